What follows belongs to an exercise in optimizing a design on an open flow for small area and a short achievable clock period; a production flow would make more cautious choices. Function was checked by simulation only, so behaviour that the tests miss may differ from the original. Order is by start time. A run may have started before the one above it ended, and the first run may already hold edits. Not every run is shown, and edits may drop behaviour that the tests do not exercise. No activity file was given, so power comes from the tool's default toggle rates.

$ cat run.sh
#!/bin/bash
# synth_recipe.tcl (not shown) runs the flow's synth.tcl, then flattens the netlist and writes it again
# the make line also repeats each setting of config.mk as NAME=value (left out here)
make -C /OpenROAD-flow-scripts/flow DESIGN_CONFIG=/design/flow/config.mk WORK_HOME=/design/flow/orfs CLKGATE_MAP_FILE= SYNTH_SCRIPT=/design/flow/synth_recipe.tcl finish
$ cat config.mk
export PLATFORM = sky130hd
export DESIGN_NAME = dac_wave_player
export DESIGN_NICKNAME = dac_wave_player
export VERILOG_FILES = /design/flow/design.v
export SDC_FILE = /design/flow/constraint.sdc
export NUM_CORES = 4
export LEC_CHECK = 0
export CAP_MARGIN = 20
export CORE_MARGIN = 2
export CORE_UTILIZATION = 50
export SLEW_MARGIN = 20
$ cat constraint.sdc
create_clock -name core_clock -period 6.0 [get_ports {clk}]
set_input_delay 1.2000 -clock core_clock [delete_from_list [all_inputs] [get_ports {clk}]]
set_output_delay 1.2000 -clock core_clock [all_outputs]
set_load 0.01 [all_outputs]
$ cat design.v
module dac_wave_player #(
    parameter int                ND_DAC   = 14,
    parameter int                NA_DAC   = 8,
    parameter int                NDIV     = 16,
    parameter logic [ND_DAC-1:0] MIDSCALE = 14'h2000
) (
    input  logic              clk,
    input  logic              rst,
    input  logic              wr_en,
    input  logic [NA_DAC-1:0] wr_addr,
    input  logic [ND_DAC-1:0] wr_data,
    input  logic [NA_DAC-1:0] play_len,
    input  logic [NDIV-1:0]   div,
    input  logic              loop_en,
    input  logic              start,
    input  logic              stop,
    output logic [ND_DAC-1:0] dac_data,
    output logic              dac_clk,
    output logic [NA_DAC-1:0] rd_addr,
    output logic              busy,
    output logic              done,
    output logic              wr_err,
    output logic [1:0]        dbg_state
);
    typedef enum logic [1:0] {
        S_IDLE = 2'd0,
        S_PLAY = 2'd1,
        S_DONE = 2'd2
    } state_t;
    state_t            r_state;
    state_t            w_state_nxt;
    logic [ND_DAC-1:0] r_mem [0:(1<<NA_DAC)-1];
    logic [ND_DAC-1:0] r_ram_q;
    logic [NA_DAC-1:0] r_len;
    logic [NDIV-1:0]   r_div;
    logic              r_loop;
    logic [NDIV-1:0]   r_cnt;
    logic [NA_DAC-1:0] r_fetch_idx;
    logic              r_first;
    logic [ND_DAC-1:0] r_dac_data;
    logic              r_dac_clk;
    logic [NA_DAC-1:0] r_rd_addr;
    logic              r_wr_err;
    logic [NDIV-1:0]   w_div_clamped;
    logic [NDIV-1:0]   w_half;
    logic              w_start_ok;
    logic              w_cnt_pre;
    logic              w_cnt_end;
    logic              w_last;
    logic              w_finish;
    assign w_div_clamped = (div == '0) ? NDIV'(1) : div;
    assign w_half        = NDIV'(({1'b0, r_div} + (NDIV+1)'(1)) >> 1);
    assign w_start_ok    = start && !stop && (r_state != S_PLAY);
    assign w_cnt_pre     = (r_cnt == (r_div - NDIV'(1)));
    assign w_cnt_end     = (r_cnt == r_div);
    assign w_last        = !r_first && (r_rd_addr == r_len);
    assign w_finish      = (r_state == S_PLAY) && w_cnt_end && w_last && !r_loop;
    always_ff @(posedge clk or negedge rst) begin
        if (!rst) begin
            r_state <= S_IDLE;
        end else begin
            r_state <= w_state_nxt;
        end
    end
    always_comb begin
        w_state_nxt = r_state;
        if (stop) begin
            w_state_nxt = S_IDLE;
        end else begin
            case (r_state)
                S_IDLE:  if (start)    w_state_nxt = S_PLAY;
                S_PLAY:  if (w_finish) w_state_nxt = S_DONE;
                S_DONE:  if (start)    w_state_nxt = S_PLAY;
                default: w_state_nxt = S_IDLE;
            endcase
        end
    end
    always_ff @(posedge clk) begin
        if (wr_en && (r_state != S_PLAY)) begin
            r_mem[wr_addr] <= wr_data;
        end
        if ((r_state == S_PLAY) && w_cnt_pre) begin
            r_ram_q <= r_mem[r_fetch_idx];
        end
    end
    always_ff @(posedge clk or negedge rst) begin
        if (!rst) begin
            r_len       <= '0;
            r_div       <= NDIV'(1);
            r_loop      <= 1'b0;
            r_cnt       <= '0;
            r_fetch_idx <= '0;
            r_first     <= 1'b0;
            r_dac_data  <= MIDSCALE;
            r_dac_clk   <= 1'b0;
            r_rd_addr   <= '0;
            r_wr_err    <= 1'b0;
        end else if (stop) begin
            r_cnt       <= '0;
            r_fetch_idx <= '0;
            r_first     <= 1'b0;
            r_dac_data  <= MIDSCALE;
            r_dac_clk   <= 1'b0;
            r_rd_addr   <= '0;
            r_wr_err    <= 1'b0;
        end else if (w_start_ok) begin
            r_len       <= play_len;
            r_div       <= w_div_clamped;
            r_loop      <= loop_en;
            r_cnt       <= w_div_clamped - NDIV'(1);
            r_fetch_idx <= '0;
            r_first     <= 1'b1;
            r_dac_clk   <= 1'b0;
            r_rd_addr   <= '0;
            r_wr_err    <= 1'b0;
        end else if (r_state == S_PLAY) begin
            if (wr_en) begin
                r_wr_err <= 1'b1;
            end
            if (w_cnt_end) begin
                r_cnt     <= '0;
                r_dac_clk <= 1'b0;
                if (!w_finish) begin
                    r_dac_data  <= {~r_ram_q[ND_DAC-1], r_ram_q[ND_DAC-2:0]};
                    r_rd_addr   <= r_fetch_idx;
                    r_fetch_idx <= (r_fetch_idx == r_len) ? '0 : r_fetch_idx + NA_DAC'(1);
                    r_first     <= 1'b0;
                end
            end else begin
                r_cnt     <= r_cnt + NDIV'(1);
                r_dac_clk <= !r_first && ((r_cnt + NDIV'(1)) >= w_half);
            end
        end
    end
    assign dac_data  = r_dac_data;
    assign dac_clk   = r_dac_clk;
    assign rd_addr   = r_rd_addr;
    assign busy      = (r_state == S_PLAY);
    assign done      = (r_state == S_DONE);
    assign wr_err    = r_wr_err;
    assign dbg_state = r_state;
endmodule
==> results_dict.tcl, run 1 <==
set metrics [dict create \
    dp_hpwl_um 250000 \
    synth.yosys.warnings 1 \
    placed_cells 10780 \
    insertion_delay_ns 0.96 \
    die-area_mm2 0.291 \
    hold_violations 0 \
    tns_ns 0 \
    vdd_ir_drop_max_v 0.000259 \
    cp_num_buf_inv 2 \
    postCtsResizedCells 0 \
    grt_usage_pct 28.2 \
    clkPwrFrac_pct 40.8 \
    synth.mux.area_fraction_pct 14.4 \
    drc 0 \
    setup_ws_ns 1.13 \
    postSynthAreaPerCell_um2 20.9 \
    cts_tree "built" \
    synth_edf_count 3598 \
    maxCapViolations 0 \
    viasPerCell 6.53 \
    dp_worst_setup_slack_ns 1.09 \
    drive_above_1_share_pct 24.9 \
    synth_xor_area_share_pct 0.490 \
    grt_pass1_vias 73211 \
    clk_pin_slew_ns 0.07 \
    synth-simple-area-share_pct 2.37 \
    synth_nets 6929 \
    power_leakage_nw 51.4 \
    p_int_mw 44.2 \
    clockBufferDepth 4 \
    ys_seq_elements 3674 \
    rsz0062_at_grt "false" \
    overflow 0 \
    grt_max_degree 161 \
    finalClockSkew_ns 0.0521 \
    slew_violations 0 \
    cts.sinks 3674 \
    postCtsSetupBuffers 0 \
    synth-async-reset-ratio_pct 2.07 \
    routabilityCongestion 0.884 \
    holdWs_ns 0.137 \
    vias 75115 \
    critPathMaxStageDelay_ns 1.00 \
    swShare_pct 23.6 \
    slowest_stage "dfrtp_4" \
    rows 196 \
    min-delay-path-class "primary input to async pin" \
    power_density_mw_per_mm2 354 \
    grt_first_pass_wirelength_um 577000 \
    fill_cells 20932 \
    wirelength_um 413000 \
    path_class "register to register" \
    p_sw_mw 13.7 \
    max_slew_margin_pct 13.4 \
    final-setup-viol-count 0 \
    synth_compound_area_share_pct 3.98 \
    initial_utilization_pct 50.2 \
    cts-root-buf "clkbuf_16" \
    cp_top_family "compound AO/OA/AOI/OAI gates" \
    ios 80 \
    p_seq_share_pct 49.1 \
    synth_comb_area_leader "multiplexers" \
    tightest_slew_ns 1.30 \
    max_freq_mhz 205 \
    ys_seq_area_share_pct 76.8 \
    dominantRegCellSynth "edfxtp_1" \
    syn_inst 6856 \
    fp.dieH_um 539 \
    synthAdderAreaFrac_pct 0.184 \
    power_frac_comb_pct 10.1 \
    netlist_area_mm2 0.143 \
    fin_nets 7477 \
    cts_hold_buf 0 \
    finalCritPeriodShare_pct 81.2 \
    multiInputGateArea_mm2 0.0309 \
    cp_cell_sequence "buf_12 -> buf_12 -> mux4_2 -> or2_2 -> a221oi_1 -> nor3_1 -> nand3b_1 -> a21oi_1 -> o32ai_1" \
    start_kind "register" \
    outcome "complete, no violations" \
    fin_crit_ns 4.87 \
    design.core.area_mm2 0.285 \
    wl_per_cell_um 36.0 \
    cp.arrival_ns 5.51 \
    crit_required_ns 6.64 \
    end_kind "register" \
    worstPathMaxFanout 38 \
    antenna_found_initial 21 \
    cts-htree-levels 5 \
    areaGrowthSynthToFinish_pct 14.2 \
    seq_area_mm2 0.110 \
    portBuffers 79 \
    ant_nets 0 \
    drtPass1Iterations 6 \
    fin_cells 11495 \
    synth.distinct_cells 83 \
    fp.dieW_um 539 \
    drtIter0Drc 10749 \
    cts_inserted_buffers 380 \
    crit_top_cell "buf_12" \
]
-- layer usage --
layer  wire length (µm)  track usage [%]  part of all wire (%)  vias up
met5                 27                0                0.0065        -
met4              13700             8.40                   3.3        4
met3              40500             5.48                   9.8      634
met2             191000             43.1                    46     4148
met1             168000             41.5                    41    40502
li1                   -                -                     -    29827
-- cells by family (layout without fill, tap and decap cells) --
family,count (synthesis),count (layout)
simple gates,752,752
flops,3674,3674
compound gates,804,804
buf+inv,445,1312
other cells,0,10
xor+xnor,80,80
fa+ha+maj,21,21
mux,1080,1080
-- synth_stat cells (all sizes together) (74+ instances only) --
master | number | area, µm²
dfrtp | 74 | 1850
a22oi | 210 | 1580
mux4 | 781 | 17600
a22o | 76 | 666
mux2i | 294 | 2940
a21oi | 137 | 686
nand2 | 179 | 672
nor2 | 334 | 1250
o21ai | 78 | 390
buf | 223 | 1690
a221oi | 89 | 792
clkbuf | 202 | 762
edfxtp | 3598 | 108000
-- final cells by class --
class / instances / area share [%]
Antenna cell: 10 / 0.0153
Clock buffer: 450 / 6.00
Clock inverter: 251 / 1.61
Inverter: 20 / 0.0490
Multi-Input combinational cell: 2737 / 18.9
Sequential cell: 3674 / 67.3
Tap cell: 3762 / 2.88
Timing Repair Buffer: 591 / 3.30
-- path summary, 6_finish.rpt --
path,from,endpoint,slack [ns],cells past startpoint
min,rst,r_div[6]$_DFFE_PN0P_,0.14,1
max reg2reg,r_fetch_idx[0]$_DFFE_PN0P_,r_ram_q[3]$_DFFE_PP_,1.13,9
min reg2reg,r_loop$_DFFE_PN0P_,r_loop$_DFFE_PN0P_,0.48,2
max in group asynchronous,rst,r_fetch_idx[0]$_DFFE_PN0P_,4.74,2
min in group core_clock,r_loop$_DFFE_PN0P_,r_loop$_DFFE_PN0P_,0.48,2
max,r_fetch_idx[0]$_DFFE_PN0P_,r_ram_q[3]$_DFFE_PP_,1.13,9
-- power by group through the flow --
stage / sequential, mW / combinational [mW] / clock [mW]
2_1_floorplan: 28.8 / 3.80 / 0
3_3_place_gp: 28.9 / 5.81 / 0
3_5_place_dp: 29.0 / 5.86 / 0
4_1_cts: 28.4 / 5.87 / 23.8
5_1_grt: 28.4 / 6.16 / 24.9
6_report: 28.4 / 5.85 / 23.6
-- per-stage QoR --
stage,power (mW),util (%),cell area [µm²]
2_1_floorplan,32.6,-,143000
3_3_place_gp,34.8,52.9,151000
3_5_place_dp,34.8,53.0,151000
4_1_cts,58.1,57.3,163000
5_1_grt,59.4,57.4,163000
6_report,57.8,57.4,163000
-- worst reg2reg max path, stage by stage, from the launching register on --
cell and delay, ns:
dfrtp_4 1.00, buf_12 0.42, buf_12 0.31, mux4_2 0.58, or2_2 0.28, a221oi_1 0.75, nor3_1 0.39, nand3b_1 0.38
a21oi_1 0.32, o32ai_1 0.15
-- flip-flops by register name, summed over array words and instances, names as in the netlist --
register / cells
r_fetch_idx: 8
r_dac_clk: 1
r_ram_q: 14
r_cnt: 16
r_len: 8
r_div: 16
r_first: 1
r_wr_err: 1
r_loop: 1
r_rd_addr: 8
r_dac_data: 14
r_state: 2
r_mem: 3584
-- cell usage in the layout, fill, tap and decap left out, drive strengths merged, types with 44 or more instances in the layout --
cell | netlist | layout
buf | 223 | 525
o22ai | 69 | 69
mux4 | 781 | 781
a21oi | 137 | 137
dfrtp | 74 | 74
o21ai | 78 | 78
nor3 | 47 | 47
mux2i | 294 | 294
clkinv | 0 | 183
xor2 | 44 | 44
nor2 | 334 | 334
clkdlybuf4s50 | 0 | 64
a22o | 76 | 76
a22oi | 210 | 210
a221oi | 89 | 89
clkbuf | 202 | 452
nand3 | 67 | 67
edfxtp | 3598 | 3598
nand2 | 179 | 179
==> run 2, diff against run 1 <==
==> design.v (replaced) <==
module dac_wave_player #(
    parameter int                ND_DAC   = 14,
    parameter int                NA_DAC   = 8,
    parameter int                NDIV     = 16,
    parameter logic [ND_DAC-1:0] MIDSCALE = 14'h2000
) (
    input  logic              clk,
    input  logic              rst,
    input  logic              wr_en,
    input  logic [NA_DAC-1:0] wr_addr,
    input  logic [ND_DAC-1:0] wr_data,
    input  logic [NA_DAC-1:0] play_len,
    input  logic [NDIV-1:0]   div,
    input  logic              loop_en,
    input  logic              start,
    input  logic              stop,
    output logic [ND_DAC-1:0] dac_data,
    output logic              dac_clk,
    output logic [NA_DAC-1:0] rd_addr,
    output logic              busy,
    output logic              done,
    output logic              wr_err,
    output logic [1:0]        dbg_state
);
    logic              r_busy;
    logic              r_done;
    logic [(1<<NA_DAC)-1:0][ND_DAC-1:0] r_mem;
    logic [ND_DAC-1:0] r_ram_q;
    logic [ND_DAC-1:0] w_rd_word;
    logic [NA_DAC-1:0] r_len;
    logic [NDIV-1:0]   r_div;
    logic              r_loop;
    logic [NDIV-1:0]   r_rem;         
    logic [NA_DAC-1:0] r_fetch_idx;
    logic              r_first;
    logic [ND_DAC-1:0] r_dac_data;
    logic              r_dac_clk;
    logic [NA_DAC-1:0] r_rd_addr;
    logic              r_wr_err;
    logic [NDIV-1:0]   w_rem_dec;
    logic              w_end;
    logic              w_hit;
    logic              w_start_ok;
    logic              w_finish;
    logic              w_show;
    assign w_start_ok = start && !stop && !r_busy;
    assign w_rem_dec  = r_rem - NDIV'(1);
    assign w_end      = (r_rem == '0);
    assign w_hit      = (w_rem_dec == {1'b0, r_div[NDIV-1:1]});
    assign w_finish   = r_busy && w_end && !r_first && (r_rd_addr == r_len) && !r_loop;
    assign w_show     = r_busy && w_end && !w_finish;
    always_ff @(posedge clk or negedge rst) begin
        if (!rst) begin
            r_busy <= 1'b0;
            r_done <= 1'b0;
        end else begin
            r_busy <= !stop && (r_busy ? !w_finish : start);
            r_done <= !stop && (r_busy ? w_finish : (r_done && !start));
        end
    end
    always_comb begin
        w_rd_word = '0;
        for (int w = 0; w < (1<<NA_DAC); w++) begin
            w_rd_word = w_rd_word | ({ND_DAC{r_fetch_idx == NA_DAC'(w)}} & r_mem[w]);
        end
    end
    for (genvar w = 0; w < (1<<NA_DAC); w++) begin : g_word
        always_ff @(posedge clk) begin
            if (wr_en && !r_busy && (wr_addr == NA_DAC'(w))) begin
                r_mem[w] <= wr_data;
            end
        end
    end
    always_ff @(posedge clk) begin
        r_ram_q <= w_rd_word;
    end
    always_ff @(posedge clk) begin
        if (w_start_ok) begin
            r_len  <= play_len;
            r_div  <= {div[NDIV-1:1], div[0] | (div == '0)};
            r_loop <= loop_en;
        end
        if (w_start_ok) begin
            r_rem       <= NDIV'(1);
            r_fetch_idx <= '0;
            r_first     <= 1'b1;
        end else if (w_end) begin
            r_rem       <= r_div;
            r_fetch_idx <= (r_fetch_idx == r_len) ? '0 : r_fetch_idx + NA_DAC'(1);
            r_first     <= 1'b0;
        end else begin
            r_rem       <= w_rem_dec;
        end
    end
    always_ff @(posedge clk or negedge rst) begin
        if (!rst) begin
            r_dac_data <= MIDSCALE;
            r_dac_clk  <= 1'b0;
            r_rd_addr  <= '0;
            r_wr_err   <= 1'b0;
        end else begin
            r_dac_clk <= !stop && r_busy && !w_end && !r_first && (r_dac_clk || w_hit);
            if (stop) begin
                r_dac_data <= MIDSCALE;
                r_rd_addr  <= '0;
                r_wr_err   <= 1'b0;
            end else if (w_start_ok) begin
                r_rd_addr  <= '0;
                r_wr_err   <= 1'b0;
            end else begin
                if (r_busy && wr_en) begin
                    r_wr_err <= 1'b1;
                end
                if (w_show) begin
                    r_dac_data <= {~r_ram_q[ND_DAC-1], r_ram_q[ND_DAC-2:0]};
                    r_rd_addr  <= r_fetch_idx;
                end
            end
        end
    end
    assign dac_data  = r_dac_data;
    assign dac_clk   = r_dac_clk;
    assign rd_addr   = r_rd_addr;
    assign busy      = r_busy;
    assign done      = r_done;
    assign wr_err    = r_wr_err;
    assign dbg_state = {r_done, r_busy};
endmodule
--- a/config.mk
+++ b/config.mk
@@ -7,5 +7,6 @@
 export LEC_CHECK = 0
 export CAP_MARGIN = 20
 export CORE_MARGIN = 2
-export CORE_UTILIZATION = 50
+export CORE_UTILIZATION = 60
+export SETUP_SLACK_MARGIN = 3.2
 export SLEW_MARGIN = 20
==> run 2 against run 1 <==
Compared with the run above:
- the run now fails in global routing (5_1_grt)
- synthesized cell count is 15% higher
- synthesized area is 4.8% lower
==> results_dict.tcl, run 2 <==
set metrics [dict create \
    cts_inserted_buffers 369 \
    ys_seq_elements 3674 \
    rows 174 \
    grt_first_pass_wirelength_um 1460000 \
    synth_area_leader_cell "edfxtp_1" \
    grt_usage_pct 96.9 \
    synth_top_area_share_pct 79.6 \
    clockBufferDepth 4 \
    firstError "[ERROR GRT-0116] Global routing finished with congestion. Check the congestion regions in the DRC Viewer." \
    cts-root-buf "clkbuf_16" \
    grt_max_degree 134 \
    dominantRegCellSynth "edfxtp_1" \
    cts-htree-levels 5 \
    initial_utilization_pct 60.5 \
    ys_seq_area_share_pct 80.6 \
    fp.dieW_um 481 \
    cts_hold_buf 0 \
    synth.yosys.warnings 1 \
    fp.dieH_um 481 \
    netlist_area_mm2 0.136 \
    syn_inst 7861 \
    outcome "aborted with a tool error" \
    ios 80 \
    synth.distinct_cells 87 \
    postSynthAreaPerCell_um2 17.3 \
    place_area_mm2 0.150 \
    dp_worst_setup_slack_ns 0.183 \
    cts.sinks 3674 \
    placed_cells 11451 \
    yosysMostFrequentCell "edfxtp_1" \
    synth.cells.most_frequent "edfxtp_1, a22oi_1, nor2_1" \
    overflow 8036 \
    grt_pass1_vias 129849 \
    portBuffers 79 \
    dp_hpwl_um 653000 \
    failing_step "global routing (5_1_grt)" \
    routabilityCongestion 1.39 \
    synth_nets 7918 \
    synth-async-reset-ratio_pct 0.708 \
    synth_edf_count 3609 \
    ys_top_cells_by_area "edfxtp_1, a22oi_1, nor2_1" \
]
==> run 2: how the worst min path moves through the flow <==
stage	end	startpoint	cells after the start	slack, ns
floorplan	r_dac_data[0]$_DFFE_PN0P_	r_ram_q[0]$_DFF_P_	2	0.41
global placement	r_rem[0]$_SDFF_PP1_	r_div[0]$_DFFE_PP_	2	0.46
detailed placement	r_rem[0]$_SDFF_PP1_	r_div[0]$_DFFE_PP_	2	0.48
CTS	r_rem[0]$_SDFF_PP1_	r_div[0]$_DFFE_PP_	2	0.50
==> run 2: routing by layer <==
layer,GRT usage (%),GRT overflow
met1,95.9,1254
met3,92.7,1203
met2,103,3708
met5,86.6,162
met4,94.1,1709
==> run 2: through the flow <==
step,power (mW),hold WS (ns),setup TNS (ns)
after detailed placement,31.5,0.479,0
after floorplan,29.7,0.412,0
after CTS,54.1,0.496,0
after global placement,31.5,0.465,-0.451
==> run 2: cells by family after synthesis <==
kind of cell	count (synthesis)	synth area share [%]
flip-flops	3674	80.6
adder cells (fa/ha/maj)	5	0.0459
multiplexers	48	0.367
buffers and inverters	440	1.40
AND/OR/NAND/NOR	1663	6.17
AO/OA/AOI/OAI	1984	11.1
XOR/XNOR	47	0.312
==> run 2: what timing repair did <==
action,4_1_cts
pin swaps,271
endpoints found under the hold margin,0
setup endpoints to repair,3276
setup buffers,470
gates resized for setup,919
gates cloned,20
==> run 2: power groups by stage <==
stage	Sequential, mW	Clock, mW	Combinational, mW
CTS	28.5	22.5	3.10
detailed placement	29.0	0	2.50
global placement	29.0	0	2.44
floorplan	28.9	0	0.844
==> run 3, diff against run 2 <==
--- a/design.v
+++ b/design.v
@@ -24,13 +24,20 @@
 );
     logic              r_busy;
     logic              r_done;
-    logic [(1<<NA_DAC)-1:0][ND_DAC-1:0] r_mem;
+    logic [15:0]       r_wr_lo_n;     
+    logic [15:0]       r_wr_hi_n;     
+    logic [ND_DAC-1:0] r_wr_data_n;   
+    logic [(1<<NA_DAC)-1:0][ND_DAC-1:0] r_mem_n;    
+    logic [15:0]       r_sel_lo_n;    
+    logic [15:0]       r_sel_hi_n;    
     logic [ND_DAC-1:0] r_ram_q;
-    logic [ND_DAC-1:0] w_rd_word;
+    logic [NA_DAC-1:0] w_fetch_nxt;
     logic [NA_DAC-1:0] r_len;
     logic [NDIV-1:0]   r_div;
     logic              r_loop;
     logic [NDIV-1:0]   r_rem;         
+    logic              r_end;         
+    logic [NDIV-1:0]   r_h1;          
     logic [NA_DAC-1:0] r_fetch_idx;
     logic              r_first;
     logic [ND_DAC-1:0] r_dac_data;
@@ -45,8 +52,8 @@
     logic              w_show;
     assign w_start_ok = start && !stop && !r_busy;
     assign w_rem_dec  = r_rem - NDIV'(1);
-    assign w_end      = (r_rem == '0);
-    assign w_hit      = (w_rem_dec == {1'b0, r_div[NDIV-1:1]});
+    assign w_end      = r_end;
+    assign w_hit      = (r_rem == r_h1);
     assign w_finish   = r_busy && w_end && !r_first && (r_rd_addr == r_len) && !r_loop;
     assign w_show     = r_busy && w_end && !w_finish;
     always_ff @(posedge clk or negedge rst) begin
@@ -58,38 +65,80 @@
             r_done <= !stop && (r_busy ? w_finish : (r_done && !start));
         end
     end
-    always_comb begin
-        w_rd_word = '0;
-        for (int w = 0; w < (1<<NA_DAC); w++) begin
-            w_rd_word = w_rd_word | ({ND_DAC{r_fetch_idx == NA_DAC'(w)}} & r_mem[w]);
-        end
+    logic [15:0][ND_DAC-1:0] w_grp_n;
+    for (genvar i = 0; i < 16; i++) begin : g_grp
+        for (genvar b = 0; b < ND_DAC; b++) begin : g_bit
+            logic [15:0] w_col;
+            for (genvar j = 0; j < 16; j++) begin : g_w
+                assign w_col[j] = r_mem_n[16*i+j][b];
+            end
+            dwp_sel16 u_sel (.sel_n(r_sel_lo_n), .d_n(w_col), .y_n(w_grp_n[i][b]));
+        end
+    end
+    logic [ND_DAC-1:0] w_rd_n;
+    for (genvar b = 0; b < ND_DAC; b++) begin : g_rd
+        logic [15:0] w_col;
+        for (genvar i = 0; i < 16; i++) begin : g_g
+            assign w_col[i] = w_grp_n[i][b];
+        end
+        dwp_sel16 u_sel (.sel_n(r_sel_hi_n), .d_n(w_col), .y_n(w_rd_n[b]));
+    end
+    logic w_byp;
+    assign w_byp = (|(~r_sel_hi_n & ~r_wr_hi_n)) && (|(~r_sel_lo_n & ~r_wr_lo_n));
+    always_ff @(posedge clk) begin
+        r_ram_q <= w_byp ? ~r_wr_data_n : ~w_rd_n;
+    end
+    always_ff @(posedge clk) begin
+        for (int k = 0; k < 16; k++) begin
+            r_wr_lo_n[k] <= (wr_addr[3:0] != 4'(k));
+            r_wr_hi_n[k] <= !(wr_en && !r_busy && (wr_addr[7:4] == 4'(k)));
+        end
+        r_wr_data_n <= ~wr_data;
     end
     for (genvar w = 0; w < (1<<NA_DAC); w++) begin : g_word
+        logic              w_load;
+        logic              w_hold;
+        logic [ND_DAC-1:0] w_nxt;
+        assign w_load = !(r_wr_hi_n[w/16] || r_wr_lo_n[w%16]);
+        assign w_hold = !w_load;
+        for (genvar b = 0; b < ND_DAC; b++) begin : g_bit
+            dwp_load_hold u_lh (.load(w_load), .hold(w_hold), .d(r_wr_data_n[b]),
+                                .q(r_mem_n[w][b]), .y(w_nxt[b]));
+        end
         always_ff @(posedge clk) begin
-            if (wr_en && !r_busy && (wr_addr == NA_DAC'(w))) begin
-                r_mem[w] <= wr_data;
-            end
-        end
-    end
-    always_ff @(posedge clk) begin
-        r_ram_q <= w_rd_word;
+            r_mem_n[w] <= w_nxt;
+        end
     end
     always_ff @(posedge clk) begin
         if (w_start_ok) begin
             r_len  <= play_len;
             r_div  <= {div[NDIV-1:1], div[0] | (div == '0)};
+            r_h1   <= {1'b0, div[NDIV-1:1]} + NDIV'(1);
             r_loop <= loop_en;
         end
         if (w_start_ok) begin
             r_rem       <= NDIV'(1);
-            r_fetch_idx <= '0;
             r_first     <= 1'b1;
         end else if (w_end) begin
             r_rem       <= r_div;
-            r_fetch_idx <= (r_fetch_idx == r_len) ? '0 : r_fetch_idx + NA_DAC'(1);
             r_first     <= 1'b0;
         end else begin
             r_rem       <= w_rem_dec;
+        end
+        r_end <= !w_start_ok && !r_end && (r_rem == NDIV'(1));
+        r_fetch_idx <= w_fetch_nxt;
+        for (int j = 0; j < 16; j++) begin
+            r_sel_lo_n[j] <= (w_fetch_nxt[3:0] != 4'(j));
+            r_sel_hi_n[j] <= (w_fetch_nxt[7:4] != 4'(j));
+        end
+    end
+    always_comb begin
+        if (w_start_ok) begin
+            w_fetch_nxt = '0;
+        end else if (w_end) begin
+            w_fetch_nxt = (r_fetch_idx == r_len) ? '0 : r_fetch_idx + NA_DAC'(1);
+        end else begin
+            w_fetch_nxt = r_fetch_idx;
         end
     end
     always_ff @(posedge clk or negedge rst) begin
@@ -126,3 +175,50 @@
     assign wr_err    = r_wr_err;
     assign dbg_state = {r_done, r_busy};
 endmodule
+module dwp_load_hold (
+    input  logic load,
+    input  logic hold,
+    input  logic d,
+    input  logic q,
+    output logic y
+);
+    assign y = (load & d) | (hold & q);
+endmodule
+module dwp_sel16 (
+    input  logic [15:0] sel_n,
+    input  logic [15:0] d_n,
+    output logic        y_n
+);
+    logic [7:0] w_p;
+    logic [3:0] w_q;
+    logic [1:0] w_r;
+    for (genvar t = 0; t < 8; t++) begin : g_p
+        dwp_oai22 u_p (.a0(d_n[2*t]), .s0(sel_n[2*t]), .a1(d_n[2*t+1]), .s1(sel_n[2*t+1]),
+                       .y(w_p[t]));
+    end
+    for (genvar t = 0; t < 4; t++) begin : g_q
+        dwp_nor2 u_q (.a(w_p[2*t+1:2*t]), .y(w_q[t]));
+    end
+    for (genvar t = 0; t < 2; t++) begin : g_r
+        dwp_nand2 u_r (.a(w_q[2*t+1:2*t]), .y(w_r[t]));
+    end
+    dwp_nor2 u_y (.a(w_r), .y(y_n));
+endmodule
+module dwp_oai22 (
+    input  logic a0, s0, a1, s1,
+    output logic y
+);
+    assign y = ~((a0 | s0) & (a1 | s1));
+endmodule
+module dwp_nor2 (
+    input  logic [1:0] a,
+    output logic       y
+);
+    assign y = ~|a;
+endmodule
+module dwp_nand2 (
+    input  logic [1:0] a,
+    output logic       y
+);
+    assign y = ~&a;
+endmodule
--- a/config.mk
+++ b/config.mk
@@ -7,6 +7,10 @@
 export LEC_CHECK = 0
 export CAP_MARGIN = 20
 export CORE_MARGIN = 2
-export CORE_UTILIZATION = 60
-export SETUP_SLACK_MARGIN = 3.2
+export CORE_UTILIZATION = 45
+export CTS_CLUSTER_DIAMETER = 70
+export CTS_CLUSTER_SIZE = 24
+export SETUP_SLACK_MARGIN = 3.3
 export SLEW_MARGIN = 20
+export SYNTH_HIERARCHICAL = 1
+export SYNTH_MINIMUM_KEEP_SIZE = 0
==> run 3 against run 2 <==
Compared with the run above:
- the run now finishes clean
- synthesized cell count increased by 51%
- synthesized area down 3.9%
==> results_dict.tcl, run 3 <==
set metrics [dict create \
    power_density_mw_per_mm2 316 \
    tightest_slew_ns 1.31 \
    max_freq_mhz 334 \
    min-delay-path-class "primary input to async pin" \
    layout_commonest_cell "dfxtp_1" \
    end_kind "output port" \
    grt_pass1_vias 106397 \
    antenna_found_initial 36 \
    dominantRegCellSynth "dfxtp_1" \
    ant_nets 0 \
    finalClockSkew_ns 0.0592 \
    power_leakage_nw 62.5 \
    rsz0062_at_grt "true" \
    viasPerCell 6.89 \
    drtIter0Drc 15522 \
    path_class "register to output port" \
    dp_hpwl_um 290000 \
    hold_violations 0 \
    cts_tree "built" \
    critPathMaxStageDelay_ns 0.68 \
    synth_nets 11954 \
    reg2reg_slack_ns 3.10 \
    vias 113451 \
    insertion_delay_ns 0.96 \
    rr_endpoint "r_ram_q[3]$_DFF_P_" \
    cp_top_family "flip-flops" \
    yosysMostFrequentCell "dfxtp_1" \
    clockBufferDepth 4 \
    cts_hold_buf 0 \
    slew_violations 0 \
    ios 80 \
    outcome "complete, no violations" \
    syn_inst 11898 \
    routabilityCongestion 0.935 \
    portBuffers 79 \
    die-area_mm2 0.295 \
    ys_seq_elements 3769 \
    drive_above_1_share_pct 8.51 \
    areaGrowthSynthToFinish_pct 13.1 \
    vdd_ir_drop_max_v 0.000270 \
    cts-htree-levels 4 \
    rows 197 \
    overflow 0 \
    swShare_pct 25.9 \
    timing.rr.start "r_sel_lo_n[2]$_DFF_P_" \
    p_int_mw 34.7 \
    clk_pin_slew_ns 0.10 \
    fin_crit_ns 2.99 \
    worstPathMaxFanout 2 \
    final_cell_mix "dfxtp_1, a22o_1, o22ai_1" \
    synth_edf_count 41 \
    finalCritPeriodShare_pct 49.8 \
    fp.dieW_um 543 \
    tns_ns 0 \
    grt_usage_pct 32.7 \
    cp.arrival_ns 1.79 \
    fin_nets 12461 \
    synth.distinct_cells 52 \
    maxCapViolations 0 \
    grt_first_pass_wirelength_um 731000 \
    drc 0 \
    fp.dieH_um 543 \
    power_frac_comb_pct 8.5 \
    slowest_stage "dfstp_2" \
    synth_top_area_share_pct 56.6 \
    clkPwrFrac_pct 33.9 \
    r2r_cells 11 \
    ys_seq_area_share_pct 58.1 \
    drtPass1Iterations 8 \
    cts.sinks 3769 \
    max_slew_margin_pct 12.7 \
    synth-async-reset-ratio_pct 0.690 \
    largest_reg_flops 3584 \
    cts-root-buf "clkbuf_16" \
    ys_top_cells_by_area "dfxtp_1, a22o_1, o22ai_1" \
    p_sw_mw 12.1 \
    cp_num_buf_inv 1 \
    start_kind "register" \
    design.core.area_mm2 0.289 \
    setup_ws_ns 3.01 \
    initial_utilization_pct 45.3 \
    wl_per_cell_um 31.5 \
    largest_register "r_mem_n" \
    synth_area_leader_cell "dfxtp_1" \
    final-setup-viol-count 0 \
    wirelength_um 519000 \
    cp_cell_sequence "buf_6" \
    synth.cells.most_frequent "dfxtp_1, a22o_1, o22ai_1" \
    grt_max_degree 142 \
    postSynthAreaPerCell_um2 11.0 \
    netlist_area_mm2 0.131 \
    crit_required_ns 4.80 \
    dp_worst_setup_slack_ns 2.06 \
    p_seq_share_pct 57.5 \
    cts_inserted_buffers 201 \
    synth.yosys.warnings 7 \
]
run 3: layout make-up:
class                      count  area (µm²)
clock inverter                82        1030
timing repair buffer         357        5180
clock buffer                 234        5330
tap                         3880        4850
inverter                     278        1050
multi-input combinational   7798       54200
fill                       25361      141000
antenna                       76         190
sequential                  3769       76200
run 3: worst max-delay path by stage:
stage                                from                      to  slack (ns)  cells after the start
2_1_floorplan                       start  r_sel_lo_n[14]$_DFF_P_        3.37                      7
3_3_place_gp                         stop  r_sel_lo_n[12]$_DFF_P_        2.14                      7
3_5_place_dp                         stop  r_sel_lo_n[12]$_DFF_P_        2.06                      7
4_1_cts        r_dac_data[13]$_DFFE_PN1P_            dac_data[13]        2.94                      1
5_1_grt        r_dac_data[13]$_DFFE_PN1P_            dac_data[13]        2.99                      1
6_report       r_dac_data[13]$_DFFE_PN1P_            dac_data[13]        3.01                      1
run 3: per-layer routing:
metal  wire length, µm  vias to the layer above  part of all wire, %  track usage, %
met1            214000                    57071                   41            45.2
met3             56300                     1014                   11            6.75
li1                  -                    48377                    -               -
met2            225000                     6981                   43            48.4
met4             24200                        8                  4.7            15.6
met5               194                        -                0.037           0.373
run 3: kinds of logic (layout without fill, tap and decap cells):
group / count (synthesis) / after routing / share of synthesized area, %
simple gates: 2138 / 2138 / 6.81
compound gates: 5560 / 5560 / 33.4
flops: 3769 / 3769 / 58.1
xor+xnor: 68 / 68 / 0.455
mux: 28 / 28 / 0.214
buf+inv: 331 / 951 / 0.971
fa+ha+maj: 4 / 4 / 0.0382
other cells: 0 / 76 / 0
run 3: timing repair:
action | in CTS | in global routing
pin swaps | 17 | 28
setup buffers | 104 | 17
setup endpoints to repair | 138 | 48
resized for setup | 295 | 132
cloned | 12 | 18
run 3: Yosys stat by module (local to each module, per instance), a selection:
module | flip-flops and latches | times used
dwp_nor2 | 0 | 1190
dwp_oai22 | 0 | 1904
dwp_nand2 | 0 | 476
dac_wave_player | 3769 | 1
dwp_load_hold | 0 | 3584
run 3: power groups by stage:
stage	clock (mW)	combinational [mW]	sequential, mW
floorplan	0	1.75	27.6
global placement	0	3.33	27.5
CTS	16.0	3.72	26.9
detailed placement	0	3.40	27.5
global route	16.9	4.13	27.0
finish	15.9	3.99	26.9
run 3: per-stage QoR:
step / area [µm²] / power (mW) / utilization [%] / hold slack (ns) / std cells
final: 148000 / 46.7 / 51.3 / 0.334 / 16474
after global routing: 148000 / 48.0 / 51.2 / 0.356 / 16419
after CTS: 147000 / 46.6 / 50.8 / 0.294 / 16363
after detailed placement: 138000 / 30.9 / 47.8 / 0.451 / 15931
after global placement: 138000 / 30.8 / 47.8 / 0.444 / 15931
after floorplan: 131000 / 29.3 / - / 0.407 / 11898
==> run 4, diff against run 3 <==
--- a/config.mk
+++ b/config.mk
@@ -8,8 +8,6 @@
 export CAP_MARGIN = 20
 export CORE_MARGIN = 2
 export CORE_UTILIZATION = 45
-export CTS_CLUSTER_DIAMETER = 70
-export CTS_CLUSTER_SIZE = 24
 export SETUP_SLACK_MARGIN = 3.3
 export SLEW_MARGIN = 20
 export SYNTH_HIERARCHICAL = 1
==> run 4 against run 3 <==
Compared with the run above:
- count of clock-buffer cells in the layout rose by 327
- routed wire length rose by 0.83%
- largest cell class unchanged
- sequential share of layout area shrank 2.3 points
- sequential power about the same
- non-clock buffer count fell by 5
- worst setup slack better by 0.029 ns
- critical path depth up 1
- cell count is 2.4% higher
- design area increased by 4.6%
- still clean
==> results_dict.tcl, run 4 <==
set metrics [dict create \
    outcome "complete, no violations" \
    crit_required_ns 4.80 \
    routabilityCongestion 0.935 \
    setup_ws_ns 3.04 \
    timing.rr.start "r_sel_lo_n[12]$_DFF_P_" \
    placed_cells 15931 \
    grt_max_degree 142 \
    insertion_delay_ns 0.99 \
    ys_top_cells_by_area "dfxtp_1, a22o_1, o22ai_1" \
    cts.sinks 3769 \
    critPathMaxStageDelay_ns 0.56 \
    drc 0 \
    cp_top_family "flip-flops" \
    largest_reg_flops 3584 \
    tns_ns 0 \
    fin_crit_ns 2.96 \
    path_class "register to output port" \
    grt_first_pass_wirelength_um 740000 \
    dominantRegCellSynth "dfxtp_1" \
    synth.distinct_cells 52 \
    ys_seq_area_share_pct 58.1 \
    tightest_slew_ns 1.33 \
    synth_top_area_share_pct 56.6 \
    slew_violations 0 \
    fp.dieH_um 543 \
    finalCritPeriodShare_pct 49.4 \
    power_leakage_nw 65.9 \
    cts_tree "built" \
    largest_register "r_mem_n" \
    initial_utilization_pct 45.3 \
    cp.arrival_ns 1.76 \
    wirelength_um 524000 \
    final_cell_mix "dfxtp_1, a22o_1, o22ai_1" \
    start_kind "register" \
    wl_per_cell_um 31.1 \
    viasPerCell 6.83 \
    rsz0062_at_grt "true" \
    postSynthAreaPerCell_um2 11.0 \
    dp_hpwl_um 290000 \
    synth_nets 11954 \
    die-area_mm2 0.295 \
    netlist_area_mm2 0.131 \
    fill_cells 24734 \
    slowest_stage "dfstp_2" \
    synth_edf_count 41 \
    worstPathMaxFanout 2 \
    cp-startpoint "r_dac_data[13]$_DFFE_PN1P_" \
    cts_hold_buf 0 \
    overflow 0 \
    vdd_ir_drop_max_v 0.000277 \
    cts-root-buf "clkbuf_16" \
    fp.dieW_um 543 \
    cts-htree-levels 5 \
    max_slew_margin_pct 11.0 \
    finalClockSkew_ns 0.0724 \
    hold_violations 0 \
    grt_pass1_vias 108705 \
    ys_seq_elements 3769 \
    final-setup-viol-count 0 \
    totalPowerFinal_mw 56.1 \
    fin_nets 12645 \
    design.core.area_mm2 0.289 \
    portBuffers 79 \
    end_kind "output port" \
    fin_cells 16863 \
    dp_worst_setup_slack_ns 2.06 \
    cts_inserted_buffers 390 \
    clk_pin_slew_ns 0.07 \
    clockBufferDepth 4 \
    rows 197 \
    cp_cell_sequence "buf_12 -> buf_6" \
    synth.cells.most_frequent "dfxtp_1, a22o_1, o22ai_1" \
    drtIter0Drc 15751 \
    cp_num_buf_inv 2 \
    ios 80 \
    areaGrowthSynthToFinish_pct 18.3 \
    drtPass1Iterations 8 \
    power_density_mw_per_mm2 363 \
    drive_above_1_share_pct 10.8 \
    vias 115134 \
    ant_nets 0 \
    grt_usage_pct 33.0 \
    synth.yosys.warnings 7 \
    yosysMostFrequentCell "dfxtp_1" \
    syn_inst 11898 \
    antenna_found_initial 31 \
    synth_area_leader_cell "dfxtp_1" \
    max_freq_mhz 338 \
    synth-async-reset-ratio_pct 0.690 \
    min-delay-path-class "primary input to async pin" \
    layout_commonest_cell "dfxtp_1" \
    maxCapViolations 0 \
]
run 4: cell counts after synthesis:
Identical to the previous run, type by type.
run 4: logic make-up after synthesis:
kind of cell               Yosys count  share of synthesized area (%)
AOI/OAI and AO/OA                 5560                           33.4
DFF                               3769                           58.1
and+or+nand+nor                   2138                           6.81
buffers and inverters              331                          0.971
xor gates and xnor gates            68                          0.455
muxes                               28                          0.214
adders and majority gates            4                         0.0382
run 4: per-stage QoR:
| stage | utilization [%] | hold slack [ns] | area, µm² |
|---|---|---|---|
| final | 53.6 | 0.340 | 155000 |
| after global routing | 53.6 | 0.354 | 155000 |
| after CTS | 53.2 | 0.297 | 154000 |
| after detailed placement | 47.8 | 0.451 | 138000 |
| after global placement | 47.8 | 0.444 | 138000 |
| after floorplan | - | 0.407 | 131000 |
run 4: path summary, 6_finish.rpt:
path,endpoint,slack (ns),depth (start not counted)
hold / removal,r_wr_err$_DFFE_PN0P_,0.34,1
min in group core_clock,r_dac_clk$_DFF_PN0_,0.43,1
setup / recovery,dac_data[13],3.04,2
max in group asynchronous,r_dac_data[4]$_DFFE_PN0P_,5.03,1
hold reg to reg,r_dac_clk$_DFF_PN0_,0.43,1
setup reg to reg,r_ram_q[0]$_DFF_P_,3.18,11
run 4: report_power, final:
part           total (mW)  switching (mW)  internal (mW)
sequential           26.9           0.785           26.1
clock                25.3            10.5           14.8
combinational        3.95            2.44           1.51
total                56.1            13.7           42.4
run 4: Yosys stat by module (local to each module, per instance), a selection:
module / cell area [µm²] / flip-flops and latches
dwp_nand2: 3.75 / 0
dwp_oai22: 6.26 / 0
dac_wave_player: 81300 / 3769
dwp_nor2: 3.75 / 0
dwp_load_hold: 8.76 / 0
run 4: per-layer routing:
layer | routed length, µm | part of all wire [%] | track usage (%)
met5 | 175 | 0.033 | 1.04
met4 | 27400 | 5.2 | 17.5
met3 | 58200 | 11 | 7.15
met2 | 224000 | 43 | 48.5
met1 | 214000 | 41 | 45.3
run 4: repair_timing:
item | in CTS | in global routing
pin swaps | 18 | 23
setup buffers | 104 | 14
endpoints found under the setup margin | 164 | 49
gates cloned | 12 | 16
resized for setup | 286 | 109
run 4: area by class of cell:
| type | count | area [µm²] | share of cell area [%] |
|---|---|---|---|
| Inverter | 278 | 1050 | 0.676 |
| Clock buffer | 561 | 11400 | 7.36 |
| Timing Repair Buffer | 352 | 5080 | 3.28 |
| Antenna cell | 75 | 188 | 0.121 |
| Tap cell | 3880 | 4850 | 3.14 |
| Sequential cell | 3769 | 76200 | 49.2 |
| Clock inverter | 150 | 1980 | 1.28 |
| Multi-Input combinational cell | 7798 | 54100 | 35.0 |
==> run 5, diff against run 4 <==
--- a/design.v
+++ b/design.v
@@ -40,7 +40,7 @@
     logic [NDIV-1:0]   r_h1;          
     logic [NA_DAC-1:0] r_fetch_idx;
     logic              r_first;
-    logic [ND_DAC-1:0] r_dac_data;
+    logic [ND_DAC-1:0] r_dac_code;    
     logic              r_dac_clk;
     logic [NA_DAC-1:0] r_rd_addr;
     logic              r_wr_err;
@@ -143,14 +143,14 @@
     end
     always_ff @(posedge clk or negedge rst) begin
         if (!rst) begin
-            r_dac_data <= MIDSCALE;
+            r_dac_code <= '0;
             r_dac_clk  <= 1'b0;
             r_rd_addr  <= '0;
             r_wr_err   <= 1'b0;
         end else begin
             r_dac_clk <= !stop && r_busy && !w_end && !r_first && (r_dac_clk || w_hit);
             if (stop) begin
-                r_dac_data <= MIDSCALE;
+                r_dac_code <= '0;
                 r_rd_addr  <= '0;
                 r_wr_err   <= 1'b0;
             end else if (w_start_ok) begin
@@ -161,13 +161,13 @@
                     r_wr_err <= 1'b1;
                 end
                 if (w_show) begin
-                    r_dac_data <= {~r_ram_q[ND_DAC-1], r_ram_q[ND_DAC-2:0]};
+                    r_dac_code <= r_ram_q;
                     r_rd_addr  <= r_fetch_idx;
                 end
             end
         end
     end
-    assign dac_data  = r_dac_data;
+    assign dac_data  = r_dac_code ^ MIDSCALE;
     assign dac_clk   = r_dac_clk;
     assign rd_addr   = r_rd_addr;
     assign busy      = r_busy;
--- a/config.mk
+++ b/config.mk
@@ -8,7 +8,9 @@
 export CAP_MARGIN = 20
 export CORE_MARGIN = 2
 export CORE_UTILIZATION = 45
-export SETUP_SLACK_MARGIN = 3.3
+export CTS_CLUSTER_DIAMETER = 70
+export CTS_CLUSTER_SIZE = 24
+export SETUP_SLACK_MARGIN = 3.2
 export SLEW_MARGIN = 20
 export SYNTH_HIERARCHICAL = 1
 export SYNTH_MINIMUM_KEEP_SIZE = 0
==> run 5 against run 4 <==
Compared with the run above:
- now fails the layout checks on antenna rules
- global-route usage down 1.3 points
- largest power group unchanged
- synthesized area barely moved
- clock skew shrank 0.013 ns
- largest cell class unchanged
- sequential power hardly changed
==> results_dict.tcl, run 5 <==
set metrics [dict create \
    synth_edf_count 41 \
    ys_top_cells_by_area "dfxtp_1, a22o_1, o22ai_1" \
    postSynthAreaPerCell_um2 11.0 \
    p_sw_mw 11.8 \
    die-area_mm2 0.295 \
    power_frac_comb_pct 8.1 \
    grt_usage_pct 31.7 \
    antenna_found_initial 31 \
    worstPathMaxFanout 2 \
    synth_area_leader_cell "dfxtp_1" \
    synth.cells.most_frequent "dfxtp_1, a22o_1, o22ai_1" \
    grt_max_degree 148 \
    areaGrowthSynthToFinish_pct 11.9 \
    fin_crit_ns 3.02 \
    netlist_area_mm2 0.131 \
    max_freq_mhz 331 \
    vias 111645 \
    p_int_mw 34.6 \
    power_leakage_nw 61.9 \
    drtIter0Drc 15071 \
    fp.dieW_um 543 \
    slew_violations 0 \
    place_area_mm2 0.138 \
    grt_pass1_vias 105256 \
    synth.distinct_cells 50 \
    clkPwrFrac_pct 33.9 \
    cts_tree "built" \
    clockBufferDepth 4 \
    max_slew_margin_pct 13.2 \
    design.core.area_mm2 0.290 \
    drive_above_1_share_pct 7.53 \
    finalCritPeriodShare_pct 50.4 \
    synth-async-reset-ratio_pct 0.690 \
    maxCapViolations 0 \
    cts-htree-levels 4 \
    largest_register "r_mem_n" \
    insertion_delay_ns 0.94 \
    p_seq_share_pct 58.0 \
    layout_commonest_cell "dfxtp_1" \
    min-delay-path-class "primary input to async pin" \
    grt_first_pass_wirelength_um 714000 \
    drc 0 \
    swShare_pct 25.4 \
    hold_violations 0 \
    viasPerCell 6.77 \
    holdWs_ns 0.347 \
    use_met3_pct 6.33 \
    power_density_mw_per_mm2 316 \
    cts_inserted_buffers 198 \
    cp.arrival_ns 1.82 \
    fp.dieH_um 543 \
    ant_nets 2 \
    cts.sinks 3769 \
    clk_pin_slew_ns 0.09 \
    wirelength_um 496000 \
    start_kind "register" \
    crit_required_ns 4.80 \
    largest_reg_flops 3584 \
    ios 80 \
    final_cell_mix "dfxtp_1, a22o_1, o22ai_1" \
    yosysMostFrequentCell "dfxtp_1" \
    end_kind "output port" \
    syn_inst 11911 \
    tightest_slew_ns 1.30 \
    top_usage_layer "met2" \
    final-setup-viol-count 0 \
    rsz0062_at_grt "true" \
    routabilityCongestion 0.923 \
    dp_hpwl_um 280000 \
    synth.yosys.warnings 7 \
    rows 198 \
    outcome "finished with violations" \
    vdd_ir_drop_max_v 0.000221 \
    stdcell_area_mm2 0.147 \
    grtUsageMet2_pct 46.6 \
    synth_nets 11967 \
    ys_seq_area_share_pct 58.0 \
    synth_top_area_share_pct 56.6 \
    cts_hold_buf 0 \
    initial_utilization_pct 45.1 \
    path_class "register to output port" \
    wl_per_cell_um 30.1 \
    violatedChecks "antenna rules" \
    fin_nets 12399 \
    finalClockSkew_ns 0.0590 \
    ys_seq_elements 3769 \
    use_met1_pct 44.6 \
    portBuffers 79 \
    tns_ns 0 \
    overflow 0 \
    dominantRegCellSynth "dfxtp_1" \
    totalPowerFinal_mw 46.3 \
    drtPass1Iterations 7 \
    cts-root-buf "clkbuf_16" \
]
-- run 5: cell types whose count changed after synthesis, sizes merged --
cell,change
dfrtp,+1
nand2,-1
dfstp,-1
a21o,-1
inv,+1
nor2,+1
or2,-1
mux2i,+1
buf,+13
-- run 5: power groups by stage --
stage / clock (mW) / combinational, mW / sequential (mW)
finish: 15.7 / 3.75 / 26.9
global route: 16.8 / 3.91 / 27.0
CTS: 15.9 / 3.62 / 26.8
detailed placement: 0 / 3.40 / 27.5
global placement: 0 / 3.33 / 27.4
floorplan: 0 / 1.75 / 27.6
-- run 5: Yosys stat by module, one instance, submodules excluded, a selection --
module | flops+latches | area, µm² | copies in the design
dwp_nand2 | 0 | 3.75 | 476
dac_wave_player | 3769 | 81400 | 1
dwp_nor2 | 0 | 3.75 | 1190
dwp_load_hold | 0 | 8.76 | 3584
dwp_oai22 | 0 | 6.26 | 1904
-- run 5: layout make-up --
| type | instances | area [µm²] |
|---|---|---|
| clock inverters | 75 | 898 |
| well taps | 3900 | 4880 |
| fillers | 25842 | 144000 |
| flip-flops and latches | 3769 | 76200 |
| multi-input cells | 7797 | 53800 |
| clock buffers | 233 | 5440 |
| diodes | 129 | 323 |
| repair buffers | 298 | 4050 |
| inverters | 279 | 1050 |
-- run 5: logic make-up after synthesis --
| logic type | after synthesis | synth area share [%] |
|---|---|---|
| AOI/OAI and AO/OA | 5559 | 33.4 |
| buffers and inverters | 345 | 1.05 |
| and+or+nand+nor | 2137 | 6.80 |
| adders and majority gates | 4 | 0.0382 |
| xor gates and xnor gates | 68 | 0.455 |
| muxes | 29 | 0.222 |
| DFF | 3769 | 58.0 |
-- run 5: worst paths after layout --
| check | startpoint | end | slack [ns] | cells after the start |
|---|---|---|---|---|
| worst max-delay path | r_dac_code[13]$_DFFE_PN0P_ | dac_data[13] | 2.98 | 2 |
| worst min-delay path | rst | r_rd_addr[4]$_DFFE_PN0P_ | 0.35 | 1 |
| worst max register to register | r_sel_lo_n[13]$_DFF_P_ | r_ram_q[10]$_DFF_P_ | 3.08 | 11 |
| worst min register to register | r_mem_n[290]$_DFF_P_ | r_mem_n[290]$_DFF_P_ | 0.47 | 1 |
| max in group asynchronous | rst | r_dac_code[6]$_DFFE_PN0P_ | 5.04 | 1 |
| min in group core_clock | r_mem_n[290]$_DFF_P_ | r_mem_n[290]$_DFF_P_ | 0.47 | 1 |
-- run 5: per-layer routing --
layer	vias up	share of wire, %
li1	48284	-
met1	55721	42
met2	6619	43
met3	1013	10
met4	8	4.6
met5	-	0.012
-- run 5: per-stage QoR --
stage / utilization [%] / std cells / setup WS, ns
2_1_floorplan: - / 11911 / 3.25
3_3_place_gp: 47.5 / 15947 / 2.03
3_5_place_dp: 47.5 / 15947 / 2.00
4_1_cts: 50.2 / 16337 / 2.99
5_1_grt: 50.4 / 16365 / 2.98
6_report: 50.5 / 16480 / 2.98
-- run 5: repair_timing --
action	4_1_cts	5_1_grt
cloned	5	5
resized for setup	192	74
setup endpoints to repair	61	28
pin swaps	3	16
setup buffers	77	9
-- run 5: worst max-delay path: stages, from the launching register on --
cell,delay [ns]
dfrtp_1,0.40
clkinvlp_4,0.27
buf_6,0.22
==> run 6, diff against run 5 <==
--- a/design.v
+++ b/design.v
@@ -37,7 +37,6 @@
     logic              r_loop;
     logic [NDIV-1:0]   r_rem;         
     logic              r_end;         
-    logic [NDIV-1:0]   r_h1;          
     logic [NA_DAC-1:0] r_fetch_idx;
     logic              r_first;
     logic [ND_DAC-1:0] r_dac_code;    
@@ -53,7 +52,7 @@
     assign w_start_ok = start && !stop && !r_busy;
     assign w_rem_dec  = r_rem - NDIV'(1);
     assign w_end      = r_end;
-    assign w_hit      = (r_rem == r_h1);
+    assign w_hit      = (r_rem == {1'b0, r_div[NDIV-1:1]} + NDIV'(1));
     assign w_finish   = r_busy && w_end && !r_first && (r_rd_addr == r_len) && !r_loop;
     assign w_show     = r_busy && w_end && !w_finish;
     always_ff @(posedge clk or negedge rst) begin
@@ -113,7 +112,6 @@
         if (w_start_ok) begin
             r_len  <= play_len;
             r_div  <= {div[NDIV-1:1], div[0] | (div == '0)};
-            r_h1   <= {1'b0, div[NDIV-1:1]} + NDIV'(1);
             r_loop <= loop_en;
         end
         if (w_start_ok) begin
--- a/config.mk
+++ b/config.mk
@@ -7,9 +7,9 @@
 export LEC_CHECK = 0
 export CAP_MARGIN = 20
 export CORE_MARGIN = 2
-export CORE_UTILIZATION = 45
-export CTS_CLUSTER_DIAMETER = 70
-export CTS_CLUSTER_SIZE = 24
+export CORE_UTILIZATION = 48
+export CTS_CLUSTER_DIAMETER = 75
+export CTS_CLUSTER_SIZE = 26
 export SETUP_SLACK_MARGIN = 3.2
 export SLEW_MARGIN = 20
 export SYNTH_HIERARCHICAL = 1
==> run 6 against run 5 <==
Compared with the run above:
- the run now finishes clean
- fmax increased by 0.20%
- global-route usage increased by 2.6 points
- cell count decreased by 2.3%
- count of clock-buffer cells in the layout decreased by 15
- die area decreased by 6.5%
- sequential share of layout area about the same
- register-to-register slack got worse by 0.099 ns
- design area decreased by 0.71%
- utilization increased by 3.3 points
- total power decreased by 1.4%
- via count increased by 0.44%
- clock power decreased by 3%
- largest power group unchanged
- highest routed layer unchanged
==> results_dict.tcl, run 6 <==
set metrics [dict create \
    worstPathMaxFanout 70 \
    synth_top_area_share_pct 56.8 \
    synth-async-reset-ratio_pct 0.693 \
    synth.distinct_cells 59 \
    synth_compound_area_share_pct 33.7 \
    vias 112139 \
    synth_edf_count 25 \
    ant_nets 0 \
    slew_violations 0 \
    rows 191 \
    timing.rr.start "r_sel_lo_n[10]$_DFF_P_" \
    tns_ns 0 \
    clk_pin_slew_ns 0.11 \
    fin_crit_ns 3.02 \
    clockBufferDepth 4 \
    yosysMostFrequentCell "dfxtp_1" \
    cts-root-buf "clkbuf_16" \
    fp.dieH_um 525 \
    swShare_pct 25.9 \
    grt_max_degree 135 \
    drtPass1Iterations 9 \
    cts_hold_buf 0 \
    dominantRegCellSynth "dfxtp_1" \
    final_cell_mix "dfxtp_1, a22o_1, o22ai_1" \
    wl_per_cell_um 31.3 \
    stdcell_area_mm2 0.146 \
    routabilityCongestion 0.934 \
    vdd_ir_drop_max_v 0.000243 \
    wirelength_um 504000 \
    synth_comb_area_leader "compound AO/OA/AOI/OAI gates" \
    placed_cells 15601 \
    synth_area_leader_cell "dfxtp_1" \
    power_density_mw_per_mm2 314 \
    final_util_pct 53.8 \
    fin_cells 16107 \
    die-area_mm2 0.276 \
    p_int_mw 33.9 \
    synth_nets 11952 \
    viasPerCell 6.96 \
    initial_utilization_pct 48.2 \
    overflow 0 \
    largest_register "r_mem_n" \
    outcome "complete, no violations" \
    max_slew_margin_pct 18.5 \
    areaGrowthSynthToFinish_pct 11.6 \
    insertion_delay_ns 0.93 \
    grt_usage_pct 34.3 \
    netlist_area_mm2 0.130 \
    synth_xor_area_share_pct 0.409 \
    hold_violations 0 \
    grt_first_pass_wirelength_um 723000 \
    ys_top_cells_by_area "dfxtp_1, a22o_1, o22ai_1" \
    synth-simple-area-share_pct 6.82 \
    dp_hpwl_um 291000 \
    rsz0062_at_grt "true" \
    cts_inserted_buffers 185 \
    antenna_found_initial 32 \
    synth.cells.most_frequent "dfxtp_1, a22o_1, o22ai_1" \
    fin_nets 12386 \
    cp-startpoint "r_sel_lo_n[10]$_DFF_P_" \
    finalClockSkew_ns 0.0592 \
    synthAdderAreaFrac_pct 0.0384 \
    grt_pass1_vias 105551 \
    crit_required_ns 6.79 \
    p_seq_share_pct 58.4 \
    finalCritPeriodShare_pct 50.3 \
    clkPwrFrac_pct 33.3 \
    drive_above_1_share_pct 7.78 \
    cts.sinks 3753 \
    cts-htree-levels 4 \
    cp.arrival_ns 3.81 \
    ys_seq_elements 3753 \
    power_leakage_nw 61.6 \
    start_kind "register" \
    portBuffers 79 \
    postSynthAreaPerCell_um2 11.0 \
    syn_inst 11896 \
    power_frac_comb_pct 8.4 \
    min-delay-path-class "primary input to async pin" \
    p_sw_mw 11.8 \
    synth.yosys.warnings 7 \
    end_kind "register" \
    final-setup-viol-count 0 \
    largest_reg_flops 3584 \
    drc 0 \
    place_area_mm2 0.137 \
    tightest_slew_ns 1.22 \
    max_freq_mhz 331 \
    ys_seq_area_share_pct 57.9 \
    path_class "register to register" \
    design.core.area_mm2 0.271 \
    drtIter0Drc 13735 \
    layout_commonest_cell "dfxtp_1" \
    synth.mux.area_fraction_pct 0.115 \
    ios 80 \
    cts_tree "built" \
    maxCapViolations 0 \
    fp.dieW_um 525 \
]
run 6: layout make-up:
class	count	area (µm²)
Clock buffer	218	5000
Antenna cell	102	255
Clock inverter	74	900
Timing Repair Buffer	314	4170
Inverter	284	1070
Multi-Input combinational cell	7792	54000
Fill cell	23454	125000
Tap cell	3570	4470
Sequential cell	3753	75700
run 6: worst paths after layout:
| path | to | slack (ns) | depth (start not counted) |
|---|---|---|---|
| max | r_ram_q[6]$_DFF_P_ | 2.98 | 10 |
| min reg2reg | r_mem_n[2673]$_DFF_P_ | 0.48 | 1 |
| min in group core_clock | r_mem_n[2673]$_DFF_P_ | 0.48 | 1 |
| max in group asynchronous | r_dac_code[9]$_DFFE_PN0P_ | 5.06 | 1 |
| min | r_rd_addr[7]$_DFFE_PN0P_ | 0.33 | 1 |
| max reg2reg | r_ram_q[6]$_DFF_P_ | 2.98 | 10 |
run 6: critical path, cell delays in order (launching register included):
cell and delay, ns:
dfxtp_4 0.52, buf_16 0.30, o22ai_1 0.17, nor2_1 0.13, nand2_1 0.09, nor2_1 0.29
o22ai_1 0.30, nor2_1 0.49, nand2_1 0.17, nor2_1 0.15, mux2i_1 0.08
run 6: per-layer routing:
metal	global-route usage (%)	wire length [µm]	vias to the layer above
met5	0	35	-
li1	-	-	48287
met1	46.9	207000	56210
met2	51.4	218000	6590
met4	16.3	26200	6
met3	7.52	52100	1046
run 6: modules after synthesis, one instance, submodules excluded, excerpt:
module           flops+latches  copies in the design  cell area (µm²)  cells inside
dwp_nor2                     0                  1190             3.75             1
dac_wave_player           3753                     1            80900          4742
dwp_nand2                    0                   476             3.75             1
dwp_load_hold                0                  3584             8.76             1
dwp_oai22                    0                  1904             6.26             1
run 6: cell families (layout without fill, tap and decap cells):
family | count (synthesis) | in the layout
XOR/XNOR | 61 | 61
AO/OA/AOI/OAI | 5577 | 5577
multiplexers | 15 | 15
adder cells (fa/ha/maj) | 4 | 4
buffers and inverters | 351 | 890
AND/OR/NAND/NOR | 2135 | 2135
flip-flops | 3753 | 3753
other | 0 | 102
run 6: metrics by stage:
step | power (mW) | hold WS (ns) | setup slack, ns
floorplan | 29.0 | 0.427 | 3.25
global placement | 30.6 | 0.452 | 1.96
detailed placement | 30.7 | 0.454 | 1.79
CTS | 45.7 | 0.302 | 3.09
global route | 47.0 | 0.349 | 3.03
finish | 45.7 | 0.332 | 2.98
run 6: repair_timing:
item / CTS / global route
pin swaps: 0 / 10
gates cloned: 3 / 6
resized for setup: 211 / 98
setup endpoints to repair: 75 / 94
setup buffers: 98 / 5
run 6: power by group through the flow:
stage	Sequential (mW)	Clock (mW)	Combinational [mW]
after floorplan	27.3	0	1.68
after global placement	27.3	0	3.33
after detailed placement	27.3	0	3.40
after CTS	26.7	15.3	3.69
after global routing	26.8	16.2	3.97
final	26.7	15.2	3.83
==> run 7, diff against run 6 <==
--- a/design.v
+++ b/design.v
@@ -39,7 +39,7 @@
     logic              r_end;         
     logic [NA_DAC-1:0] r_fetch_idx;
     logic              r_first;
-    logic [ND_DAC-1:0] r_dac_code;    
+    logic [ND_DAC-1:0] r_dac_data;
     logic              r_dac_clk;
     logic [NA_DAC-1:0] r_rd_addr;
     logic              r_wr_err;
@@ -141,14 +141,14 @@
     end
     always_ff @(posedge clk or negedge rst) begin
         if (!rst) begin
-            r_dac_code <= '0;
+            r_dac_data <= MIDSCALE;
             r_dac_clk  <= 1'b0;
             r_rd_addr  <= '0;
             r_wr_err   <= 1'b0;
         end else begin
             r_dac_clk <= !stop && r_busy && !w_end && !r_first && (r_dac_clk || w_hit);
             if (stop) begin
-                r_dac_code <= '0;
+                r_dac_data <= MIDSCALE;
                 r_rd_addr  <= '0;
                 r_wr_err   <= 1'b0;
             end else if (w_start_ok) begin
@@ -159,13 +159,13 @@
                     r_wr_err <= 1'b1;
                 end
                 if (w_show) begin
-                    r_dac_code <= r_ram_q;
+                    r_dac_data <= {~r_ram_q[ND_DAC-1], r_ram_q[ND_DAC-2:0]};
                     r_rd_addr  <= r_fetch_idx;
                 end
             end
         end
     end
-    assign dac_data  = r_dac_code ^ MIDSCALE;
+    assign dac_data  = r_dac_data;
     assign dac_clk   = r_dac_clk;
     assign rd_addr   = r_rd_addr;
     assign busy      = r_busy;
--- a/config.mk
+++ b/config.mk
@@ -7,10 +7,10 @@
 export LEC_CHECK = 0
 export CAP_MARGIN = 20
 export CORE_MARGIN = 2
-export CORE_UTILIZATION = 48
-export CTS_CLUSTER_DIAMETER = 75
-export CTS_CLUSTER_SIZE = 26
-export SETUP_SLACK_MARGIN = 3.2
+export CORE_UTILIZATION = 45
+export CTS_CLUSTER_DIAMETER = 70
+export CTS_CLUSTER_SIZE = 24
+export SETUP_SLACK_MARGIN = 3.3
 export SLEW_MARGIN = 20
 export SYNTH_HIERARCHICAL = 1
 export SYNTH_MINIMUM_KEEP_SIZE = 0
==> run 7 against run 6 <==
Compared with the run above:
- critical path type is now register to output port
- die area rose by 6.6%
- count of clock-buffer cells in the layout up 5
- critical endpoint is now busy
- fmax increased by 2.5%
- the layout now fails its checks (antenna rules)
==> results_dict.tcl, run 7 <==
set metrics [dict create \
    dp_worst_setup_slack_ns 2.07 \
    outcome "finished with violations" \
    synth_edf_count 25 \
    synth_area_leader_cell "dfxtp_1" \
    critPathMaxStageDelay_ns 0.54 \
    postSynthAreaPerCell_um2 11.0 \
    areaGrowthSynthToFinish_pct 12.4 \
    power_leakage_nw 62.1 \
    tns_ns 0 \
    drtIter0Drc 14731 \
    synth_nets 11952 \
    synth.distinct_cells 64 \
    violatedChecks "antenna rules" \
    min-delay-path-class "primary input to async pin" \
    insertion_delay_ns 0.95 \
    ios 80 \
    netlist_area_mm2 0.130 \
    rsz0062_at_grt "true" \
    die-area_mm2 0.294 \
    reg2reg_slack_ns 3.17 \
    grt_first_pass_wirelength_um 721000 \
    slew_violations 0 \
    cp.arrival_ns 1.75 \
    yosysMostFrequentCell "dfxtp_1" \
    wirelength_um 506000 \
    synth.cells.most_frequent "dfxtp_1, a22o_1, o22ai_1" \
    end_kind "output port" \
    holdWs_ns 0.249 \
    maxCapViolations 0 \
    fill_cells 25274 \
    ys_seq_area_share_pct 57.9 \
    cts_hold_buf 0 \
    syn_inst 11896 \
    routabilityCongestion 0.911 \
    viasPerCell 6.88 \
    clockBufferDepth 4 \
    hold_violations 0 \
    vdd_ir_drop_max_v 0.000348 \
    cp_top_family "flip-flops" \
    cp_num_buf_inv 2 \
    fp.dieW_um 542 \
    grt_pass1_vias 105754 \
    drc 0 \
    synth.yosys.warnings 7 \
    antenna_found_initial 42 \
    clk_pin_slew_ns 0.10 \
    cts-root-buf "clkbuf_16" \
    largest_reg_flops 3584 \
    initial_utilization_pct 45.3 \
    portBuffers 79 \
    setup_ws_ns 3.05 \
    path_class "register to output port" \
    crit_required_ns 4.80 \
    grt_usage_pct 32.2 \
    rows 197 \
    dp_hpwl_um 289000 \
    vias 112234 \
    final-setup-viol-count 0 \
    finalCritPeriodShare_pct 49.1 \
    drtPass1Iterations 6 \
    tightest_slew_ns 1.39 \
    design.core.area_mm2 0.288 \
    ant_nets 1 \
    cts_inserted_buffers 202 \
    grt_max_degree 142 \
    fp.dieH_um 542 \
    wl_per_cell_um 31.0 \
    fin_crit_ns 2.95 \
    overflow 0 \
    cts_tree "built" \
    synth_top_area_share_pct 56.8 \
    final_cell_mix "dfxtp_1, a22o_1, o22ai_1" \
    dominantRegCellSynth "dfxtp_1" \
    worstPathMaxFanout 3 \
    ys_top_cells_by_area "dfxtp_1, a22o_1, o22ai_1" \
    fin_nets 12422 \
    finalClockSkew_ns 0.0584 \
    power_density_mw_per_mm2 315 \
    ys_seq_elements 3753 \
    seq_area_mm2 0.0757 \
    synth-async-reset-ratio_pct 0.693 \
    max_slew_margin_pct 7.31 \
    totalPowerFinal_mw 46.2 \
    max_freq_mhz 339 \
    slowest_stage "dfrtp_4" \
    layout_commonest_cell "dfxtp_1" \
    start_kind "register" \
    cts.sinks 3753 \
    largest_register "r_mem_n" \
    cp_cell_sequence "buf_8 -> buf_6" \
    cts-htree-levels 4 \
    drive_above_1_share_pct 8.01 \
    multiInputGateArea_mm2 0.0541 \
    final_util_pct 50.9 \
]
## run 7: modules after synthesis, one instance, submodules excluded, excerpt
| module | cells | copies in the design | flip-flops and latches |
|---|---|---|---|
| dwp_oai22 | 1 | 1904 | 0 |
| dwp_nand2 | 1 | 476 | 0 |
| dwp_load_hold | 1 | 3584 | 0 |
| dwp_nor2 | 1 | 1190 | 0 |
| dac_wave_player | 4742 | 1 | 3753 |
## run 7: stage by stage
stage	area (µm²)	std cells
global placement	137000	15822
detailed placement	137000	15823
finish	147000	16307
CTS	146000	16223
floorplan	131000	11896
global route	147000	16253
## run 7: final cells by class
type	instances	share of cell area, %
clock buffer	223	3.57
multi-input combinational	7804	36.9
sequential	3753	51.6
clock inverter	81	0.736
timing repair buffer	325	3.17
tap	3781	3.23
antenna	60	0.102
inverter	280	0.719
## run 7: path summary, 6_finish.rpt
| kind | start | endpoint | cells past startpoint |
|---|---|---|---|
| setup / recovery | r_busy$_DFF_PN0_ | busy | 2 |
| max in group asynchronous | rst | r_rd_addr[3]$_DFFE_PN0P_ | 1 |
| hold reg to reg | r_ram_q[13]$_DFF_P_ | r_dac_data[13]$_DFFE_PN1P_ | 1 |
| setup reg to reg | r_sel_lo_n[1]$_DFF_P_ | r_ram_q[7]$_DFF_P_ | 11 |
| hold / removal | rst | r_wr_err$_DFFE_PN0P_ | 1 |
| min in group core_clock | r_ram_q[13]$_DFF_P_ | r_dac_data[13]$_DFFE_PN1P_ | 1 |
## run 7: layer usage
metal / GRT usage [%] / wire (µm) / vias to the layer above
met1: 45.4 / 212000 / 56096
met3: 6.46 / 54500 / 919
met4: 13.4 / 21800 / 10
met2: 47.7 / 218000 / 6938
li1: - / - / 48271
met5: 0 / 65 / -
## run 7: cells by family (layout without fill, tap and decap cells)
logic type	after synthesis	after routing	share of synthesized area, %
multiplexers	19	19	0.147
flip-flops	3753	3753	57.9
AO/OA/AOI/OAI	5576	5576	33.7
adder cells (fa/ha/maj)	4	4	0.0384
other	0	60	0
XOR/XNOR	55	55	0.369
buffers and inverters	339	909	1.00
AND/OR/NAND/NOR	2150	2150	6.90
## run 7: report_power, final
group | total [mW] | switching [mW] | internal (mW)
Sequential | 26.7 | 0.775 | 25.9
Clock | 15.8 | 8.83 | 6.95
Combinational | 3.71 | 2.29 | 1.42
## run 7: repair_timing
action / 4_1_cts / 5_1_grt
cloned: 9 / 13
resized for setup: 225 / 116
pin swaps: 3 / 13
setup buffers: 87 / 11
setup endpoints to repair: 80 / 59
==> run 8, diff against run 7 <==
--- a/config.mk
+++ b/config.mk
@@ -10,7 +10,7 @@
 export CORE_UTILIZATION = 45
 export CTS_CLUSTER_DIAMETER = 70
 export CTS_CLUSTER_SIZE = 24
-export SETUP_SLACK_MARGIN = 3.3
+export SETUP_SLACK_MARGIN = 3.5
 export SLEW_MARGIN = 20
 export SYNTH_HIERARCHICAL = 1
 export SYNTH_MINIMUM_KEEP_SIZE = 0
==> run 8 against run 7 <==
Compared with the run above:
- register-to-register slack improved by 0.21 ns
- global-route usage increased by 1.0 points
- combinational power is about 10% higher
- worst hold slack gained 0.15 ns
- non-clock buffer count up 99
- synthesized area unchanged
- via count grew 2.5%
- clock skew increased by 0.012 ns
- critical path type unchanged
- cell count is 0.95% higher
- still fails the layout checks on antenna rules
- design area is 2.3% higher
- sequential power is essentially flat
- sequential cell count unchanged
==> results_dict.tcl, run 8 <==
set metrics [dict create \
    outcome "finished with violations" \
    violatedChecks "antenna rules" \
    critPathMaxStageDelay_ns 0.66 \
    stdcell_area_mm2 0.150 \
    fill_cells 25075 \
    areaGrowthSynthToFinish_pct 15.0 \
    max_freq_mhz 340 \
    power_leakage_nw 63.4 \
    slowest_stage "dfstp_2" \
    synth_nets 11952 \
    place_area_mm2 0.137 \
    min-delay-path-class "register to register" \
    layout_commonest_cell "dfxtp_1" \
    antenna_found_initial 46 \
    postSynthAreaPerCell_um2 11.0 \
    cp_num_buf_inv 1 \
    swShare_pct 25.9 \
    cp_cell_sequence "buf_6" \
    portBuffers 79 \
    largest_register "r_mem_n" \
    cts_tree "built" \
    netlist_area_mm2 0.130 \
    drive_above_1_share_pct 10.4 \
    finalClockSkew_ns 0.0700 \
    largest_reg_flops 3584 \
    yosysMostFrequentCell "dfxtp_1" \
    holdWs_ns 0.395 \
    drtPass1Iterations 6 \
    synth_top_area_share_pct 56.8 \
    dominantRegCellSynth "dfxtp_1" \
    clockBufferDepth 4 \
    synth.cells.most_frequent "dfxtp_1, a22o_1, o22ai_1" \
    design.core.area_mm2 0.288 \
    vdd_ir_drop_max_v 0.000258 \
    clk_pin_slew_ns 0.09 \
    wl_met2_um 228000 \
    synth_edf_count 25 \
    worstPathMaxFanout 2 \
    viasPerCell 6.99 \
    end_kind "output port" \
    die-area_mm2 0.294 \
    power_density_mw_per_mm2 313 \
    wl_per_cell_um 32.7 \
    grt_pass1_vias 106356 \
    final-setup-viol-count 0 \
    fin_cells 16462 \
    synth.yosys.warnings 7 \
    ys_seq_elements 3753 \
    vias 115027 \
    routed.top_layer "met5" \
    grt_max_degree 141 \
    initial_utilization_pct 45.3 \
    p_sw_mw 12.1 \
    slew_violations 0 \
    overflow 0 \
    finalCritPeriodShare_pct 49.0 \
    tightest_slew_ns 1.24 \
    syn_inst 11896 \
    ios 80 \
    fin_crit_ns 2.94 \
    grt_usage_pct 33.2 \
    wl_met3_um 65500 \
    drtIter0Drc 15356 \
    synth.distinct_cells 64 \
    ys_seq_area_share_pct 57.9 \
    grt_first_pass_wirelength_um 739000 \
    fp.dieH_um 542 \
    m1WireLength_um 214000 \
    ant_nets 1 \
    p_seq_share_pct 56.9 \
    cts-htree-levels 4 \
    wirelength_um 538000 \
    rsz0062_at_grt "true" \
    fp.dieW_um 542 \
    max_slew_margin_pct 17.5 \
    synth-async-reset-ratio_pct 0.693 \
    tns_ns 0 \
    cts_inserted_buffers 200 \
    path_class "register to output port" \
    final_cell_mix "dfxtp_1, a22o_1, o22ai_1" \
    cp_top_family "flip-flops" \
    clkPwrFrac_pct 34.4 \
    crit_required_ns 4.80 \
    insertion_delay_ns 0.96 \
    cts-root-buf "clkbuf_16" \
    routabilityCongestion 0.891 \
    final_util_pct 52.1 \
    cp.arrival_ns 1.74 \
    power_frac_comb_pct 8.7 \
    dp_hpwl_um 282000 \
    fin_nets 12520 \
    ys_top_cells_by_area "dfxtp_1, a22o_1, o22ai_1" \
    cts.sinks 3753 \
    placed_cells 15814 \
    p_int_mw 34.8 \
    maxCapViolations 0 \
    hold_violations 0 \
    rows 197 \
    synth_area_leader_cell "dfxtp_1" \
    drc 0 \
    start_kind "register" \
]
run 8: area by class of cell:
| type | count | area [µm²] | share of cell area (%) |
|---|---|---|---|
| Antenna cell | 102 | 255 | 0.170 |
| Multi-Input combinational cell | 7805 | 55000 | 36.7 |
| Sequential cell | 3753 | 75700 | 50.5 |
| Inverter | 280 | 1050 | 0.703 |
| Tap cell | 3781 | 4730 | 3.15 |
| Clock buffer | 240 | 5440 | 3.63 |
| Clock inverter | 77 | 1090 | 0.730 |
| Timing Repair Buffer | 424 | 6720 | 4.48 |
run 8: cell families after synthesis:
| group | count (synthesis) | share of synthesized area [%] |
|---|---|---|
| compound gates | 5576 | 33.7 |
| buf+inv | 339 | 1.00 |
| xor+xnor | 55 | 0.369 |
| flops | 3753 | 57.9 |
| simple gates | 2150 | 6.90 |
| mux | 19 | 0.147 |
| fa+ha+maj | 4 | 0.0384 |
run 8: layer usage:
layer | vias to the layer above | global-route usage, %
met5 | - | 0
met4 | 14 | 17.1
li1 | 48581 | -
met2 | 7571 | 48.7
met3 | 1246 | 7.53
met1 | 57615 | 45.6
run 8: power groups by stage:
stage          Sequential, mW  Combinational [mW]  Clock, mW
2_1_floorplan            27.3                1.71          0
3_3_place_gp             27.2                3.16          0
3_5_place_dp             27.3                3.23          0
4_1_cts                  26.6                3.78       16.2
5_1_grt                  26.8                4.21       17.1
6_report                 26.7                4.09       16.1
run 8: modules after synthesis, one instance, submodules excluded, excerpt:
| module | flops+latches | area (µm²) | copies in the design | cells |
|---|---|---|---|---|
| dwp_load_hold | 0 | 8.76 | 3584 | 1 |
| dwp_oai22 | 0 | 6.26 | 1904 | 1 |
| dwp_nand2 | 0 | 3.75 | 476 | 1 |
| dwp_nor2 | 0 | 3.75 | 1190 | 1 |
| dac_wave_player | 3753 | 80900 | 1 | 4742 |
run 8: path summary, 6_finish.rpt:
path / endpoint / cells past startpoint / startpoint / slack, ns
hold / removal: r_dac_data[13]$_DFFE_PN1P_ / 1 / r_ram_q[13]$_DFF_P_ / 0.39
min in group asynchronous: r_dac_data[0]$_DFFE_PN0P_ / 1 / rst / 0.46
hold reg to reg: r_dac_data[13]$_DFFE_PN1P_ / 1 / r_ram_q[13]$_DFF_P_ / 0.39
setup / recovery: dac_data[13] / 1 / r_dac_data[13]$_DFFE_PN1P_ / 3.06
max in group asynchronous: r_rd_addr[7]$_DFFE_PN0P_ / 1 / rst / 4.78
setup reg to reg: r_ram_q[9]$_DFF_P_ / 13 / r_sel_lo_n[14]$_DFF_P_ / 3.38
run 8: what timing repair did:
action                                  in CTS  in global routing
setup buffers                              110                 43
endpoints found under the setup margin     426                180
pin swaps                                   24                 81
gates cloned                                31                 45
resized for setup                          427                268
hold buffers                                 0                  0
run 8: stage by stage:
step	total power [mW]	worst slack, ns
floorplan	29.0	3.50
global placement	30.4	2.06
detailed placement	30.5	2.03
CTS	46.6	3.03
global route	48.1	3.08
finish	46.9	3.06

[afterwards: timing with drivers on the ports]
The results above use ideal ports. As a check the final layouts listed here were re-extracted and re-timed, cells and wires unchanged. Step 1 (the two cells are an assumption about what drives the block):
set clk [get_ports {clk}]
set_driving_cell -lib_cell sky130_fd_sc_hd__clkbuf_16 $clk
set_driving_cell -lib_cell sky130_fd_sc_hd__buf_2 [delete_from_list [all_inputs] $clk]
Step 2 times the ports against the registers' clock, not the clock port: input delays grow and output delays shrink by t, the midpoint of the rising clock arrivals with the driver on. Three values: ideal ports, drivers, drivers and shift; two values: the first two.
run | shift t [ns] | slack for setup (ns) | worst setup path at the end | latest minus earliest clock arrival (ns) | slew at the worst register clock pin (ns)
run 1 | 1.030 | 1.130 / 1.130 / 0.920 | input to register | 0.059 / 0.059 | 0.07 / 0.07
run 3 | 1.039 | 3.009 / 2.896 / 2.451 | input to register | 0.059 / 0.059 | 0.10 / 0.10
run 4 | 1.059 | 3.038 / 2.929 / 2.403 | input to register | 0.077 / 0.077 | 0.07 / 0.07
run 5 | 1.011 | 2.975 / 2.879 / 2.433 | input to register | 0.066 / 0.066 | 0.10 / 0.10
run 6 | 1.006 | 2.981 / 2.981 / 2.442 | input to register | 0.064 / 0.064 | 0.11 / 0.11
run 7 | 1.022 | 3.054 / 2.951 / 2.551 | input to register | 0.059 / 0.059 | 0.11 / 0.11
run 8 | 1.038 | 3.059 / 2.952 / 2.669 | input to register | 0.082 / 0.082 | 0.10 / 0.10
For run 4, which loses most, drivers alone change the setup slack by -0.109 ns; drivers and shift together by -0.635 ns.
